Source: an optimization exercise on an open RTL-to-GDS flow (aim: small area and few clock cycles per item). Production flows keep margins and buffers that such runs may drop.
Where RTL was checked, it was by simulation tests only, not by an equivalence proof against the original.
The runs stand in the order in which they began. Some may have run side by side, so a run need not build on the results above it, and the first need not be the original design.
Some runs may be left out. An edit can pass the tests and still lose a function that they never use.
Function not checked in runs 3 to 6: the RTL went through the layout flow alone.
Power and IR drop assume default switching activity.

## flow/config.mk

```make
export PLATFORM = sky130hd
export DESIGN_NAME = chip_noc_port
export DESIGN_NICKNAME = chip_noc_port
export VERILOG_FILES = /design/flow/design.v
export SDC_FILE = /design/flow/constraint.sdc
export NUM_CORES = 4
export LEC_CHECK = 0
export CAP_MARGIN = 20
export CORE_MARGIN = 2
export CORE_UTILIZATION = 40
export PLACE_DENSITY = 0.6
export SLEW_MARGIN = 20
```

## flow/constraint.sdc

```tcl
create_clock -name core_clock -period 5.0 [get_ports {io_clk_inter}]
set_input_delay 1.0000 -clock core_clock [delete_from_list [all_inputs] [get_ports {io_clk_inter}]]
set_output_delay 1.0000 -clock core_clock [all_outputs]
set_load 0.01 [all_outputs]
```

## flow/design.v

```verilog
`timescale 1ns/1ps
module flit_fifo
#(
   parameter int BUF_DEPTH = 4,
   parameter int DATA_W    = 64
)
(
   input  logic              io_clk_inter,
   input  logic              rst_n_inter_sync_f,
   input  logic              push_i,
   input  logic [DATA_W-1:0] push_data_i,
   input  logic              pop_i,
   output logic [DATA_W-1:0] head_o,
   output logic              empty_o,
   output logic              full_o
);
   localparam int PTR_W = (BUF_DEPTH > 1) ? $clog2(BUF_DEPTH) : 1;
   localparam int CNT_W = $clog2(BUF_DEPTH + 1);
   logic [DATA_W-1:0] mem [0:BUF_DEPTH-1];
   logic [PTR_W-1:0]  rd_ptr;
   logic [PTR_W-1:0]  wr_ptr;
   logic [PTR_W-1:0]  rd_ptr_nxt;
   logic [PTR_W-1:0]  wr_ptr_nxt;
   logic [CNT_W-1:0]  count;
   logic              do_push;
   logic              do_pop;
   assign rd_ptr_nxt = (rd_ptr == PTR_W'(BUF_DEPTH - 1)) ? '0 : rd_ptr + 1'b1;
   assign wr_ptr_nxt = (wr_ptr == PTR_W'(BUF_DEPTH - 1)) ? '0 : wr_ptr + 1'b1;
   assign empty_o = (count == '0);
   assign full_o  = (count == CNT_W'(BUF_DEPTH));
   assign do_pop  = pop_i && !empty_o;
   assign do_push = push_i && (!full_o || do_pop);
   assign head_o  = mem[rd_ptr];
   always_ff @(posedge io_clk_inter)
   begin
      if (do_push)
      begin
         mem[wr_ptr] <= push_data_i;
      end
   end
   always_ff @(posedge io_clk_inter)
   begin
      if (!rst_n_inter_sync_f)
      begin
         rd_ptr <= '0;
         wr_ptr <= '0;
         count  <= '0;
      end
      else
      begin
         if (do_push)
         begin
            wr_ptr <= wr_ptr_nxt;
         end
         if (do_pop)
         begin
            rd_ptr <= rd_ptr_nxt;
         end
         if (do_push && !do_pop)
         begin
            count <= count + 1'b1;
         end
         else if (do_pop && !do_push)
         begin
            count <= count - 1'b1;
         end
      end
   end
endmodule
`timescale 1ns/1ps
module valrdy_to_credit
#(
   parameter int BUF_DEPTH = 4,
   parameter int CREDITS   = 4,
   parameter int DATA_W    = 64
)
(
   input  logic              io_clk_inter,
   input  logic              rst_n_inter_sync_f,
   input  logic              in_valid_i,
   input  logic [DATA_W-1:0] in_data_i,
   output logic              in_ready_o,
   output logic              out_valid_o,
   output logic [DATA_W-1:0] out_data_o,
   input  logic              out_yummy_i
);
   localparam int CRED_W = $clog2(CREDITS + 1);
   logic [DATA_W-1:0] head;
   logic              empty;
   logic              full;
   logic              send;
   logic [CRED_W-1:0] credit_cnt;
   assign in_ready_o = !full;
   assign send        = !empty && (credit_cnt != '0);
   assign out_valid_o = send;
   assign out_data_o  = head;
   flit_fifo #(
      .BUF_DEPTH (BUF_DEPTH),
      .DATA_W    (DATA_W)
   ) u_buf (
      .io_clk_inter       (io_clk_inter),
      .rst_n_inter_sync_f (rst_n_inter_sync_f),
      .push_i             (in_valid_i && !full),
      .push_data_i        (in_data_i),
      .pop_i              (send),
      .head_o             (head),
      .empty_o            (empty),
      .full_o             (full)
   );
   always_ff @(posedge io_clk_inter)
   begin
      if (!rst_n_inter_sync_f)
      begin
         credit_cnt <= CRED_W'(CREDITS);
      end
      else
      begin
         if (out_yummy_i && !send)
         begin
            if (credit_cnt != CRED_W'(CREDITS))
            begin
               credit_cnt <= credit_cnt + 1'b1;
            end
         end
         else if (send && !out_yummy_i)
         begin
            credit_cnt <= credit_cnt - 1'b1;
         end
      end
   end
endmodule
`timescale 1ns/1ps
module credit_to_valrdy
#(
   parameter int BUF_DEPTH = 4,
   parameter int DATA_W    = 64
)
(
   input  logic              io_clk_inter,
   input  logic              rst_n_inter_sync_f,
   input  logic              in_valid_i,
   input  logic [DATA_W-1:0] in_data_i,
   output logic              in_yummy_o,
   output logic              out_valid_o,
   output logic [DATA_W-1:0] out_data_o,
   input  logic              out_ready_i
);
   logic [DATA_W-1:0] head;
   logic              empty;
   logic              xfer;
   logic              yummy_q;
   assign out_valid_o = !empty;
   assign out_data_o  = head;
   assign xfer        = !empty && out_ready_i;
   assign in_yummy_o  = yummy_q;
   flit_fifo #(
      .BUF_DEPTH (BUF_DEPTH),
      .DATA_W    (DATA_W)
   ) u_buf (
      .io_clk_inter       (io_clk_inter),
      .rst_n_inter_sync_f (rst_n_inter_sync_f),
      .push_i             (in_valid_i),
      .push_data_i        (in_data_i),
      .pop_i              (xfer),
      .head_o             (head),
      .empty_o            (empty),
      .full_o             ()
   );
   always_ff @(posedge io_clk_inter)
   begin
      if (!rst_n_inter_sync_f)
      begin
         yummy_q <= 1'b0;
      end
      else
      begin
         yummy_q <= xfer;
      end
   end
endmodule
`timescale 1ns/1ps
module chip_noc_port
#(
   parameter int BUF_DEPTH = 4,
   parameter int CREDITS   = 4
)
(
   input  logic          io_clk_inter,
   input  logic          rst_n_inter_sync_f,
   input  logic [2:0]    offchip_in_valid_i,
   input  logic [191:0]  offchip_in_data_i,
   output logic [2:0]    offchip_in_ready_o,
   output logic [2:0]    tile_in_valid_o,
   output logic [191:0]  tile_in_data_o,
   input  logic [2:0]    tile_in_yummy_i,
   input  logic [2:0]    tile_out_valid_i,
   input  logic [191:0]  tile_out_data_i,
   output logic [2:0]    tile_out_yummy_o,
   output logic [2:0]    offchip_out_valid_o,
   output logic [191:0]  offchip_out_data_o,
   input  logic [2:0]    offchip_out_ready_i
);
   for (genvar ch = 0; ch < 3; ch++)
   begin : g_chan
      valrdy_to_credit #(
         .BUF_DEPTH (BUF_DEPTH),
         .CREDITS   (CREDITS),
         .DATA_W    (64)
      ) u_v2c (
         .io_clk_inter       (io_clk_inter),
         .rst_n_inter_sync_f (rst_n_inter_sync_f),
         .in_valid_i         (offchip_in_valid_i[ch]),
         .in_data_i          (offchip_in_data_i[64*ch +: 64]),
         .in_ready_o         (offchip_in_ready_o[ch]),
         .out_valid_o        (tile_in_valid_o[ch]),
         .out_data_o         (tile_in_data_o[64*ch +: 64]),
         .out_yummy_i        (tile_in_yummy_i[ch])
      );
      credit_to_valrdy #(
         .BUF_DEPTH (BUF_DEPTH),
         .DATA_W    (64)
      ) u_c2v (
         .io_clk_inter       (io_clk_inter),
         .rst_n_inter_sync_f (rst_n_inter_sync_f),
         .in_valid_i         (tile_out_valid_i[ch]),
         .in_data_i          (tile_out_data_i[64*ch +: 64]),
         .in_yummy_o         (tile_out_yummy_o[ch]),
         .out_valid_o        (offchip_out_valid_o[ch]),
         .out_data_o         (offchip_out_data_o[64*ch +: 64]),
         .out_ready_i        (offchip_out_ready_i[ch])
      );
   end
endmodule
```

## flow/run.sh

```bash
#!/bin/bash
# synth_recipe.tcl (not shown) runs the flow's synth.tcl, then flattens the netlist and writes it again
# the make line also repeats each setting of config.mk as NAME=value (left out here)
make -C /OpenROAD-flow-scripts/flow DESIGN_CONFIG=/design/flow/config.mk WORK_HOME=/design/flow/orfs CLKGATE_MAP_FILE= SYNTH_SCRIPT=/design/flow/synth_recipe.tcl finish
```

==> flow_summary.ini, run 1 <==
[outcome]
status = no timing/DRC/antenna violations

[drt]
first_pass_iters = 5
wire_per_inst_um = 25.4
ant_nets = 0
drt_iter0_markers = 1860
wl_um = 136000
drc = 0
vias = 27600
vias_per_cell = 5.16

[hold_path]
min-delay-start = g_chan[1].u_c2v.u_buf.rd_ptr[1]
hold_path.class = reg2reg
whs_path_depth = 2

[worst_setup_path]
cp-start-kind = register
reg2reg_from = g_chan[0].u_c2v.u_buf.count[0]
required_ns = 4.00
worstPathCellList = buf_4, mux4_2, clkdlybuf4s50_1
setup.worst_path.class = reg2out
crit_family = buffers and inverters
cpPeakStageDelay_ns = 0.93
crit_slowest_cell = dfxtp_2
crit_fanout = 29
path_buf_inv = 2
cp.depth = 3
endpoint_kind = primary output
crit_arrival_ns = 3.17
r2r_cells = 3

[logic_synthesis]
async_flop_share_pct = 0
synth_top_area_cell = edfxtp_1
syn_avg_cell_area_um2 = 24.7
synthFlopType = edfxtp_1
syn_area_um2 = 58800
synth_top_area_share_pct = 78.5
syn_nets = 2826
synth_seq_cells = 1602
synth_cell_types = 44
synth-edff-count = 1536
synth_seq_area_share_pct = 80.7
synth_cells = 2383
synthTopCellsByArea = edfxtp_1 78%, mux4_2 15%, dfxtp_1 2.2%
ys_warn_count = 3

[floorplan]
initial_core_util_pct = 40.3
rows = 140
coreArea_um2 = 146000
io_pins = 794
die_h_um = 387
die_x_um = 387
die-area_um2 = 150000

[finish]
final_common_cell = edfxtp_1
finalInstanceArea_um2 = 74300
drive_gt1_share_pct = 20.7
fin_nets = 3725
final_cell_mix = 1536 x edfxtp_1, 793 x clkdlybuf4s50_1, 384 x mux4_2
area_delta_synth_final_pct = 26.4

[grt]
grt_pass1_vias = 29400
grt_max_degree = 65
gr-total-overflow = 0
grt_util_all_layers_pct = 17.9
grt_first_pass_wirelength_um = 199000
antenna_found_initial = 30

[timing]
timing.final.crit_share_pct = 83.5
finalHoldViolations = 0
tightest_slew_ns = 1.05
fin_tns_setup_ns = 0
grt_setup_unrepaired = no
setup_viol = 0
fin_ws_ns = 0.825
min_period_ns = 4.17
finalClockSkew_ns = 0.0420
fmax_mhz = 240
finalMaxSlewViolations = 0
max_slew_margin_pct = 29.9

[clock_network]
cts.sinks = 1602
h-tree-depth = 4
cts_hold_buf = 0
cts_tree = built
cts_root_buf = clkbuf_16
cts_buffer_depth = 3
cts_setup_buffers = 0
clk_pin_slew_ns = 0.06
cts_buffers = 165
cts_resized = 0
clock_latency_ns = 0.79

[place]
place_congestion = 0.773
io_buffers = 793
dp_hpwl_um = 89500
pre_cts_ws_ns = 1.27
post_dp_cell_area_um2 = 69100

[pwr]
p_leak_nw = 23.7
p_per_area_nw_per_um2 = 514
ir_drop_v = 0.000346

[run]
cap_violations = 0
## tightest hold or removal path, cell delays in order (launching register included)
cell and delay (ns):
dfxtp_1 0.32, nand2_1 0.05, a21oi_1 0.07
## power by group
part	switching, mW	leakage [nW]	internal (mW)
Sequential	0.820	14.6	16.0
Combinational	4.41	6.51	5.37
Clock	4.99	2.51	6.59
## sequential cells by signal, summed over array words and instances (netlist names), named ones only
| register | cells |
|---|---|
| g_chan.u_c2v.u_buf.rd_ptr | 6 |
| g_chan.u_v2c.credit_cnt | 9 |
| g_chan.u_v2c.u_buf.rd_ptr | 6 |
| g_chan.u_c2v.u_buf.mem | 768 |
| g_chan.u_v2c.u_buf.mem | 768 |
| g_chan.u_v2c.u_buf.wr_ptr | 6 |
| g_chan.u_c2v.u_buf.wr_ptr | 6 |
| g_chan.u_c2v.yummy_q | 3 |
| g_chan.u_v2c.u_buf.count | 9 |
| g_chan.u_c2v.u_buf.count | 9 |
## cell usage after synthesis, types with 3 or more instances
cell	instances
edfxtp_1	1536
mux4_2	384
dfxtp_1	66
nand2_1	42
buf_4	41
buf_1	39
ha_1	36
inv_1	28
nor2_1	28
a21oi_1	22
mux2i_1	19
or3_1	17
buf_2	15
and2_1	12
and3_1	12
xor2_1	12
fa_1	9
clkbuf_1	7
clkbuf_2	6
o21ai_0	6
nand3_1	4
or3b_2	4
nand2b_1	3
o22ai_1	3
o41a_1	3
xnor2_1	3
## layout make-up
cell class | instances | area [um^2]
Antenna cell | 20 | 50.0
Clock buffer | 210 | 4380
Clock inverter | 92 | 758
Fill cell | 11400 | 71500
Inverter | 31 | 121
Multi-Input combinational cell | 641 | 10600
Sequential cell | 1602 | 47500
Tap cell | 1917 | 2400
Timing Repair Buffer | 841 | 8460
## stage by stage
| stage | hold WS (ns) | std cells | utilization [%] | power, mW |
|---|---|---|---|---|
| 2_1_floorplan | 0.454 | 2383 | - | 22.0 |
| 3_3_place_gp | 0.458 | 5032 | 47.4 | 26.8 |
| 3_5_place_dp | 0.474 | 5032 | 47.4 | 27.1 |
| 4_1_cts | 0.488 | 5334 | 50.9 | 38.8 |
| 5_1_grt | 0.512 | 5346 | 51.0 | 39.7 |
| 6_report | 0.491 | 5354 | 51.0 | 38.2 |
## kinds of logic (layout without fill, tap and decap cells)
group                      Yosys count  count (layout)  synth area share (%)
buffers and inverters              140            1174                  1.22
DFF                               1602            1602                  80.7
and+or+nand+nor                    130             130                  1.10
xor gates and xnor gates            15              15                 0.224
other                                0              20                     0
AOI/OAI and AO/OA                   43              43                 0.494
adders and majority gates           45              45                  1.07
muxes                              408             408                  15.1
## worst paths after layout
kind	end	slack, ns
max	offchip_out_data_o[36]	0.83
min	register	0.49
min reg2reg	register	0.49
max reg2reg	g_chan[0].u_c2v.u_buf.mem[1][7]	2.42
## metal layers
metal  part of all wire [%]  up-vias  global-route usage [%]
met5                   0.11        -                       0
met4                    2.6       22                    6.21
met3                    7.3      201                    5.27
met2                     52      871                    30.6
met1                     38    14600                    21.8
li1                       -    11900                       -
Testbench counts, summed over its fixed seeds: cycles 4,106, flits 19,200.
==> run 2: changes to the inputs <==
--- a/flow/design.v
+++ b/flow/design.v
@@ -15,27 +15,22 @@
    output logic              full_o
 );
    localparam int PTR_W = (BUF_DEPTH > 1) ? $clog2(BUF_DEPTH) : 1;
-   localparam int CNT_W = $clog2(BUF_DEPTH + 1);
    logic [DATA_W-1:0] mem [0:BUF_DEPTH-1];
-   logic [PTR_W-1:0]  rd_ptr;
-   logic [PTR_W-1:0]  wr_ptr;
-   logic [PTR_W-1:0]  rd_ptr_nxt;
-   logic [PTR_W-1:0]  wr_ptr_nxt;
-   logic [CNT_W-1:0]  count;
+   logic [PTR_W:0]    rd_ptr;
+   logic [PTR_W:0]    wr_ptr;
    logic              do_push;
    logic              do_pop;
-   assign rd_ptr_nxt = (rd_ptr == PTR_W'(BUF_DEPTH - 1)) ? '0 : rd_ptr + 1'b1;
-   assign wr_ptr_nxt = (wr_ptr == PTR_W'(BUF_DEPTH - 1)) ? '0 : wr_ptr + 1'b1;
-   assign empty_o = (count == '0);
-   assign full_o  = (count == CNT_W'(BUF_DEPTH));
+   assign empty_o = (rd_ptr == wr_ptr);
+   assign full_o  = (rd_ptr[PTR_W-1:0] == wr_ptr[PTR_W-1:0]) &&
+                    (rd_ptr[PTR_W] != wr_ptr[PTR_W]);
    assign do_pop  = pop_i && !empty_o;
    assign do_push = push_i && (!full_o || do_pop);
-   assign head_o  = mem[rd_ptr];
+   assign head_o  = mem[rd_ptr[PTR_W-1:0]];
    always_ff @(posedge io_clk_inter)
    begin
       if (do_push)
       begin
-         mem[wr_ptr] <= push_data_i;
+         mem[wr_ptr[PTR_W-1:0]] <= push_data_i;
       end
    end
    always_ff @(posedge io_clk_inter)
@@ -44,25 +39,16 @@
       begin
          rd_ptr <= '0;
          wr_ptr <= '0;
-         count  <= '0;
       end
       else
       begin
          if (do_push)
          begin
-            wr_ptr <= wr_ptr_nxt;
+            wr_ptr <= wr_ptr + 1'b1;
          end
          if (do_pop)
          begin
-            rd_ptr <= rd_ptr_nxt;
-         end
-         if (do_push && !do_pop)
-         begin
-            count <= count + 1'b1;
-         end
-         else if (do_pop && !do_push)
-         begin
-            count <= count - 1'b1;
+            rd_ptr <= rd_ptr + 1'b1;
          end
       end
    end
@@ -85,28 +71,12 @@
    input  logic              out_yummy_i
 );
    localparam int CRED_W = $clog2(CREDITS + 1);
-   logic [DATA_W-1:0] head;
-   logic              empty;
-   logic              full;
    logic              send;
    logic [CRED_W-1:0] credit_cnt;
-   assign in_ready_o = !full;
-   assign send        = !empty && (credit_cnt != '0);
+   assign in_ready_o  = (credit_cnt != '0);
+   assign send        = in_valid_i && in_ready_o;
    assign out_valid_o = send;
-   assign out_data_o  = head;
-   flit_fifo #(
-      .BUF_DEPTH (BUF_DEPTH),
-      .DATA_W    (DATA_W)
-   ) u_buf (
-      .io_clk_inter       (io_clk_inter),
-      .rst_n_inter_sync_f (rst_n_inter_sync_f),
-      .push_i             (in_valid_i && !full),
-      .push_data_i        (in_data_i),
-      .pop_i              (send),
-      .head_o             (head),
-      .empty_o            (empty),
-      .full_o             (full)
-   );
+   assign out_data_o  = in_data_i;
    always_ff @(posedge io_clk_inter)
    begin
       if (!rst_n_inter_sync_f)
@@ -148,11 +118,10 @@
    logic [DATA_W-1:0] head;
    logic              empty;
    logic              xfer;
-   logic              yummy_q;
    assign out_valid_o = !empty;
    assign out_data_o  = head;
    assign xfer        = !empty && out_ready_i;
-   assign in_yummy_o  = yummy_q;
+   assign in_yummy_o  = xfer;
    flit_fifo #(
       .BUF_DEPTH (BUF_DEPTH),
       .DATA_W    (DATA_W)
@@ -166,17 +135,6 @@
       .empty_o            (empty),
       .full_o             ()
    );
-   always_ff @(posedge io_clk_inter)
-   begin
-      if (!rst_n_inter_sync_f)
-      begin
-         yummy_q <= 1'b0;
-      end
-      else
-      begin
-         yummy_q <= xfer;
-      end
-   end
 endmodule
 `timescale 1ns/1ps
 module chip_noc_port
==> flow_summary.ini, run 2 <==
[finish]
fill_cells = 6418
final_cell_mix = 768 x edfxtp_1, 408 x clkdlybuf4s50_1, 174 x mux4_2
area_delta_synth_final_pct = 20.9
multi_input_area_um2 = 5910
largest_reg_flops = 768
drive_gt1_share_pct = 20.0
seqCellArea_um2 = 23700
final_common_cell = edfxtp_1
fin_nets = 2129

[drt]
drt_iter0_markers = 1181
wl_um = 80500
wire_per_inst_um = 28.4
first_pass_iters = 5
vias_per_cell = 5.23
ant_nets = 0
vias = 14900
drc = 0

[place]
io_buffers = 409
dp_hpwl_um = 55200
place_congestion = 0.784

[hold_path]
min_to = g_chan[0].u_c2v.u_buf.wr_ptr[2]
hold_path.class = reg2reg
min-delay-start = g_chan[0].u_c2v.u_buf.wr_ptr[2]
whs_path_depth = 2

[logic_synthesis]
synth_seq_cells = 801
syn_avg_cell_area_um2 = 21.8
synth_top_area_cell = edfxtp_1
async_flop_share_pct = 0
synth_cells = 1450
syn_nets = 1866
synth_seq_area_share_pct = 75.1
yosysMostFrequentCell = edfxtp_1
synth-edff-count = 768
ys_top_cells_by_count = 768 x edfxtp_1, 205 x buf_4, 174 x mux4_2
syn_area_um2 = 31600
synthTopCellsByArea = edfxtp_1 73%, mux4_2 12%, buf_4 4.9%
synth_cell_types = 36
ys_warn_count = 2
synth_top_area_share_pct = 73.0
synthFlopType = edfxtp_1

[worst_setup_path]
r2r_cells = 4
path_buf_inv = 2
reg2reg_from = g_chan[1].u_c2v.u_buf.wr_ptr[0]
cp-start-kind = register
crit_arrival_ns = 2.99
crit_family = flip-flops
worstPathCellList = buf_4, mux4_1, clkdlybuf4s50_1
crit_slowest_cell = dfxtp_4
endpoint_kind = primary output
required_ns = 4.00
r2r_setup_slack_ns = 2.54
setup.worst_path.class = reg2out
cpPeakStageDelay_ns = 0.93
crit_fanout = 43
r2r_end = g_chan[1].u_c2v.u_buf.mem[1][6]

[timing]
whs_ns = 0.509
fmax_mhz = 251
finalMaxSlewViolations = 0
finalHoldViolations = 0
grt_setup_unrepaired = no
fin_tns_setup_ns = 0
finalClockSkew_ns = 0.0384
timing.final.crit_share_pct = 79.7
max_slew_margin_pct = 25.4
min_period_ns = 3.99
tightest_slew_ns = 1.12
setup_viol = 0

[outcome]
status = no timing/DRC/antenna violations

[clock_network]
cts_tree = built
cts_hold_buf = 0
h-tree-depth = 3
clk_pin_slew_ns = 0.05
clock_latency_ns = 0.63
cts_resized = 0
cts_buffers = 84
cts_buffer_depth = 3
cts.sinks = 801
cts_setup_buffers = 0
cts_root_buf = clkbuf_16

[grt]
grt_pass1_vias = 15400
grt_max_degree = 66
gr-total-overflow = 0
grt_util_all_layers_pct = 19.5
antenna_found_initial = 17
grt_first_pass_wirelength_um = 113000

[floorplan]
io_pins = 794
coreArea_um2 = 78600
die_h_um = 285
initial_core_util_pct = 40.2
rows = 103
die_x_um = 285
die-area_um2 = 81200

[pwr]
p_leak_nw = 12.1
p_per_area_nw_per_um2 = 440
ir_drop_v = 0.000258
total_power_mw = 16.8

[run]
cap_violations = 0
[run 2: cell types whose count changed in the layout (fill, tap and decap cells not counted), moves of 25 or more]
cell and change:
mux4_2 -210, clkbuf_16 -85, nor2_1 -25, edfxtp_1 -768, clkdlybuf4s50_1 -385, clkinv_1 -25, dfxtp_1 -27
[run 2: area by class of cell]
class	count	area share [%]
Antenna cell	6	0.0393
Clock buffer	108	5.77
Clock inverter	48	1.46
Inverter	22	0.216
Multi-Input combinational cell	371	15.5
Sequential cell	801	62.2
Tap cell	1050	3.44
Timing Repair Buffer	433	11.4
[run 2: metal layers]
| layer | vias up | share of wire, % | track usage (%) |
|---|---|---|---|
| li1 | 6236 | - | - |
| met1 | 7782 | 36 | 22.3 |
| met2 | 654 | 50 | 31.7 |
| met3 | 171 | 12 | 9.80 |
| met4 | 14 | 2.7 | 6.71 |
| met5 | - | 0.33 | 2.21 |
[run 2: worst max path at each step]
| stage | startpoint | endpoint | slack [ns] | depth (start not counted) |
|---|---|---|---|---|
| 2_1_floorplan | tile_out_valid_i[2] | g_chan[2].u_c2v.u_buf.mem[3][0] | 1.58 | 2 |
| 3_3_place_gp | offchip_out_ready_i[0] | tile_out_yummy_o[0] | 1.39 | 4 |
| 3_5_place_dp | offchip_out_ready_i[0] | tile_out_yummy_o[0] | 1.35 | 4 |
| 4_1_cts | register | offchip_out_data_o[160] | 0.86 | 3 |
| 5_1_grt | register | offchip_out_data_o[154] | 0.77 | 3 |
| 6_report | register | offchip_out_data_o[154] | 1.01 | 3 |
[run 2: power by group]
group | switching (mW) | leakage [nW] | internal, mW
logic | 1.17 | 3.41 | 1.49
registers | 0.277 | 7.33 | 7.71
clock network | 2.57 | 1.33 | 3.58
total | 4.01 | 12.1 | 12.8
[run 2: cells by family (layout without fill, tap and decap cells)]
kind of cell | count (synthesis) | count (layout) | synth area share [%]
other cells | 0 | 6 | 0
flops | 801 | 801 | 75.1
xor+xnor | 18 | 18 | 0.642
buf+inv | 278 | 611 | 6.35
compound gates | 42 | 42 | 1.34
simple gates | 83 | 83 | 1.32
mux | 210 | 210 | 14.5
fa+ha+maj | 18 | 18 | 0.784
[run 2: metrics by stage]
stage	instances	cell area (um^2)	util, %	worst slack (ns)
CTS	2832	38100	48.5	0.863
global route	2836	38200	48.6	0.771
detailed placement	2676	35400	45.0	1.35
global placement	2676	35400	45.0	1.39
finish	2839	38200	48.6	1.01
floorplan	1450	31600	-	1.58
[run 2: worst min-delay path: cells and delay by family, from the launching register on]
| family | cells | cell delay (ns) |
|---|---|---|
| and+or+nand+nor | 1 | 0.06 |
| DFF | 1 | 0.34 |
| muxes | 1 | 0.05 |
Testbench counts for the RTL of run 2, summed over its fixed seeds: cycles 4,103, flits 19,200.
==> run 3: changes to the inputs <==
--- a/flow/design.v
+++ b/flow/design.v
@@ -25,7 +25,16 @@
                     (rd_ptr[PTR_W] != wr_ptr[PTR_W]);
    assign do_pop  = pop_i && !empty_o;
    assign do_push = push_i && (!full_o || do_pop);
-   assign head_o  = mem[rd_ptr[PTR_W-1:0]];
+   logic [BUF_DEPTH-1:0] rd_sel;
+   always_comb
+   begin
+      head_o = '0;
+      for (int i = 0; i < BUF_DEPTH; i++)
+      begin
+         rd_sel[i] = (rd_ptr[PTR_W-1:0] == PTR_W'(i));
+         head_o    = head_o | (mem[i] & {DATA_W{rd_sel[i]}});
+      end
+   end
    always_ff @(posedge io_clk_inter)
    begin
       if (do_push)
--- a/flow/config.mk
+++ b/flow/config.mk
@@ -8,5 +8,6 @@
 export CAP_MARGIN = 20
 export CORE_MARGIN = 2
 export CORE_UTILIZATION = 40
+export CTS_BUF_LIST = sky130_fd_sc_hd__clkbuf_4
 export PLACE_DENSITY = 0.6
 export SLEW_MARGIN = 20
==> flow_summary.ini, run 3 <==
[worst_setup_path]
required_ns = 4.00
r2r_cells = 4
cpPeakStageDelay_ns = 0.79
setup.worst_path.class = reg2out
r2r_end = g_chan[2].u_c2v.u_buf.mem[0][43]
crit_fanout = 64
cp-start-kind = register
reg2reg_from = g_chan[2].u_c2v.u_buf.rd_ptr[0]
crit_arrival_ns = 3.42
crit_slowest_cell = ha_4
endpoint_kind = primary output
r2r_setup_slack_ns = 2.51
worstPathCellList = inv_1, ha_4, a22oi_1, nand2_1, clkdlybuf4s50_1
critical_path.endpoint = offchip_out_data_o[91]
cp-startpoint = g_chan[1].u_c2v.u_buf.rd_ptr[0]

[floorplan]
die_x_um = 281
die_h_um = 281
coreArea_um2 = 76100
rows = 101
initial_core_util_pct = 40.4
io_pins = 794
die-area_um2 = 79100

[logic_synthesis]
synth_compound_area_share_pct = 10.7
synth_comb_area_leader = compound AO/OA/AOI/OAI gates
synth_top_area_share_pct = 75.0
async_flop_share_pct = 0
synth_xor_area_share_pct = 0.684
muxShareOfSynthArea_pct = 0.488
synth_seq_cells = 795
synth_cells = 1883
synth_seq_area_share_pct = 76.8
synthTopCellsByArea = edfxtp_1 75%, a22oi_1 9.4%, buf_4 5.0%
ys_warn_count = 2
synthSimpleGateAreaFrac_pct = 3.67
syn_area_um2 = 30800
ys_top_cells_by_count = 768 x edfxtp_1, 384 x a22oi_1, 231 x nand2_1
synth_cell_types = 35
yosysMostFrequentCell = edfxtp_1
synth-edff-count = 768
syn_nets = 2308
synthFlopType = edfxtp_1
synth_top_area_cell = edfxtp_1
synth_adder_area_share_pct = 1.17
syn_avg_cell_area_um2 = 16.3

[place]
dp_cells = 3046
dp_hpwl_um = 58900
place_congestion = 0.797
io_buffers = 409

[timing]
grt_setup_unrepaired = no
finalClockSkew_ns = 0.0739
finalMaxSlewViolations = 0
setup_viol = 0
tightest_slew_ns = 1.05
fin_tns_setup_ns = 0
min_period_ns = 4.42
timing.final.crit_share_pct = 88.3
finalHoldViolations = 0
fmax_mhz = 226
max_slew_margin_pct = 29.8

[drt]
drt_iter0_markers = 1444
wl_um = 90700
vias_per_cell = 5.31
vias = 18100
wire_per_inst_um = 26.6
first_pass_iters = 5
drc = 0
ant_nets = 0

[finish]
drive_gt1_share_pct = 15.9
final_common_cell = edfxtp_1
largest_reg_flops = 768
fin_nets = 2638
area_delta_synth_final_pct = 21.1
stdcell_count = 3415
final_cell_mix = 768 x edfxtp_1, 408 x clkdlybuf4s50_1, 384 x a22oi_1

[outcome]
status = no timing/DRC/antenna violations

[grt]
antenna_found_initial = 35
gr-total-overflow = 0
grt_pass1_vias = 18100
grt_first_pass_wirelength_um = 126000
grt_util_all_layers_pct = 22.4
grt_max_degree = 67

[clock_network]
cts_root_buf = clkbuf_4
h-tree-depth = 4
cts.sinks = 795
cts_buffers = 195
cts_hold_buf = 0
cts_tree = built
cts_buffer_depth = 3
cts_resized = 0
clk_pin_slew_ns = 0.06
clock_latency_ns = 0.99
cts_setup_buffers = 0

[pwr]
p_per_area_nw_per_um2 = 436
seq_power_share_pct = 47.9
p_sw_share_pct = 27.1
ir_drop_v = 0.000251
intPower_mw = 11.8
clockPowerShare_pct = 32.5
power_switching_mw = 4.40
total_power_mw = 16.2
p_leak_nw = 12.5
combPwrFrac_pct = 19.6

[hold_path]
hold_path.class = reg2reg

[run]
cap_violations = 0
-- run 3: cell count changes after synthesis, moves of 5 or more --
cell	change
ha_1	+9
clkbuf_1	+24
mux4_2	-174
nand2_1	+195
buf_1	+48
dfxtp_1	-6
inv_1	+5
buf_2	-7
mux4_1	-18
buf_6	-21
a22oi_1	+384
-- run 3: routing by layer --
metal / part of all wire, % / up-vias / track usage [%]
li1: - / 7943 / -
met1: 35 / 8910 / 24.6
met2: 46 / 972 / 34.1
met3: 14 / 285 / 13.8
met4: 4.5 / 22 / 10.5
met5: 0.36 / - / 1.19
-- run 3: final cells by class --
| type | count | area (um^2) |
|---|---|---|
| Antenna cell | 10 | 25.0 |
| Inverter | 27 | 101 |
| Tap cell | 1030 | 1290 |
| Timing Repair Buffer | 432 | 4440 |
| Sequential cell | 795 | 23600 |
| Multi-Input combinational cell | 762 | 5250 |
| Clock inverter | 68 | 337 |
| Fill cell | 6493 | 38900 |
| Clock buffer | 291 | 2180 |
-- run 3: worst min path at each step --
| stage | start | depth (start not counted) | end |
|---|---|---|---|
| finish | g_chan[1].u_c2v.u_buf.wr_ptr[2] | 2 | g_chan[1].u_c2v.u_buf.wr_ptr[2] |
| global route | tile_out_data_i[136] | 1 | g_chan[2].u_c2v.u_buf.mem[2][8] |
| CTS | tile_out_data_i[115] | 1 | g_chan[1].u_c2v.u_buf.mem[3][51] |
| detailed placement | g_chan[1].u_c2v.u_buf.wr_ptr[2] | 2 | g_chan[1].u_c2v.u_buf.wr_ptr[2] |
| global placement | g_chan[1].u_c2v.u_buf.wr_ptr[2] | 2 | g_chan[1].u_c2v.u_buf.wr_ptr[2] |
| floorplan | g_chan[0].u_c2v.u_buf.wr_ptr[2] | 2 | g_chan[0].u_c2v.u_buf.wr_ptr[2] |
-- run 3: cells by family (layout without fill, tap and decap cells) --
| family | after synthesis | after routing |
|---|---|---|
| flip-flops | 795 | 795 |
| AO/OA/AOI/OAI | 427 | 427 |
| buffers and inverters | 326 | 818 |
| AND/OR/NAND/NOR | 275 | 275 |
| adder cells (fa/ha/maj) | 27 | 27 |
| XOR/XNOR | 18 | 18 |
| multiplexers | 15 | 15 |
| other | 0 | 10 |
-- run 3: power groups by stage --
stage / Combinational [mW] / Sequential, mW / Clock [mW]
global route: 3.40 / 7.80 / 5.78
finish: 3.17 / 7.77 / 5.27
global placement: 3.18 / 7.90 / 0
CTS: 3.22 / 7.77 / 5.43
detailed placement: 3.20 / 7.92 / 0
floorplan: 1.53 / 7.90 / 0
-- run 3: per-stage QoR --
step                cell area, um^2  util, %  worst slack, ns  hold slack, ns
global placement              34700     45.6             1.27           0.497
floorplan                     30800        -             1.58           0.478
finish                        37200     48.9            0.584           0.518
detailed placement            34700     45.6             1.27           0.507
CTS                           37200     48.9            0.398           0.469
global route                  37200     48.9            0.361           0.521
-- run 3: critical path: cells and delay by family (launching register included) --
kind	cells	cell delay, ns
buffers and inverters	2	0.79
DFF	1	0.41
AOI/OAI and AO/OA	1	0.22
adders and majority gates	1	0.79
and+or+nand+nor	1	0.18
==> run 4: changes to the inputs <==
--- a/flow/config.mk
+++ b/flow/config.mk
@@ -8,6 +8,6 @@
 export CAP_MARGIN = 20
 export CORE_MARGIN = 2
 export CORE_UTILIZATION = 40
-export CTS_BUF_LIST = sky130_fd_sc_hd__clkbuf_4
+export CTS_BUF_LIST = sky130_fd_sc_hd__clkbuf_8
 export PLACE_DENSITY = 0.6
 export SLEW_MARGIN = 20
==> flow_summary.ini, run 4 <==
[worst_setup_path]
setup.worst_path.class = reg2out
path_buf_inv = 3
cp-start-kind = register
crit_slowest_cell = clkdlybuf4s50_1
cpPeakStageDelay_ns = 0.60
r2r_end = g_chan[1].u_c2v.u_buf.mem[1][13]
crit_fanout = 31
required_ns = 4.00
r2r_cells = 4
worstPathCellList = inv_1, ha_2, buf_4, a22oi_1, nand2_1, clkdlybuf4s50_1
crit_arrival_ns = 3.19
reg2reg_from = g_chan[1].u_c2v.u_buf.rd_ptr[0]
r2r_setup_slack_ns = 2.49
endpoint_kind = primary output
crit_family = buffers and inverters

[floorplan]
die-area_um2 = 79100
die_h_um = 281
coreArea_um2 = 76100
initial_core_util_pct = 40.4
rows = 101
io_pins = 794
die_x_um = 281

[place]
post_dp_cell_area_um2 = 34700
place_congestion = 0.797
dp_cells = 3046
io_buffers = 409
dp_hpwl_um = 58900

[finish]
finalInstanceArea_um2 = 37000
largest_reg_flops = 768
final_cell_mix = 768 x edfxtp_1, 408 x clkdlybuf4s50_1, 384 x a22oi_1
stdcell_count = 3280
final_common_cell = edfxtp_1
multi_input_area_um2 = 5250
seqCellArea_um2 = 23600
fin_nets = 2574
area_delta_synth_final_pct = 20.4
fill_cells = 6425
drive_gt1_share_pct = 9.90

[logic_synthesis]
synth_top_area_cell = edfxtp_1
synthFlopType = edfxtp_1
syn_nets = 2308
async_flop_share_pct = 0
synth_cell_types = 35
synth-edff-count = 768
ys_warn_count = 2
yosysMostFrequentCell = edfxtp_1
syn_avg_cell_area_um2 = 16.3
synthTopCellsByArea = edfxtp_1 75%, a22oi_1 9.4%, buf_4 5.0%
synth_seq_cells = 795
synth_cells = 1883
synth_seq_area_share_pct = 76.8
ys_top_cells_by_count = 768 x edfxtp_1, 384 x a22oi_1, 231 x nand2_1
synth_top_area_share_pct = 75.0
syn_area_um2 = 30800

[drt]
first_pass_iters = 5
vias_per_cell = 5.40
vias = 17700
wire_per_inst_um = 27.6
drc = 0
drt_iter0_markers = 1322
ant_nets = 0
wl_um = 90500

[clock_network]
cts_root_buf = clkbuf_8
clk_pin_slew_ns = 0.06
cts_resized = 0
h-tree-depth = 4
cts_tree = built
clock_latency_ns = 0.78
cts_buffers = 131
cts_buffer_depth = 3
cts.sinks = 795
cts_hold_buf = 0
cts_setup_buffers = 0

[timing]
finalHoldViolations = 0
timing.final.crit_share_pct = 83.8
fmax_mhz = 239
tightest_slew_ns = 1.05
max_slew_margin_pct = 30.3
min_period_ns = 4.19
finalClockSkew_ns = 0.0436
grt_setup_unrepaired = no
finalMaxSlewViolations = 0
setup_viol = 0
fin_tns_setup_ns = 0

[hold_path]
min_to = g_chan[1].u_c2v.u_buf.wr_ptr[2]
hold_path.class = reg2reg
min-delay-start = g_chan[1].u_c2v.u_buf.wr_ptr[2]
whs_path_depth = 2

[grt]
grt_util_all_layers_pct = 22.4
grt_first_pass_wirelength_um = 125000
gr-total-overflow = 0
antenna_found_initial = 36
grt_pass1_vias = 17500
grt_max_degree = 67

[pwr]
ir_drop_v = 0.000289
p_leak_nw = 12.3
p_per_area_nw_per_um2 = 433

[outcome]
status = no timing/DRC/antenna violations

[run]
cap_violations = 0
## run 4: cell count changes in the layout (fill, tap and decap cells not counted), moves of 4 or more
cell and delta:
clkinv_8 +4, clkbuf_4 -291, clkbuf_8 +133, clkinv_1 -19
inv_1 +42
## run 4: stage by stage
stage | setup WS (ns) | util, % | hold slack (ns) | power (mW)
after floorplan | 1.58 | - | 0.478 | 9.43
after global placement | 1.27 | 45.6 | 0.497 | 11.1
after detailed placement | 1.27 | 45.6 | 0.507 | 11.1
after CTS | 0.660 | 48.7 | 0.516 | 16.2
after global routing | 0.595 | 48.7 | 0.561 | 16.7
final | 0.809 | 48.7 | 0.516 | 16.1
## run 4: worst max path at each step
stage | startpoint | to | depth (start not counted)
2_1_floorplan | tile_out_valid_i[2] | g_chan[2].u_c2v.u_buf.mem[3][0] | 2
3_3_place_gp | offchip_out_ready_i[2] | tile_out_yummy_o[2] | 4
3_5_place_dp | offchip_out_ready_i[2] | tile_out_yummy_o[2] | 4
4_1_cts | g_chan[1].u_c2v.u_buf.rd_ptr[0] | offchip_out_data_o[91] | 5
5_1_grt | g_chan[1].u_c2v.u_buf.rd_ptr[0] | offchip_out_data_o[80] | 5
6_report | g_chan[0].u_c2v.u_buf.rd_ptr[0] | offchip_out_data_o[56] | 6
## run 4: where the power goes
group	switching (mW)	internal, mW	total (mW)
Clock	2.51	2.59	5.10
Combinational	1.74	1.43	3.17
Sequential	0.122	7.66	7.78
## run 4: layer usage
metal | wire length [um] | vias up | GRT usage [%] | part of all wire, %
met1 | 31700 | 8811 | 24.9 | 35
met2 | 41900 | 922 | 34.0 | 46
met5 | 410 | - | 1.31 | 0.45
li1 | - | 7675 | - | -
met3 | 12600 | 282 | 13.7 | 14
met4 | 4010 | 26 | 10.0 | 4.4
## run 4: final cells by class
cell class	count	share of cell area [%]
well taps	1030	3.48
flip-flops and latches	795	63.7
multi-input cells	762	14.2
clock buffers	133	4.94
inverters	27	0.274
clock inverters	93	1.37
repair buffers	432	12.0
diodes	8	0.0541
## run 4: tightest hold or removal path, cell delays in order, from the launching register on
cell	delay (ns)
dfxtp_1	0.34
nand2_1	0.07
mux2i_1	0.05
## run 4: cell families after synthesis
family | after synthesis | synth area share [%]
flops | 795 | 76.8
compound gates | 427 | 10.7
buf+inv | 326 | 6.55
simple gates | 275 | 3.67
fa+ha+maj | 27 | 1.17
xor+xnor | 18 | 0.684
mux | 15 | 0.488
==> run 5: changes to the inputs <==
==> flow/flow/run.sh (new file) <==
#!/bin/bash
# The standard layout (standard.sh, unchanged synthesis and steps), with
# two settings changed through ORFS's own variables:
#  - port buffers use the smallest plain buffer (buf_1) instead of the cell
#    buffer_ports picks by default (clkdlybuf4s50_1); every port still gets one;
#  - clock tree synthesis uses a smaller clock buffer list and no dummy loads.
set -euo pipefail
export BUFFER_PORTS_ARGS="-buffer_cell sky130_fd_sc_hd__buf_1"
export CTS_ARGS="-sink_clustering_enable -repair_clock_nets -dont_use_dummy_load -buf_list sky130_fd_sc_hd__clkbuf_8 -sink_clustering_size 16 -sink_clustering_max_diameter 100"
bash standard.sh finish > flow_make.log 2>&1
==> flow/standard.sh (new file) <==
#!/bin/bash
# synth_recipe.tcl (not shown) runs the flow's synth.tcl, then flattens the netlist and writes it again
# the make line also repeats each setting of config.mk as NAME=value (left out here)
make -C /OpenROAD-flow-scripts/flow DESIGN_CONFIG=/design/flow/config.mk WORK_HOME=/design/flow/orfs CLKGATE_MAP_FILE= SYNTH_SCRIPT=/design/flow/synth_recipe.tcl "${@:-finish}"
--- a/flow/config.mk
+++ b/flow/config.mk
@@ -8,6 +8,5 @@
 export CAP_MARGIN = 20
 export CORE_MARGIN = 2
 export CORE_UTILIZATION = 40
-export CTS_BUF_LIST = sky130_fd_sc_hd__clkbuf_8
 export PLACE_DENSITY = 0.6
 export SLEW_MARGIN = 20
removed: flow/run.sh
==> flow_summary.ini, run 5 <==
[grt]
use_met3_pct = 11.7
grt_max_degree = 67
top_usage_layer = met2
grt_first_pass_wirelength_um = 122000
antenna_found_initial = 47
gr-total-overflow = 0
grt_pass1_vias = 16800
use_met1_pct = 25.1
grt_util_all_layers_pct = 21.6
grt_use_met2_pct = 33.0

[worst_setup_path]
path_buf_inv = 2
crit_family = adder cells
cp-start-kind = register
crit_arrival_ns = 2.89
r2r_end = g_chan[0].u_c2v.u_buf.mem[2][4]
r2r_setup_slack_ns = 2.33
r2r_cells = 4
required_ns = 4.00
crit_fanout = 42
endpoint_kind = primary output
worstPathCellList = ha_2, buf_4, a22oi_1, nand2_1, buf_1
setup.worst_path.class = reg2out
crit_slowest_cell = ha_2
cpPeakStageDelay_ns = 0.93
reg2reg_from = g_chan[0].u_c2v.u_buf.wr_ptr[1]

[hold_path]
min_to = g_chan[0].u_c2v.u_buf.wr_ptr[2]
min-delay-start = g_chan[0].u_c2v.u_buf.wr_ptr[2]
hold_path.class = reg2reg
whs_path_depth = 2

[timing]
max_slew_margin_pct = 28.3
finalMaxSlewViolations = 0
fmax_mhz = 257
finalHoldViolations = 0
fin_tns_setup_ns = 0
whs_ns = 0.517
grt_setup_unrepaired = no
setup_viol = 0
tightest_slew_ns = 1.08
min_period_ns = 3.89
timing.final.crit_share_pct = 77.9
finalClockSkew_ns = 0.0460

[drt]
first_pass_iters = 5
wire_per_inst_um = 28.4
vias_per_cell = 5.52
vias = 17200
drt_iter0_markers = 1576
ant_nets = 0
drc = 0
wl_um = 88700

[clock_network]
h-tree-depth = 2
cts_hold_buf = 0
clock_latency_ns = 0.66
cts.sinks = 795
cts_buffer_depth = 3
cts_tree = built
cts_setup_buffers = 0
cts_resized = 0
cts_root_buf = clkbuf_8
clk_pin_slew_ns = 0.10
cts_buffers = 56

[finish]
final_common_cell = edfxtp_1
finalInstanceArea_um2 = 32800
fin_nets = 2501
drive_gt1_share_pct = 6.03
area_delta_synth_final_pct = 6.68
post-route-util_pct = 43.1
fill_cells = 6853
stdcell_count = 3120
largest_reg_flops = 768
final_cell_mix = 768 x edfxtp_1, 408 x buf_1, 384 x a22oi_1

[logic_synthesis]
yosysMostFrequentCell = edfxtp_1
ys_warn_count = 2
synth-edff-count = 768
synthFlopType = edfxtp_1
muxShareOfSynthArea_pct = 0.488
syn_avg_cell_area_um2 = 16.3
synth_xor_area_share_pct = 0.684
synth_seq_cells = 795
synth_top_area_share_pct = 75.0
ys_top_cells_by_count = 768 x edfxtp_1, 384 x a22oi_1, 231 x nand2_1
synthSimpleGateAreaFrac_pct = 3.67
synth_cells = 1883
synthTopCellsByArea = edfxtp_1 75%, a22oi_1 9.4%, buf_4 5.0%
synth_comb_area_leader = compound AO/OA/AOI/OAI gates
syn_nets = 2308
synth_seq_area_share_pct = 76.8
syn_area_um2 = 30800
synth_adder_area_share_pct = 1.17
async_flop_share_pct = 0
synth_compound_area_share_pct = 10.7
synth_top_area_cell = edfxtp_1
synth_cell_types = 35

[pwr]
p_per_area_nw_per_um2 = 399
p_leak_nw = 10.3
ir_drop_v = 0.000264

[place]
place_congestion = 0.852
dp_hpwl_um = 60600
post_dp_cell_area_um2 = 32000
io_buffers = 409
dp_cells = 3048

[outcome]
status = no timing/DRC/antenna violations

[floorplan]
coreArea_um2 = 76100
die_x_um = 281
die-area_um2 = 79100
die_h_um = 281
io_pins = 794
initial_core_util_pct = 40.4
rows = 101

[run]
cap_violations = 0
## run 5: cell counts after synthesis
Identical to the previous run, type by type.
## run 5: how the worst max path moves through the flow
stage / from / to / slack, ns / cells past startpoint
detailed placement: g_chan[0].u_c2v.u_buf.rd_ptr[1] / offchip_out_data_o[7] / 1.79 / 5
CTS: g_chan[0].u_c2v.u_buf.rd_ptr[1] / offchip_out_data_o[7] / 1.02 / 5
global placement: offchip_out_ready_i[0] / g_chan[0].u_c2v.u_buf.mem[2][44] / 1.84 / 5
finish: g_chan[0].u_c2v.u_buf.rd_ptr[1] / offchip_out_data_o[31] / 1.11 / 5
floorplan: tile_out_valid_i[2] / g_chan[2].u_c2v.u_buf.mem[3][0] / 1.58 / 2
global route: g_chan[0].u_c2v.u_buf.rd_ptr[1] / offchip_out_data_o[53] / 0.88 / 5
## run 5: tightest hold or removal path: stages (launching register included)
cell and delay, ns:
dfxtp_1 0.36, nand2_1 0.07, mux2i_1 0.05
## run 5: logic make-up after synthesis
logic type / Yosys count
and+or+nand+nor: 275
buffers and inverters: 326
AOI/OAI and AO/OA: 427
muxes: 15
DFF: 795
adders and majority gates: 27
xor gates and xnor gates: 18
## run 5: cell type report
cell class	count	area (um^2)	share of cell area, %
flip-flops and latches	795	23600	71.9
multi-input cells	762	5250	16.0
repair buffers	434	1750	5.33
well taps	1030	1290	3.93
clock buffers	56	771	2.35
inverters	27	101	0.309
diodes	16	40.0	0.122
## run 5: stage by stage
step / worst slack, ns / power, mW
after detailed placement: 1.79 / 10.4
after floorplan: 1.58 / 9.43
final: 1.11 / 13.1
after CTS: 1.02 / 13.2
after global routing: 0.884 / 13.7
after global placement: 1.84 / 10.3
## run 5: report_power, final
group	switching (mW)	internal [mW]
logic	1.70	0.708
clock network	1.91	1.00
registers	0.124	7.64
total	3.74	9.35
## run 5: metal layers
| metal | up-vias | part of all wire [%] |
|---|---|---|
| met5 | - | 0.64 |
| met4 | 24 | 4.3 |
| met3 | 252 | 13 |
| met2 | 867 | 46 |
| met1 | 8635 | 36 |
| li1 | 7429 | - |
==> run 6: changes to the inputs <==
--- a/flow/config.mk
+++ b/flow/config.mk
@@ -7,6 +7,6 @@
 export LEC_CHECK = 0
 export CAP_MARGIN = 20
 export CORE_MARGIN = 2
-export CORE_UTILIZATION = 40
-export PLACE_DENSITY = 0.6
+export CORE_UTILIZATION = 60
+export PLACE_DENSITY = 0.7
 export SLEW_MARGIN = 20
==> flow_summary.ini, run 6 <==
[clock_network]
h-tree-depth = 2
clk_pin_slew_ns = 0.10
cts.sinks = 795
cts_hold_buf = 0
cts_buffer_depth = 3
cts_tree = built
cts_root_buf = clkbuf_8
cts_setup_buffers = 0
cts_resized = 0
clock_latency_ns = 0.71
cts_buffers = 55

[pwr]
clockPowerShare_pct = 22.0
p_sw_share_pct = 28.7
power_switching_mw = 3.76
total_power_mw = 13.1
intPower_mw = 9.34
p_per_area_nw_per_um2 = 405
ir_drop_v = 0.000321
combPwrFrac_pct = 18.6
p_leak_nw = 10.3
seq_power_share_pct = 59.4

[worst_setup_path]
endpoint_kind = primary output
cp-start-kind = register
crit_arrival_ns = 2.85
setup.worst_path.class = reg2out
cp-startpoint = g_chan[0].u_c2v.u_buf.rd_ptr[0]
required_ns = 4.00
crit_fanout = 39
reg2reg_from = g_chan[2].u_c2v.u_buf.rd_ptr[0]

[timing]
timing.final.crit_share_pct = 77.0
fin_ws_ns = 1.15
min_period_ns = 3.85
setup_viol = 0
max_slew_margin_pct = 30.2
finalMaxSlewViolations = 0
fmax_mhz = 260
finalHoldViolations = 0
tightest_slew_ns = 1.05
finalClockSkew_ns = 0.0641
fin_tns_setup_ns = 0
grt_setup_unrepaired = no
whs_ns = 0.520

[logic_synthesis]
synth_cell_types = 35
ys_top_cells_by_count = 768 x edfxtp_1, 384 x a22oi_1, 231 x nand2_1
syn_nets = 2308
synthFlopType = edfxtp_1
synth_top_area_cell = edfxtp_1
yosysMostFrequentCell = edfxtp_1
async_flop_share_pct = 0
synth_seq_area_share_pct = 76.8
synthTopCellsByArea = edfxtp_1 75%, a22oi_1 9.4%, buf_4 5.0%
synth_top_area_share_pct = 75.0
synth_seq_cells = 795
syn_area_um2 = 30800
synth_cells = 1883
ys_warn_count = 2
synth-edff-count = 768
syn_avg_cell_area_um2 = 16.3

[drt]
wl_um = 102000
first_pass_iters = 5
wl_met1_um = 31100
wl_met3_um = 24700
topRoutingLayerUsed = met5
met2_length_um = 42500
ant_nets = 0
drc = 0
wire_per_inst_um = 36.9
drt_iter0_markers = 2243
vias_per_cell = 6.44
vias = 17800

[hold_path]
hold_path.class = reg2reg
min-delay-start = g_chan[0].u_c2v.u_buf.wr_ptr[2]

[finish]
largest_reg_flops = 768
drive_gt1_share_pct = 5.98
final_cell_mix = 768 x edfxtp_1, 408 x buf_1, 384 x a22oi_1
area_delta_synth_final_pct = 5.24
fill_cells = 3592
finalInstanceArea_um2 = 32400
final_common_cell = edfxtp_1
fin_nets = 2500

[floorplan]
rows = 82
io_pins = 794
initial_core_util_pct = 61.0
die_x_um = 230
coreArea_um2 = 50400
die_h_um = 230
die-area_um2 = 53100

[grt]
grt_pass1_vias = 16700
grt_first_pass_wirelength_um = 136000
gr-total-overflow = 0
grt_max_degree = 67
antenna_found_initial = 54
grt_util_all_layers_pct = 37.8

[place]
io_buffers = 409
dp_hpwl_um = 74700
post_dp_cell_area_um2 = 31600
place_congestion = 0.957
pre_cts_ws_ns = 1.90

[outcome]
status = no timing/DRC/antenna violations

[run]
cap_violations = 0
-- run 6: cell counts after synthesis --
Identical to the previous run, type by type.
-- run 6: worst paths after layout --
kind / cells past startpoint / to / slack, ns
setup / recovery: 5 / offchip_out_data_o[24] / 1.15
hold / removal: 2 / g_chan[0].u_c2v.u_buf.wr_ptr[2] / 0.52
setup reg to reg: 3 / g_chan[2].u_c2v.u_buf.mem[2][18] / 2.60
hold reg to reg: 2 / g_chan[0].u_c2v.u_buf.wr_ptr[2] / 0.52
-- run 6: layout make-up --
class / count / area, um^2 / share of cell area [%]
Sequential cell: 795 / 23600 / 72.9
Multi-Input combinational cell: 762 / 5260 / 16.2
Timing Repair Buffer: 434 / 1750 / 5.40
Tap cell: 672 / 841 / 2.60
Clock buffer: 55 / 757 / 2.34
Inverter: 27 / 101 / 0.313
Antenna cell: 22 / 55.1 / 0.170
-- run 6: kinds of logic after synthesis --
family / count (synthesis) / share of synthesized area [%]
AOI/OAI and AO/OA: 427 / 10.7
xor gates and xnor gates: 18 / 0.684
adders and majority gates: 27 / 1.17
buffers and inverters: 326 / 6.55
DFF: 795 / 76.8
muxes: 15 / 0.488
and+or+nand+nor: 275 / 3.67
-- run 6: layer usage --
layer | vias to the layer above | global-route usage (%)
li1 | 7433 | -
met1 | 8848 | 39.2
met2 | 1242 | 51.3
met3 | 247 | 39.3
met4 | 62 | 10.5
met5 | - | 5.24
-- run 6: per-stage QoR --
| stage | utilization [%] | std cells |
|---|---|---|
| floorplan | - | 1883 |
| global placement | 62.6 | 2690 |
| detailed placement | 62.6 | 2690 |
| CTS | 64.1 | 2745 |
| global route | 64.2 | 2750 |
| finish | 64.2 | 2767 |
-- run 6: power groups by stage --
stage,Clock (mW),Sequential (mW),Combinational [mW]
2_1_floorplan,0,7.90,1.53
3_3_place_gp,0,7.91,2.38
3_5_place_dp,0,7.93,2.42
4_1_cts,2.91,7.77,2.42
5_1_grt,3.12,7.80,2.62
6_report,2.88,7.77,2.44
-- run 6: critical path, cell delays in order (launching register included) --
cell	delay (ns)
dfxtp_1	0.47
ha_2	0.86
buf_4	0.37
a22oi_1	0.12
nand2_1	0.13
buf_1	0.18
==> run 7: changes to the inputs <==
--- a/flow/design.v
+++ b/flow/design.v
@@ -15,23 +15,29 @@
    output logic              full_o
 );
    localparam int PTR_W = (BUF_DEPTH > 1) ? $clog2(BUF_DEPTH) : 1;
-   logic [DATA_W-1:0] mem [0:BUF_DEPTH-1];
-   logic [PTR_W:0]    rd_ptr;
-   logic [PTR_W:0]    wr_ptr;
-   logic              do_push;
-   logic              do_pop;
-   assign empty_o = (rd_ptr == wr_ptr);
-   assign full_o  = (rd_ptr[PTR_W-1:0] == wr_ptr[PTR_W-1:0]) &&
-                    (rd_ptr[PTR_W] != wr_ptr[PTR_W]);
+   logic [DATA_W-1:0]    mem [0:BUF_DEPTH-1];
+   logic [PTR_W-1:0]     rd_ptr;
+   logic [PTR_W-1:0]     wr_ptr;
+   logic [PTR_W-1:0]     rd_ptr_nxt;
+   logic [PTR_W-1:0]     wr_ptr_nxt;
+   logic                 last_push;   
+   logic                 ptr_eq;
+   logic                 do_push;
+   logic                 do_pop;
+   logic [BUF_DEPTH-1:0] rd_sel;
+   assign rd_ptr_nxt = (rd_ptr == PTR_W'(BUF_DEPTH - 1)) ? '0 : rd_ptr + 1'b1;
+   assign wr_ptr_nxt = (wr_ptr == PTR_W'(BUF_DEPTH - 1)) ? '0 : wr_ptr + 1'b1;
+   assign ptr_eq  = (rd_ptr == wr_ptr);
+   assign empty_o = ptr_eq && !last_push;
+   assign full_o  = ptr_eq && last_push;
    assign do_pop  = pop_i && !empty_o;
    assign do_push = push_i && (!full_o || do_pop);
-   logic [BUF_DEPTH-1:0] rd_sel;
    always_comb
    begin
       head_o = '0;
       for (int i = 0; i < BUF_DEPTH; i++)
       begin
-         rd_sel[i] = (rd_ptr[PTR_W-1:0] == PTR_W'(i));
+         rd_sel[i] = (rd_ptr == PTR_W'(i));
          head_o    = head_o | (mem[i] & {DATA_W{rd_sel[i]}});
       end
    end
@@ -39,25 +45,30 @@
    begin
       if (do_push)
       begin
-         mem[wr_ptr[PTR_W-1:0]] <= push_data_i;
+         mem[wr_ptr] <= push_data_i;
       end
    end
    always_ff @(posedge io_clk_inter)
    begin
       if (!rst_n_inter_sync_f)
       begin
-         rd_ptr <= '0;
-         wr_ptr <= '0;
+         rd_ptr    <= '0;
+         wr_ptr    <= '0;
+         last_push <= 1'b0;
       end
       else
       begin
          if (do_push)
          begin
-            wr_ptr <= wr_ptr + 1'b1;
+            wr_ptr <= wr_ptr_nxt;
          end
          if (do_pop)
          begin
-            rd_ptr <= rd_ptr + 1'b1;
+            rd_ptr <= rd_ptr_nxt;
+         end
+         if (do_push != do_pop)
+         begin
+            last_push <= do_push;
          end
       end
    end
@@ -81,8 +92,15 @@
 );
    localparam int CRED_W = $clog2(CREDITS + 1);
    logic              send;
-   logic [CRED_W-1:0] credit_cnt;
-   assign in_ready_o  = (credit_cnt != '0);
+   logic [CRED_W-1:0] used;
+   if ((CREDITS & (CREDITS - 1)) == 0)
+   begin : g_pow2
+      assign in_ready_o = !used[CRED_W-1];
+   end
+   else
+   begin : g_any
+      assign in_ready_o = (used != CRED_W'(CREDITS));
+   end
    assign send        = in_valid_i && in_ready_o;
    assign out_valid_o = send;
    assign out_data_o  = in_data_i;
@@ -90,21 +108,15 @@
    begin
       if (!rst_n_inter_sync_f)
       begin
-         credit_cnt <= CRED_W'(CREDITS);
-      end
-      else
-      begin
-         if (out_yummy_i && !send)
-         begin
-            if (credit_cnt != CRED_W'(CREDITS))
-            begin
-               credit_cnt <= credit_cnt + 1'b1;
-            end
-         end
-         else if (send && !out_yummy_i)
-         begin
-            credit_cnt <= credit_cnt - 1'b1;
-         end
+         used <= '0;
+      end
+      else if (send && !out_yummy_i)
+      begin
+         used <= used + 1'b1;
+      end
+      else if (out_yummy_i && !send)
+      begin
+         used <= used - 1'b1;
       end
    end
 endmodule
--- a/flow/config.mk
+++ b/flow/config.mk
@@ -7,6 +7,6 @@
 export LEC_CHECK = 0
 export CAP_MARGIN = 20
 export CORE_MARGIN = 2
-export CORE_UTILIZATION = 60
-export PLACE_DENSITY = 0.7
+export CORE_UTILIZATION = 40
+export PLACE_DENSITY = 0.6
 export SLEW_MARGIN = 20
==> flow_summary.ini, run 7 <==
[outcome]
status = no timing/DRC/antenna violations

[finish]
stdcell_count = 3012
post-route-util_pct = 43.2
final_common_cell = edfxtp_1
final_cell_mix = 768 x edfxtp_1, 409 x buf_1, 384 x a22oi_1
finalInstanceArea_um2 = 32300
fin_nets = 2458
largest_reg_flops = 768
largestRegisters = g_chan.u_c2v.u_buf.mem x768, g_chan.u_v2c.used x9
drive_gt1_share_pct = 5.13
area_delta_synth_final_pct = 6.56

[timing]
grt_setup_unrepaired = no
fmax_mhz = 263
min_period_ns = 3.80
finalClockSkew_ns = 0.0708
setup_viol = 0
fin_ws_ns = 1.20
fin_tns_setup_ns = 0
whs_ns = 0.527
finalMaxSlewViolations = 0
timing.final.crit_share_pct = 75.9
max_slew_margin_pct = 31.1
tightest_slew_ns = 1.03
finalHoldViolations = 0

[logic_synthesis]
synth_top_area_cell = edfxtp_1
synthTopCellsByArea = edfxtp_1 76%, a22oi_1 9.5%, buf_4 5.1%
syn_area_um2 = 30300
ys_warn_count = 2
synth_cells = 1832
synth_top_area_share_pct = 76.1
syn_nets = 2260
synth-edff-count = 768
async_flop_share_pct = 0
yosysMostFrequentCell = edfxtp_1
synth_seq_cells = 792
synth_cell_types = 36
syn_avg_cell_area_um2 = 16.5
ys_top_cells_by_count = 768 x edfxtp_1, 384 x a22oi_1, 204 x buf_4
synthFlopType = edfxtp_1
synth_seq_area_share_pct = 77.7

[place]
pre_cts_ws_ns = 1.84
post_dp_cell_area_um2 = 31500
dp_cells = 2941
io_buffers = 409
dp_hpwl_um = 60200
place_congestion = 0.796

[floorplan]
coreArea_um2 = 74700
rows = 100
die_x_um = 279
initial_core_util_pct = 40.6
io_pins = 794
die_h_um = 279
die-area_um2 = 78000

[clock_network]
clock_latency_ns = 0.70
cts_setup_buffers = 0
h-tree-depth = 2
cts_resized = 0
cts_root_buf = clkbuf_8
cts_buffer_depth = 3
cts_buffers = 56
cts_tree = built
cts.sinks = 792
clk_pin_slew_ns = 0.11
cts_hold_buf = 0

[worst_setup_path]
crit_arrival_ns = 2.80
r2r_end = g_chan[0].u_c2v.u_buf.mem[3][45]
crit_slowest_cell = ha_4
cpPeakStageDelay_ns = 0.75
required_ns = 4.00
crit_fanout = 64
r2r_cells = 4
cp.depth = 5
endpoint_kind = primary output
path_buf_inv = 2
cp-startpoint = g_chan[0].u_c2v.u_buf.rd_ptr[0]
cp-start-kind = register
reg2reg_from = g_chan[0].u_c2v.u_buf.rd_ptr[0]
r2r_setup_slack_ns = 2.17
crit_family = adder cells
setup.worst_path.class = reg2out
critical_path.endpoint = offchip_out_data_o[14]
worstPathCellList = inv_1, ha_4, a22oi_1, nand2_1, buf_1

[pwr]
total_power_mw = 12.7
p_leak_nw = 10.3
ir_drop_v = 0.000252
p_per_area_nw_per_um2 = 393

[drt]
drc = 0
drt_iter0_markers = 1602
first_pass_iters = 7
wl_um = 88400
vias = 16800
vias_per_cell = 5.59
ant_nets = 0
wire_per_inst_um = 29.3

[run]
cap_violations = 0

[hold_path]
whs_path_depth = 2
hold_path.class = reg2reg
min-delay-start = g_chan[0].u_v2c.used[2]

[grt]
antenna_found_initial = 42
grt_util_all_layers_pct = 21.9
grt_pass1_vias = 16600
grt_max_degree = 66
grt_first_pass_wirelength_um = 121000
gr-total-overflow = 0
[run 7: cell count changes after synthesis, moves of 6 or more]
cell | before | now
xnor2_1 | 6 | 0
xnor2_2 | 6 | 0
nand2_1 | 231 | 192
o2111ai_1 | 8 | 0
buf_1 | 48 | 27
buf_2 | 17 | 2
mux2i_1 | 15 | 3
nor4_1 | 0 | 9
nor2_1 | 3 | 12
xor2_1 | 5 | 12
nand2b_1 | 9 | 3
clkbuf_1 | 27 | 58
[run 7: worst register-to-register path, delay by kind of cell (launching register included)]
kind	cells	cell delay [ns]
buffers and inverters	1	0.45
DFF	1	0.58
xor gates and xnor gates	1	0.44
and+or+nand+nor	1	0.76
AOI/OAI and AO/OA	1	0.25
[run 7: area by class of cell]
| cell class | count | area (um^2) |
|---|---|---|
| Clock buffer | 56 | 771 |
| Multi-Input combinational cell | 718 | 4910 |
| Inverter | 31 | 116 |
| Sequential cell | 792 | 23500 |
| Tap cell | 969 | 1210 |
| Antenna cell | 15 | 37.5 |
| Timing Repair Buffer | 431 | 1700 |
| Fill cell | 6595 | 42400 |
[run 7: report_power, final]
| part | switching (mW) | internal, mW | leakage (nW) |
|---|---|---|---|
| logic | 1.40 | 0.575 | 2.61 |
| clock network | 1.89 | 1.00 | 0.403 |
| registers | 0.124 | 7.68 | 7.24 |
| total | 3.42 | 9.26 | 10.3 |
[run 7: cell families after synthesis]
logic type / count (synthesis) / synth area share (%)
flip-flops: 792 / 77.7
AO/OA/AOI/OAI: 426 / 10.6
buffers and inverters: 322 / 6.52
AND/OR/NAND/NOR: 247 / 3.40
adder cells (fa/ha/maj): 30 / 1.31
XOR/XNOR: 12 / 0.347
multiplexers: 3 / 0.0991
[run 7: how the worst min path moves through the flow]
stage,endpoint,slack (ns)
floorplan,g_chan[0].u_v2c.used[2],0.47
CTS,g_chan[0].u_c2v.u_buf.mem[1][21],0.48
finish,g_chan[0].u_v2c.used[2],0.53
global route,g_chan[0].u_c2v.u_buf.mem[3][31],0.52
global placement,g_chan[2].u_v2c.used[2],0.50
detailed placement,g_chan[1].u_v2c.used[2],0.52
[run 7: layer usage]
metal  track usage [%]  up-vias  share of wire [%]
met3              14.3      237                 16
met2              31.5      879                 44
met1              25.7     8387                 36
li1                  -     7276                  -
met5              3.75        -               0.75
met4              8.15       56                4.0
Testbench counts for the RTL of run 7, summed over its fixed seeds: cycles 4,103, flits 19,200.
==> run 8: changes to the inputs <==
--- a/flow/design.v
+++ b/flow/design.v
@@ -95,11 +95,11 @@
    logic [CRED_W-1:0] used;
    if ((CREDITS & (CREDITS - 1)) == 0)
    begin : g_pow2
-      assign in_ready_o = !used[CRED_W-1];
+      assign in_ready_o = !used[CRED_W-1] || out_yummy_i;
    end
    else
    begin : g_any
-      assign in_ready_o = (used != CRED_W'(CREDITS));
+      assign in_ready_o = (used != CRED_W'(CREDITS)) || out_yummy_i;
    end
    assign send        = in_valid_i && in_ready_o;
    assign out_valid_o = send;
--- a/flow/config.mk
+++ b/flow/config.mk
@@ -5,8 +5,8 @@
 export SDC_FILE = /design/flow/constraint.sdc
 export NUM_CORES = 4
 export LEC_CHECK = 0
-export CAP_MARGIN = 20
+export CAP_MARGIN = 5
 export CORE_MARGIN = 2
 export CORE_UTILIZATION = 40
 export PLACE_DENSITY = 0.6
-export SLEW_MARGIN = 20
+export SLEW_MARGIN = 5
==> flow_summary.ini, run 8 <==
[outcome]
status = no timing/DRC/antenna violations

[logic_synthesis]
async_flop_share_pct = 0
synth_seq_cells = 792
synthFlopType = edfxtp_1
synth_top_area_share_pct = 76.1
syn_avg_cell_area_um2 = 16.5
synth_cell_types = 35
ys_top_cells_by_count = 768 x edfxtp_1, 384 x a22oi_1, 204 x buf_4
synth-edff-count = 768
synth_seq_area_share_pct = 77.7
ys_warn_count = 2
syn_nets = 2260
synthTopCellsByArea = edfxtp_1 76%, a22oi_1 9.5%, buf_4 5.1%
yosysMostFrequentCell = edfxtp_1
synth_top_area_cell = edfxtp_1
synth_cells = 1832
syn_area_um2 = 30300

[grt]
antenna_found_initial = 28
grt_util_all_layers_pct = 22.5
grt_first_pass_wirelength_um = 124000
grt_pass1_vias = 16500
gr-total-overflow = 0
grt_max_degree = 66

[timing]
grt_setup_unrepaired = no
fin_tns_setup_ns = 0
tightest_slew_ns = 1.09
fmax_mhz = 251
min_period_ns = 3.98
setup_viol = 0
finalMaxSlewViolations = 0
finalHoldViolations = 0
max_slew_margin_pct = 27.2
finalClockSkew_ns = 0.107
timing.final.crit_share_pct = 79.7

[finish]
largest_reg_flops = 768
final_cell_mix = 768 x edfxtp_1, 409 x buf_1, 384 x a22oi_1
final_common_cell = edfxtp_1
area_delta_synth_final_pct = 6.75
fin_nets = 2468
largestRegisters = g_chan.u_c2v.u_buf.mem x768, g_chan.u_v2c.used x9
drive_gt1_share_pct = 5.54
finalInstanceArea_um2 = 32300

[drt]
wl_um = 91500
first_pass_iters = 5
wire_per_inst_um = 30.3
drt_iter0_markers = 1485
drc = 0
ant_nets = 0
vias = 16900
vias_per_cell = 5.60

[clock_network]
clock_latency_ns = 0.69
cts_buffers = 56
cts_root_buf = clkbuf_8
cts.sinks = 792
h-tree-depth = 2
cts_resized = 0
cts_buffer_depth = 3
cts_hold_buf = 0
cts_setup_buffers = 0
clk_pin_slew_ns = 0.10
cts_tree = built

[floorplan]
rows = 100
initial_core_util_pct = 40.6
die_x_um = 279
die-area_um2 = 78000
coreArea_um2 = 74700
die_h_um = 279
io_pins = 794

[worst_setup_path]
crit_slowest_cell = ha_2
cpPeakStageDelay_ns = 0.91
required_ns = 4.00
crit_arrival_ns = 2.98
crit_fanout = 44
worstPathCellList = inv_1, ha_2, buf_4, a22oi_1, nand2_1, buf_1
cp-start-kind = register
setup.worst_path.class = reg2out
endpoint_kind = primary output

[hold_path]
hold_path.class = reg2reg

[place]
io_buffers = 409
post_dp_cell_area_um2 = 31500
dp_hpwl_um = 64400
place_congestion = 0.797

[pwr]
p_leak_nw = 10.4
ir_drop_v = 0.000228
p_per_area_nw_per_um2 = 389

[run]
cap_violations = 0
run 8: changes by cell type in the layout (fill, tap and decap cells not counted), moves of 4 or more:
cell and delta:
ha_2 +4, buf_4 +7, diode_2 -5, ha_4 -4
run 8: logic make-up after synthesis:
family | synth area share, %
mux | 0.0991
xor+xnor | 0.347
fa+ha+maj | 1.31
buf+inv | 6.49
simple gates | 3.44
flops | 77.7
compound gates | 10.6
run 8: final cells by class:
| type | instances | area [um^2] |
|---|---|---|
| Inverter | 28 | 105 |
| Sequential cell | 792 | 23500 |
| Multi-Input combinational cell | 721 | 4880 |
| Timing Repair Buffer | 441 | 1810 |
| Clock buffer | 56 | 771 |
| Fill cell | 6576 | 42400 |
| Tap cell | 969 | 1210 |
| Antenna cell | 10 | 25.0 |
run 8: path summary, 6_finish.rpt:
| path | startpoint | end | slack [ns] | cells past startpoint |
|---|---|---|---|---|
| max reg2reg | g_chan[0].u_c2v.u_buf.rd_ptr[0] | g_chan[0].u_c2v.u_buf.mem[2][40] | 2.11 | 4 |
| min | g_chan[0].u_v2c.used[2] | g_chan[0].u_v2c.used[2] | 0.49 | 2 |
| min reg2reg | g_chan[0].u_v2c.used[2] | g_chan[0].u_v2c.used[2] | 0.49 | 2 |
| max | g_chan[2].u_c2v.u_buf.rd_ptr[1] | offchip_out_data_o[156] | 1.02 | 6 |
run 8: metrics by stage:
stage | setup WS (ns) | instances | hold WS (ns) | power, mW | utilization (%)
6_report | 1.02 | 3017 | 0.494 | 12.6 | 43.3
5_1_grt | 0.784 | 3012 | 0.506 | 13.1 | 43.3
4_1_cts | 0.922 | 3007 | 0.494 | 12.7 | 43.3
3_5_place_dp | 1.73 | 2951 | 0.481 | 9.87 | 42.2
3_3_place_gp | 1.77 | 2951 | 0.467 | 9.83 | 42.2
2_1_floorplan | 1.74 | 1832 | 0.458 | 9.14 | -
run 8: per-layer routing:
metal,up-vias,routed length (um),track usage (%)
met3,159,15900,16.2
met5,-,491,2.56
met1,8456,31200,24.9
li1,7287,-,-
met4,40,2870,7.61
met2,959,41000,33.5
run 8: report_power, final:
part / switching [mW] / internal (mW)
combinational: 1.38 / 0.544
clock: 1.89 / 0.999
sequential: 0.110 / 7.67
run 8: critical path, delay by kind of cell, from the launching register on:
family	cells	cell delay (ns)
AOI/OAI and AO/OA	1	0.13
DFF	1	0.37
and+or+nand+nor	1	0.14
adders and majority gates	1	0.91
buffers and inverters	3	0.74
Testbench counts for the RTL of run 8, summed over its fixed seeds: cycles 4,101, flits 19,200.
==> run 9: changes to the inputs <==
--- a/flow/config.mk
+++ b/flow/config.mk
@@ -5,8 +5,8 @@
 export SDC_FILE = /design/flow/constraint.sdc
 export NUM_CORES = 4
 export LEC_CHECK = 0
-export CAP_MARGIN = 5
+export CAP_MARGIN = 20
 export CORE_MARGIN = 2
 export CORE_UTILIZATION = 40
 export PLACE_DENSITY = 0.6
-export SLEW_MARGIN = 5
+export SLEW_MARGIN = 20
==> flow_summary.ini, run 9 <==
[outcome]
status = no timing/DRC/antenna violations

[finish]
largest_reg_flops = 768
final_cell_mix = 768 x edfxtp_1, 409 x buf_1, 384 x a22oi_1
fill_cells = 6576
area_delta_synth_final_pct = 6.75
drive_gt1_share_pct = 5.54
final_common_cell = edfxtp_1
finalInstanceArea_um2 = 32300
fin_nets = 2468
post-route-util_pct = 43.3
largestRegisters = g_chan.u_c2v.u_buf.mem x768, g_chan.u_v2c.used x9

[logic_synthesis]
ys_warn_count = 2
synth_cells = 1832
synth-edff-count = 768
synthFlopType = edfxtp_1
ys_top_cells_by_count = 768 x edfxtp_1, 384 x a22oi_1, 204 x buf_4
syn_nets = 2260
synth_seq_cells = 792
syn_area_um2 = 30300
synthTopCellsByArea = edfxtp_1 76%, a22oi_1 9.5%, buf_4 5.1%
synth_top_area_share_pct = 76.1
synth_cell_types = 35
synth_seq_area_share_pct = 77.7
synth_top_area_cell = edfxtp_1
yosysMostFrequentCell = edfxtp_1
syn_avg_cell_area_um2 = 16.5
async_flop_share_pct = 0

[floorplan]
initial_core_util_pct = 40.6
rows = 100
die_h_um = 279
die_x_um = 279
coreArea_um2 = 74700
die-area_um2 = 78000
io_pins = 794

[clock_network]
h-tree-depth = 2
cts_buffer_depth = 3
cts_setup_buffers = 0
cts_resized = 0
cts_tree = built
cts_buffers = 56
clk_pin_slew_ns = 0.10
cts_hold_buf = 0
cts.sinks = 792
clock_latency_ns = 0.69
cts_root_buf = clkbuf_8

[place]
post_dp_cell_area_um2 = 31500
dp_hpwl_um = 64400
place_congestion = 0.797
io_buffers = 409

[grt]
grt_max_degree = 66
gr-total-overflow = 0
grt_first_pass_wirelength_um = 124000
grt_pass1_vias = 16500
antenna_found_initial = 28
grt_util_all_layers_pct = 22.5

[hold_path]
hold_path.class = reg2reg

[drt]
vias = 16900
drt_iter0_markers = 1485
vias_per_cell = 5.60
drc = 0
wire_per_inst_um = 30.3
ant_nets = 0
wl_um = 91500
first_pass_iters = 5

[timing]
whs_ns = 0.494
finalClockSkew_ns = 0.107
timing.final.crit_share_pct = 79.7
finalHoldViolations = 0
tightest_slew_ns = 1.09
max_slew_margin_pct = 27.2
min_period_ns = 3.98
grt_setup_unrepaired = no
fin_tns_setup_ns = 0
setup_viol = 0
finalMaxSlewViolations = 0
fmax_mhz = 251

[pwr]
power_switching_mw = 3.38
combPwrFrac_pct = 15.3
seq_power_share_pct = 61.8
p_sw_share_pct = 26.8
clockPowerShare_pct = 22.9
intPower_mw = 9.21
ir_drop_v = 0.000228
p_leak_nw = 10.4
p_per_area_nw_per_um2 = 389

[worst_setup_path]
required_ns = 4.00
endpoint_kind = primary output
cpPeakStageDelay_ns = 0.91
worstPathCellList = inv_1, ha_2, buf_4, a22oi_1, nand2_1, buf_1
setup.worst_path.class = reg2out
crit_fanout = 44
crit_arrival_ns = 2.98
cp-start-kind = register
crit_slowest_cell = ha_2

[run]
cap_violations = 0
-- run 9: area by class of cell --
type                       instances  area (um^2)  share of cell area [%]
antenna                           10         25.0                  0.0774
clock buffer                      56          771                    2.38
inverter                          28          105                   0.325
multi-input combinational        721         4880                    15.1
sequential                       792        23500                    72.8
tap                              969         1210                    3.75
timing repair buffer             441         1810                    5.61
-- run 9: routing by layer --
layer | up-vias | share of wire, % | GRT usage, %
met4 | 40 | 3.1 | 7.61
li1 | 7287 | - | -
met5 | - | 0.54 | 2.56
met3 | 159 | 17 | 16.2
met1 | 8456 | 34 | 24.9
met2 | 959 | 45 | 33.5
-- run 9: cell families after synthesis --
family                   share of synthesized area (%)
XOR/XNOR                                         0.347
multiplexers                                    0.0991
buffers and inverters                             6.49
AO/OA/AOI/OAI                                     10.6
AND/OR/NAND/NOR                                   3.44
adder cells (fa/ha/maj)                           1.31
flip-flops                                        77.7
-- run 9: worst paths after layout --
| path | slack (ns) | start | end | depth (start not counted) |
|---|---|---|---|---|
| max reg2reg | 2.11 | g_chan[0].u_c2v.u_buf.rd_ptr[0] | g_chan[0].u_c2v.u_buf.mem[2][40] | 4 |
| max | 1.02 | g_chan[2].u_c2v.u_buf.rd_ptr[1] | offchip_out_data_o[156] | 6 |
| min | 0.49 | g_chan[0].u_v2c.used[2] | g_chan[0].u_v2c.used[2] | 2 |
| min reg2reg | 0.49 | g_chan[0].u_v2c.used[2] | g_chan[0].u_v2c.used[2] | 2 |
-- run 9: worst max-delay path, delay by kind of cell, from the launching register on --
family,cells,cell delay [ns]
AOI/OAI and AO/OA,1,0.13
adders and majority gates,1,0.91
buffers and inverters,3,0.74
DFF,1,0.37
and+or+nand+nor,1,0.14
-- run 9: per-stage QoR --
step / setup slack, ns / std cells / power (mW)
4_1_cts: 0.922 / 3007 / 12.7
3_3_place_gp: 1.77 / 2951 / 9.83
6_report: 1.02 / 3017 / 12.6
3_5_place_dp: 1.73 / 2951 / 9.87
5_1_grt: 0.784 / 3012 / 13.1
2_1_floorplan: 1.74 / 1832 / 9.14
-- run 9: power by group through the flow --
stage / sequential (mW) / clock, mW / combinational (mW)
floorplan: 7.92 / 0 / 1.21
global placement: 7.92 / 0 / 1.92
detailed placement: 7.94 / 0 / 1.94
CTS: 7.78 / 2.98 / 1.95
global route: 7.81 / 3.19 / 2.10
finish: 7.78 / 2.89 / 1.92

separate check: timing with driven ports:
How much do the figures lean on ideal ports? The routed layouts below were timed once more, with nothing changed but the port constraints. Step 1 sets driving cells, clkbuf_16 on the clock port and buf_2 on the other inputs (assumed; they add their load-dependent delay and slew). Step 2 times the ports against the registers' clock, not the clock port: input delays grow and output delays shrink by t, the midpoint of the rising clock arrivals with the driver on. Three values: no drivers, after step 1, after step 2; two values: the first two.
run | t (ns) | setup slack, ns | cell pins on the clock port's net
run 1 | 0.850 | 0.825 / 0.748 / 1.237 | 1
run 2 | 0.686 | 1.015 / 0.950 / 1.204 | 1
run 3 | 1.022 | 0.584 / 0.520 / 1.159 | 1
run 4 | 0.818 | 0.809 / 0.742 / 1.181 | 1
run 5 | 0.716 | 1.105 / 1.042 / 1.758 | 1
run 6 | 0.732 | 1.149 / 1.093 / 1.825 | 1
run 7 | 0.721 | 1.203 / 1.136 / 1.743 | 1
run 8 | 0.688 | 1.017 / 0.968 / 1.656 | 1
run 9 | 0.688 | 1.017 / 0.968 / 1.656 | 1
After both steps every run listed still meets setup and hold.
